What follows belongs to an exercise in optimizing a design on an open flow for a short achievable clock period and few clock cycles; a production flow would make more cautious choices.
Where RTL was checked, it was by simulation tests only, not by an equivalence proof against the original.
Runs are listed by start time; runs that overlapped did not see each other's results, and the first one shown may already differ from the original design.
Some runs may be left out. An edit can pass the tests and still lose a function that they never use.
Only the layout flow was run in runs 1 and 2; the RTL was not checked for function there.
Power and IR drop assume default switching activity.

$ cat run.sh
#!/bin/bash
# synth_recipe.tcl (not shown) runs the flow's synth.tcl, then flattens the netlist and writes it again
# the make line also repeats each setting of config.mk as NAME=value (left out here)
make -C /OpenROAD-flow-scripts/flow DESIGN_CONFIG=/design/flow/config.mk WORK_HOME=/design/flow/orfs CLKGATE_MAP_FILE= SYNTH_SCRIPT=/design/flow/synth_recipe.tcl finish
$ cat config.mk
export PLATFORM = sky130hd
export DESIGN_NAME = riscv_cpu
export DESIGN_NICKNAME = riscv_cpu
export VERILOG_FILES = /design/flow/design.v
export SDC_FILE = /design/flow/constraint.sdc
export NUM_CORES = 4
export LEC_CHECK = 0
export ABC_CLOCK_PERIOD_IN_PS = 2500
export CAP_MARGIN = 20
export CORE_MARGIN = 2
export CORE_UTILIZATION = 40
export PLACE_DENSITY = 0.6
export SETUP_SLACK_MARGIN = 4.5
export SLEW_MARGIN = 20
export TNS_END_PERCENT = 5
$ cat constraint.sdc
create_clock -name core_clock -period 7.5 [get_ports {clk}]
set_input_delay 1.5000 -clock core_clock [delete_from_list [all_inputs] [get_ports {clk}]]
set_output_delay 1.5000 -clock core_clock [all_outputs]
set_load 0.01 [all_outputs]
$ cat design.v
package riscv_pkg;
endpackage
`timescale 1ns/100ps
module riscv_cpu (
    input  logic                 clk,
    input  logic                 reset,
    input  logic [32-1:0]     instr,
    output logic [32-1:0]     pc,
    input  logic [32-1:0]     read_data,
    output logic                 dmem_rd_en,
    output logic                 dmem_wr_en,
    output logic [32-1:0]     dmem_addr,
    output logic [32-1:0]     dmem_wr_data,
    input  logic                 cache_stall
);
    function automatic logic sum_is_zero(input logic [31:0] x, input logic [31:0] y,
                                         input logic cin);
        logic [31:0] t;
        logic [31:0] g;
        t = x ^ y;
        g = x | y;
        sum_is_zero = (t[0] == cin) && ((t[31:1] ^ g[30:0]) == 31'd0);
    endfunction
    function automatic logic alu_is_zero(input logic [31:0] x, input logic [31:0] y,
                                         input logic op_add, input logic op_sub,
                                         input logic op_and, input logic op_or,
                                         input logic op_xor);
        alu_is_zero = (op_add && sum_is_zero(x, y, 1'b0))
                   || (op_sub && sum_is_zero(x, ~y, 1'b1))
                   || (op_and && ((x & y) == 32'd0))
                   || (op_or  && ((x | y) == 32'd0))
                   || (op_xor && (x == y));
    endfunction
    logic [31:0] pc_q;
    logic        f_valid;
    logic [31:0] f_instr;
    logic [31:0] f_pc;
    logic        d_wrd;       
    logic [4:0]  d_rd;
    logic        d_ld;
    logic        d_st;
    logic        d_br;        
    logic        d_ne;
    logic        d_add;
    logic        d_sub;
    logic        d_and;
    logic        d_or;
    logic        d_xor;
    logic [31:0] d_a;         
    logic [31:0] d_b;         
    logic [31:0] d_s;         
    logic [31:0] d_target;
    logic        fa_res, fa_ld;    
    logic        fb_res, fb_ld;
    logic        fs_res, fs_ld;
    logic        e_wrd;
    logic [4:0]  e_rd;
    logic        e_ld;
    logic        e_st;
    logic [31:0] e_res;
    logic [31:0] e_sd;
    logic        e_zero;      
    logic [31:0] regs [1:31];
    logic        zflag [1:31];
    assign pc           = pc_q;
    assign dmem_rd_en   = e_ld;
    assign dmem_wr_en   = e_st;
    assign dmem_addr    = e_res;
    assign dmem_wr_data = e_sd;
    logic [31:0] mem_val;
    logic        mem_zero;
    assign mem_val  = e_ld ? read_data : e_res;
    assign mem_zero = e_ld ? (read_data == 32'd0) : e_zero;
    always_ff @(posedge clk) begin
        if (e_wrd && !cache_stall) begin
            regs[e_rd]  <= mem_val;
            zflag[e_rd] <= mem_zero;
        end
    end
    logic [6:0] opc;
    logic [2:0] f3;
    logic [4:0] rd, rs1, rs2;
    logic       f3_alu;
    logic       is_op, is_opi, is_ld, is_st, is_br;
    logic       i_add, i_sub, i_and, i_or, i_xor;
    logic       wrd;
    logic [31:0] imm_i, imm_s, imm_b;
    assign opc = f_instr[6:0];
    assign f3  = f_instr[14:12];
    assign rd  = f_instr[11:7];
    assign rs1 = f_instr[19:15];
    assign rs2 = f_instr[24:20];
    assign f3_alu = f3 == 3'b000 || (f3[2] && f3[1:0] != 2'b01);
    assign is_op  = f_valid && opc == 7'b0110011 && f3_alu && f_instr[31] == 1'b0
                    && f_instr[29:25] == 5'd0 && (!f_instr[30] || f3 == 3'b000);
    assign is_opi = f_valid && opc == 7'b0010011 && f3_alu;
    assign is_ld  = f_valid && opc == 7'b0000011 && f3 == 3'b010;
    assign is_st  = f_valid && opc == 7'b0100011 && f3 == 3'b010;
    assign is_br  = f_valid && opc == 7'b1100011 && f3[2:1] == 2'b00;
    assign i_xor = f3 == 3'b100;
    assign i_or  = f3 == 3'b110;
    assign i_and = f3 == 3'b111;
    assign i_sub = is_op && f_instr[30];
    assign i_add = !(i_xor || i_or || i_and) && !i_sub;
    assign wrd = (is_op || is_opi || is_ld) && rd != 5'd0;
    assign imm_i = {{20{f_instr[31]}}, f_instr[31:20]};
    assign imm_s = {{20{f_instr[31]}}, f_instr[31:25], f_instr[11:7]};
    assign imm_b = {{19{f_instr[31]}}, f_instr[31], f_instr[7], f_instr[30:25],
                    f_instr[11:8], 1'b0};
    logic [31:0] rv1, rv2;
    assign rv1 = (rs1 == 5'd0) ? 32'd0 : (e_wrd && e_rd == rs1) ? mem_val : regs[rs1];
    assign rv2 = (rs2 == 5'd0) ? 32'd0 : (e_wrd && e_rd == rs2) ? mem_val : regs[rs2];
    logic m1, m2;
    assign m1 = d_wrd && d_rd == rs1;
    assign m2 = d_wrd && d_rd == rs2;
    logic [31:0] id_target;
    assign id_target = f_pc + imm_b;
    logic [31:0] ex_a, ex_b, ex_s, ex_bx, ex_sum, ex_res;
    assign ex_a  = fa_ld ? read_data : fa_res ? e_res : d_a;
    assign ex_b  = fb_ld ? read_data : fb_res ? e_res : d_b;
    assign ex_s  = fs_ld ? read_data : fs_res ? e_res : d_s;
    assign ex_bx = d_sub ? ~ex_b : ex_b;
    assign ex_sum = ex_a + ex_bx + {31'd0, d_sub};
    assign ex_res = ({32{d_add || d_sub}} & ex_sum)
                  | ({32{d_and}} & (ex_a & ex_b))
                  | ({32{d_or}}  & (ex_a | ex_b))
                  | ({32{d_xor}} & (ex_a ^ ex_b));
    logic ex_zero;
    assign ex_zero = alu_is_zero(ex_a, ex_b, d_add, d_sub, d_and, d_or, d_xor);
    logic ex_redirect;
    assign ex_redirect = d_br && ((ex_a == ex_s) != d_ne);
    logic [4:0]  r;
    logic        br_z1, br_z2;
    logic        hit_ex, hit_mem;
    logic        z_ex, z_val;
    logic        id_ok;
    logic        id_redirect;
    logic [31:0] ea_early, eb_early;
    assign br_z1 = rs1 == 5'd0;
    assign br_z2 = rs2 == 5'd0;
    assign r     = br_z1 ? rs2 : rs1;
    assign hit_ex  = d_wrd && d_rd == r;
    assign hit_mem = e_wrd && e_rd == r;
    assign ea_early = fa_res ? e_res : d_a;
    assign eb_early = fb_res ? e_res : d_b;
    assign z_ex  = alu_is_zero(ea_early, eb_early, d_add, d_sub, d_and, d_or, d_xor);
    assign z_val = (r == 5'd0) ? 1'b1 : hit_ex ? z_ex : hit_mem ? mem_zero : zflag[r];
    assign id_ok = (br_z1 || br_z2) && !(hit_ex && (d_ld || fa_ld || fb_ld));
    assign id_redirect = is_br && id_ok && (z_val != f3[0]);
    always_ff @(posedge clk) begin
        if (reset) begin
            pc_q    <= 32'h0000_0000;
            f_valid <= 1'b0;
        end else if (!cache_stall) begin
            if (ex_redirect) begin
                pc_q <= d_target;
            end else if (id_redirect) begin
                pc_q <= id_target;
            end else begin
                pc_q <= pc_q + 32'd4;
            end
            f_valid <= !(ex_redirect || id_redirect);
        end
    end
    always_ff @(posedge clk) begin
        if (!cache_stall) begin
            f_instr <= instr;
            f_pc    <= pc_q;
        end
    end
    always_ff @(posedge clk) begin
        if (reset || (!cache_stall && ex_redirect)) begin
            d_wrd <= 1'b0;
            d_ld  <= 1'b0;
            d_st  <= 1'b0;
            d_br  <= 1'b0;
        end else if (!cache_stall) begin
            d_wrd <= wrd;
            d_ld  <= is_ld;
            d_st  <= is_st;
            d_br  <= is_br && !id_ok;
        end
    end
    always_ff @(posedge clk) begin
        if (!cache_stall) begin
            d_rd     <= rd;
            d_ne     <= f3[0];
            d_add    <= i_add;
            d_sub    <= i_sub;
            d_and    <= i_and;
            d_or     <= i_or;
            d_xor    <= i_xor;
            d_a      <= rv1;
            d_b      <= is_op ? rv2 : is_st ? imm_s : imm_i;
            d_s      <= rv2;
            d_target <= id_target;
            fa_res   <= m1 && !d_ld;
            fa_ld    <= m1 && d_ld;
            fb_res   <= m2 && is_op && !d_ld;
            fb_ld    <= m2 && is_op && d_ld;
            fs_res   <= m2 && !d_ld;
            fs_ld    <= m2 && d_ld;
        end
    end
    always_ff @(posedge clk) begin
        if (reset) begin
            e_wrd <= 1'b0;
            e_ld  <= 1'b0;
            e_st  <= 1'b0;
        end else if (!cache_stall) begin
            e_wrd <= d_wrd;
            e_ld  <= d_ld;
            e_st  <= d_st;
        end
    end
    always_ff @(posedge clk) begin
        if (!cache_stall) begin
            e_rd   <= d_rd;
            e_res  <= ex_res;
            e_sd   <= ex_s;
            e_zero <= ex_zero;
        end
    end
endmodule
==> flow_summary.ini, run 1 <==
[yosys]
synth-edff-count = 1302
synth_flop_cell = edfxtp_1
ys_ff_latch = 1347
synth_top_cell_area_share_pct = 54.5
synth_warnings = 1
ys_types = 84
synthTopCellsByArea = edfxtp_1 54%, mux4_2 15%, ha_1 4.4%
synth_largest_area_cell = edfxtp_1
post-synth-top-count-cell = edfxtp_1
postSynthCellCount = 4768
synth.avg_cell_area_sq_um = 15.1
syn_area_sq_um = 71800
netlist_top_cells_count = 1,302 x edfxtp_1, 488 x mux4_2, 305 x mux2i_1
yosysSeqAreaShare_pct = 55.7
synthArstFlopShare_pct = 0
syn_nets = 5088

[layout]
final_cells = 7557
fin_nets = 5396
postLayoutCellArea_sq_um = 85800
fillers = 15200
drive_gt1_share_pct = 28.0
synthToLayoutAreaGrowth_pct = 19.6

[sta]
worstMarginPinSlew_ns = 1.17
setup_tns_ns = 0
max_freq_ghz = 0.227
max_slew_margin_pct = 21.2
finalCritPeriodShare_pct = 58.6
finalClockSkew_ns = 0.0331
setup_viol = 0
setup_ws_ns = 3.10
hold_viol = 0
finalMaxSlewViolations = 0
period_needed_ns = 4.40
rsz0062_at_grt = true

[clock_tree]
numCtsBuffers = 148
cts_tree = built
cts.path.max_buffers = 3
path_clk_slew_ns = 0.06
insertion_delay_ns = 0.83
h-tree-depth = 4
cts_num_sinks = 1347
root_buffer = clkbuf_16
cts_hold_buf = 0

[placement]
port_buffers = 164
place_ws_ns = 1.31
post-dp-hpwl_microns = 161000
dpl-instance-area_sq_um = 76700
numPlacedInstances = 7110
gp_congestion = 1.00

[route]
via_per_inst = 6.32
first_pass_iters = 9
ant_nets = 0
wirelength_microns = 253000
drcViolationCount = 0
wl_per_cell_microns = 33.5
drt-initial-drc-count = 6197
dr_total_vias = 47800

[setup_path]
worstPathArrival_ns = 4.95
critPathRequiredTime_ns = 8.06
cpMostUsedCell = a21oi_2
end_kind = flop
worstSetupStartpointType = flop
crit_family = compound AO/OA/AOI/OAI gates
cp.buffers_inverters = 1
cp_slowest_cell = edfxtp_1
cp_cell_sequence = buf_6 > mux2_2 > mux2i_4 > xnor2_1 > ha_2 > o21a_1 > o21ai_0 > a21oi_2 > nand3_1 > o211ai_1 > a21oi_2 > o31a_1 > o221ai_2 > a41oi_2 > a21oi_1 > o21ai_1
cp_max_fo = 7
critPathMaxStageDelay_ns = 0.49
crit_type = reg2reg

[power_and_ir_drop]
p_clk_share_pct = 34.2
power.density_nw_per_um2 = 247
leakage_nw = 29.4
p_sw_w = 0.00632
p_seq_share_pct = 42.7
p_int_w = 0.0149
p_comb_share_pct = 23.1
sw_frac_of_total_pct = 29.8
max-vdd-ir-drop_v = 0.000251
power.total_w = 0.0212

[worst_hold_path]
hold_path_class = reg2reg

[status]
outcome = complete, no violations

[global_routing]
grt_use_total_pct = 27.3
grt_pass1_wl_microns = 354000
grt_max_degree = 99
grt_pass1_vias = 47100
antenna_found_initial = 8
grt_overflow = 0

[floorplanning]
die-area_sq_um = 183000
fp.dieW_microns = 428
fp.dieH_microns = 428
io_pins = 165
rows = 155
fp.coreArea_sq_um = 178000
initial_core_util_pct = 40.2

[run]
drv_cap = 0
cells in the final DEF (no fill, tap or decap), drive strengths merged, types with 45 or more instances in the layout:
master / instances
edfxtp: 1302
mux4: 488
mux2i: 308
buf: 282
ha: 251
nor2: 245
inv: 225
a21oi: 203
clkbuf: 186
xnor2: 159
o21ai: 153
clkdlybuf4s50: 134
xor2: 122
mux2: 122
a211oi: 112
nand2: 109
nand4: 74
clkinv: 71
a21o: 53
nor4: 52
dfxtp: 45
worst reg2reg max path, delay by kind of cell, from the launching register on:
family,cells,cell delay (ns)
fa+ha+maj,1,0.40
simple gates,1,0.15
mux,2,0.64
xor+xnor,1,0.11
compound gates,10,2.16
buf+inv,1,0.19
flops,1,0.49
timing repair:
| item | in CTS | in global routing |
|---|---|---|
| pin swaps | 82 | 85 |
| endpoints found under the setup margin | 1481 | 1515 |
| cloned | 14 | 2 |
| setup buffers | 95 | 59 |
| resized for setup | 421 | 146 |
worst paths after layout:
path	to	depth (start not counted)	start	slack (ns)
max	e_res[31]	16	fb_res	3.10
min	d_target[0]	0	f_pc[0]	0.46
max reg2reg	e_res[31]	16	fb_res	3.10
min reg2reg	d_target[0]	0	f_pc[0]	0.46
registers in the layout, indices dropped and copies added (netlist names), 5 cells and up, named ones only:
signal    count
d_b          32
f_instr      32
zflag        31
d_a          32
d_rd          5
d_s          32
pc_q         32
f_pc         32
e_res        32
e_rd          5
regs        992
d_target     32
e_sd         32
power by group through the flow:
stage / logic (W) / registers, W / clock network (W)
after detailed placement: 0.00410 / 0.00921 / 0
after CTS: 0.00463 / 0.00904 / 0.00735
after floorplan: 0.00262 / 0.00903 / 0
after global routing: 0.00513 / 0.00905 / 0.00763
after global placement: 0.00410 / 0.00921 / 0
final: 0.00489 / 0.00904 / 0.00725
area by class of cell:
class	count	area, sq um	area share [%]
clock inverter	89	818	0.954
antenna	4	10.0	0.0117
clock buffer	183	3950	4.60
timing repair buffer	456	4970	5.80
multi-input combinational	2902	32200	37.6
sequential	1347	40000	46.6
inverter	221	850	0.990
tap	2355	2950	3.43
logic make-up after synthesis:
logic type	after synthesis	synth area share [%]
AOI/OAI and AO/OA	781	7.34
buffers and inverters	520	2.85
muxes	918	21.6
adders and majority gates	253	4.43
DFF	1347	55.7
xor gates and xnor gates	281	3.43
and+or+nand+nor	668	4.61
layer usage:
| layer | track usage, % | up-vias | wire, microns |
|---|---|---|---|
| li1 | - | 19800 | - |
| met1 | 36.0 | 24900 | 98200 |
| met2 | 43.7 | 2540 | 119000 |
| met3 | 5.33 | 572 | 22000 |
| met4 | 12.7 | 2 | 13700 |
| met5 | 0 | - | 14 |
per-stage QoR:
step,util (%),hold WS (ns)
6_report,48.1,0.455
3_5_place_dp,43.0,0.444
4_1_cts,47.4,0.455
5_1_grt,48.1,0.474
3_3_place_gp,42.9,0.444
2_1_floorplan,-,0.426
==> inputs of run 2 (changes only) <==
--- a/design.v
+++ b/design.v
@@ -33,5 +33,12 @@
     endfunction
     logic [31:0] pc_q;
+    localparam int BTB_N = 4;
+    logic [BTB_N-1:0] btb_v;
+    logic [9:0]       btb_tag [BTB_N];
+    logic [31:0]      btb_tgt [BTB_N];
+    logic [BTB_N-1:0] btb_ptr;    
     logic        f_valid;
+    logic        f_pred;
+    logic [BTB_N-1:0] f_hit;
     logic [31:0] f_instr;
     logic [31:0] f_pc;
@@ -51,7 +58,13 @@
     logic [31:0] d_s;         
     logic [31:0] d_target;
+    logic [31:0] d_pc;
+    logic [31:0] d_fix;       
+    logic        d_pred;
+    logic        d_bwd;       
+    logic [BTB_N-1:0] d_hit;
     logic        fa_res, fa_ld;    
     logic        fb_res, fb_ld;
     logic        fs_res, fs_ld;
+    logic [3:0]  fsel;        
     logic        e_wrd;
     logic [4:0]  e_rd;
@@ -115,5 +128,20 @@
     assign m2 = d_wrd && d_rd == rs2;
     logic [31:0] id_target;
+    logic [31:0] id_pc4;
     assign id_target = f_pc + imm_b;
+    assign id_pc4    = f_pc + 32'd4;
+    logic [BTB_N-1:0] hit;
+    logic             btb_hit;
+    logic [31:0]      btb_target;
+    logic             pc_hi_zero;
+    assign pc_hi_zero = pc_q[31:10] == 22'd0;
+    always_comb begin
+        btb_target = 32'd0;
+        for (int i = 0; i < BTB_N; i++) begin
+            hit[i] = btb_v[i] && pc_hi_zero && btb_tag[i] == pc_q[9:0];
+            btb_target = btb_target | ({32{hit[i]}} & btb_tgt[i]);
+        end
+    end
+    assign btb_hit = |hit;
     logic [31:0] ex_a, ex_b, ex_s, ex_bx, ex_sum, ex_res;
     assign ex_a  = fa_ld ? read_data : fa_res ? e_res : d_a;
@@ -128,6 +156,7 @@
     logic ex_zero;
     assign ex_zero = alu_is_zero(ex_a, ex_b, d_add, d_sub, d_and, d_or, d_xor);
-    logic ex_redirect;
-    assign ex_redirect = d_br && ((ex_a == ex_s) != d_ne);
+    logic ex_taken, ex_redirect;
+    assign ex_taken    = (ex_a == ex_s) != d_ne;
+    assign ex_redirect = d_br && (ex_taken != d_pred);
     logic [4:0]  r;
     logic        br_z1, br_z2;
@@ -136,5 +165,5 @@
     logic        id_ok;
     logic        id_redirect;
-    logic [31:0] ea_early, eb_early;
+    logic        z_00, z_10, z_01, z_11;
     assign br_z1 = rs1 == 5'd0;
     assign br_z2 = rs2 == 5'd0;
@@ -142,10 +171,61 @@
     assign hit_ex  = d_wrd && d_rd == r;
     assign hit_mem = e_wrd && e_rd == r;
-    assign ea_early = fa_res ? e_res : d_a;
-    assign eb_early = fb_res ? e_res : d_b;
-    assign z_ex  = alu_is_zero(ea_early, eb_early, d_add, d_sub, d_and, d_or, d_xor);
-    assign z_val = (r == 5'd0) ? 1'b1 : hit_ex ? z_ex : hit_mem ? mem_zero : zflag[r];
-    assign id_ok = (br_z1 || br_z2) && !(hit_ex && (d_ld || fa_ld || fb_ld));
-    assign id_redirect = is_br && id_ok && (z_val != f3[0]);
+    assign z_00 = alu_is_zero(d_a,   d_b,   d_add, d_sub, d_and, d_or, d_xor);
+    assign z_10 = alu_is_zero(e_res, d_b,   d_add, d_sub, d_and, d_or, d_xor);
+    assign z_01 = alu_is_zero(d_a,   e_res, d_add, d_sub, d_and, d_or, d_xor);
+    assign z_11 = alu_is_zero(e_res, e_res, d_add, d_sub, d_and, d_or, d_xor);
+    assign z_ex = (fsel[0] && z_00) || (fsel[1] && z_10) || (fsel[2] && z_01)
+               || (fsel[3] && z_11);
+    assign z_val = (r == 5'd0) ? 1'b1 : hit_ex ? z_ex : hit_mem ? e_zero : zflag[r];
+    assign id_ok = (br_z1 || br_z2) && !(hit_ex && (d_ld || fa_ld || fb_ld))
+                && !(!hit_ex && hit_mem && e_ld);
+    logic id_taken;
+    assign id_taken    = z_val != f3[0];
+    assign id_redirect = (is_br && id_ok && (id_taken != f_pred))
+                      || (f_valid && f_pred && !is_br);
+    logic             btb_ins, btb_inv;
+    logic [9:0]       ins_tag;
+    logic [31:0]      ins_tgt;
+    logic [BTB_N-1:0] inv_hit;
+    always_comb begin
+        btb_ins = 1'b0;
+        btb_inv = 1'b0;
+        ins_tag = f_pc[9:0];
+        ins_tgt = id_target;
+        inv_hit = f_hit;
+        if (ex_redirect) begin
+            btb_ins = ex_taken && (1'b1 || d_bwd);
+            btb_inv = !ex_taken;
+            ins_tag = d_pc[9:0];
+            ins_tgt = d_target;
+            inv_hit = d_hit;
+        end else if (id_redirect) begin
+            btb_ins = !f_pred && (1'b1 || imm_b[31]);
+            btb_inv = f_pred;
+        end
+    end
+    always_ff @(posedge clk) begin
+        if (reset) begin
+            btb_v   <= '0;
+            btb_ptr <= BTB_N'(1);
+        end else if (!cache_stall) begin
+            if (btb_ins) begin
+                btb_v   <= btb_v | btb_ptr;
+                btb_ptr <= {btb_ptr[BTB_N-2:0], btb_ptr[BTB_N-1]};
+            end else if (btb_inv) begin
+                btb_v   <= btb_v & ~inv_hit;
+            end
+        end
+    end
+    always_ff @(posedge clk) begin
+        if (!cache_stall && btb_ins) begin
+            for (int i = 0; i < BTB_N; i++) begin
+                if (btb_ptr[i]) begin
+                    btb_tag[i] <= ins_tag;
+                    btb_tgt[i] <= ins_tgt;
+                end
+            end
+        end
+    end
     always_ff @(posedge clk) begin
         if (reset) begin
@@ -154,7 +234,9 @@
         end else if (!cache_stall) begin
             if (ex_redirect) begin
-                pc_q <= d_target;
+                pc_q <= d_fix;
             end else if (id_redirect) begin
-                pc_q <= id_target;
+                pc_q <= f_pred ? id_pc4 : id_target;
+            end else if (btb_hit) begin
+                pc_q <= btb_target;
             end else begin
                 pc_q <= pc_q + 32'd4;
@@ -167,4 +249,6 @@
             f_instr <= instr;
             f_pc    <= pc_q;
+            f_pred  <= btb_hit;
+            f_hit   <= hit;
         end
     end
@@ -195,4 +279,9 @@
             d_s      <= rv2;
             d_target <= id_target;
+            d_pc     <= f_pc;
+            d_fix    <= f_pred ? id_pc4 : id_target;
+            d_pred   <= f_pred;
+            d_bwd    <= imm_b[31];
+            d_hit    <= f_hit;
             fa_res   <= m1 && !d_ld;
             fa_ld    <= m1 && d_ld;
@@ -201,4 +290,8 @@
             fs_res   <= m2 && !d_ld;
             fs_ld    <= m2 && d_ld;
+            fsel[0]  <= !(m1 && !d_ld) && !(m2 && is_op && !d_ld);
+            fsel[1]  <=  (m1 && !d_ld) && !(m2 && is_op && !d_ld);
+            fsel[2]  <= !(m1 && !d_ld) &&  (m2 && is_op && !d_ld);
+            fsel[3]  <=  (m1 && !d_ld) &&  (m2 && is_op && !d_ld);
         end
     end
==> run 2 against run 1 <==
  * Area after synthesis grew 19%
  * Clock-buffer cell count rose by 26
  * First-iteration DRC count up 33%
  * Combinational power rose by 24%
  * Synthesized cell count increased by 26%
  * Non-clock buffer count grew 216
  * Clock power grew 18%
  * Critical endpoint is now btb_tgt[2][11]
  * Power increased by 19%
  * Largest power group unchanged
  * Highest routed layer unchanged
==> flow_summary.ini, run 2 <==
[worst_hold_path]
hp-start = f_hit[3]
hold_path_class = reg2reg

[sta]
finalMaxSlewViolations = 0
finalClockSkew_ns = 0.0920
period_needed_ns = 4.42
setup_viol = 0
setup_tns_ns = 0
max_slew_margin_pct = 21.4
max_freq_ghz = 0.226
rsz0062_at_grt = true
worstMarginPinSlew_ns = 1.15
finalCritPeriodShare_pct = 59.0
hold_viol = 0

[route]
via_per_inst = 6.29
wl_per_cell_microns = 34.4
ant_nets = 0
drcViolationCount = 0
first_pass_iters = 8
dr_total_vias = 59700
drt-initial-drc-count = 8250
wirelength_microns = 326000

[setup_path]
r2r-start = fa_res
r2r_end = e_zero
critPathRequiredTime_ns = 8.05
reg2reg_setup_slack_ns = 3.09
cp_max_fo = 12
rr_worst_depth = 24
critPathLaunch = read_data[28]
endpoint = btb_tgt[2][11]
crit_type = in2reg
worstPathArrival_ns = 4.97
end_kind = flop
worstSetupStartpointType = input pin

[yosys]
ys_ff_latch = 1573
postSynthCellCount = 6022
synth.avg_cell_area_sq_um = 14.2
ys_types = 95
synth-edff-count = 1520
post-synth-top-count-cell = edfxtp_1
synth_largest_area_cell = edfxtp_1
yosysSeqAreaShare_pct = 54.5
syn_area_sq_um = 85700
syn_nets = 6533
netlist_top_cells_count = 1,520 x edfxtp_1, 492 x mux4_2, 442 x ha_1
synthTopCellsByArea = edfxtp_1 53%, mux4_2 13%, ha_1 6.5%
synth_top_cell_area_share_pct = 53.2
synth_flop_cell = edfxtp_1
synthArstFlopShare_pct = 0
synth_warnings = 3

[floorplanning]
fp.dieW_microns = 467
die-area_sq_um = 218000
rows = 169
fp.coreArea_sq_um = 213000
fp.dieH_microns = 467
initial_core_util_pct = 40.3
io_pins = 165

[layout]
largest_reg_flops = 992
synthToLayoutAreaGrowth_pct = 19.7
fin_nets = 7028
reg_top3 = regs x992, btb_tgt x127, btb_tag x37
postLayoutCellArea_sq_um = 103000
regMostFlops = regs
drive_gt1_share_pct = 25.5
layout_common_cells = 1,520 x edfxtp_1, 492 x mux4_2, 419 x ha_1
fillers = 18300
seqCellArea_sq_um = 46700
final_cells = 9492
utilization_pct = 48.3
final_common_cell = edfxtp_1
multi_input_area_sq_um = 38700

[clock_tree]
cts_num_sinks = 1573
cts_tree = built
root_buffer = clkbuf_16
h-tree-depth = 4
path_clk_slew_ns = 0.06
insertion_delay_ns = 0.87
cts.path.max_buffers = 3
numCtsBuffers = 172

[power_and_ir_drop]
power.total_w = 0.0252
max-vdd-ir-drop_v = 0.000275
power.density_nw_per_um2 = 245
leakage_nw = 35.7

[global_routing]
grt_pass1_wl_microns = 450000
grt_use_met1_pct = 40.8
grt_pass1_vias = 57600
antenna_found_initial = 14
grt_use_total_pct = 29.4
gr-max-usage-layer = met2
use_met3_pct = 7.11
use_met2_pct = 43.7
grt_max_degree = 158
grt_overflow = 0

[placement]
post-dp-hpwl_microns = 213000
numPlacedInstances = 8844
port_buffers = 164
gp_congestion = 1.02
dpl-instance-area_sq_um = 91800

[status]
outcome = complete, no violations

[run]
drv_cap = 0
run 2: changes by cell type in the layout (fill, tap and decap cells not counted), sizes merged, moves of 49 or more:
cell,delta
buf,+220
nand2,+139
ha,+191
edfxtp,+218
xor2,+61
xnor2,+136
a21oi,+79
nor4,+57
nor2,+49
nand4,+70
run 2: stage by stage:
step | worst slack (ns) | hold slack [ns]
after CTS | 3.21 | 0.458
after detailed placement | 1.23 | 0.444
after global routing | 3.00 | 0.468
after floorplan | 2.95 | 0.428
final | 3.08 | 0.457
after global placement | 1.28 | 0.445
run 2: how the worst min path moves through the flow:
stage                    end  slack, ns  cells after the start
finish              d_hit[3]       0.46                      0
global route        d_hit[1]       0.47                      0
CTS                 d_hit[3]       0.46                      0
detailed placement  d_hit[3]       0.44                      0
global placement    d_hit[1]       0.44                      0
floorplan           d_hit[0]       0.43                      0
run 2: final cells by class:
type,count,share of cell area [%]
diodes,12,0.0293
repair buffers,672,6.66
inverters,265,1.08
multi-input cells,3832,37.7
flip-flops and latches,1573,45.5
clock buffers,209,4.43
clock inverters,107,1.07
repair inverters,1,0.00732
well taps,2821,3.44
run 2: logic make-up after synthesis:
family	share of synthesized area, %
DFF	54.5
and+or+nand+nor	6.45
buffers and inverters	2.87
adders and majority gates	6.50
xor gates and xnor gates	4.88
AOI/OAI and AO/OA	7.30
muxes	17.5
run 2: power by group:
| group | switching (W) | internal (W) | total, W |
|---|---|---|---|
| Combinational | 0.00376 | 0.00230 | 0.00605 |
| Clock | 0.00371 | 0.00483 | 0.00854 |
| Sequential | 0.000291 | 0.0103 | 0.0106 |
| Total | 0.00776 | 0.0174 | 0.0252 |
run 2: layer usage:
metal,share of wire (%),routed length [microns]
met5,0.021,70
met4,4.8,15800
met3,10,34200
met2,44,145000
met1,40,131000
run 2: timing repair:
action,CTS,global route
cloned,18,6
endpoints found under the setup margin,1955,1918
gates resized for setup,444,57
hold buffers,0,0
setup buffers,270,24
pin swaps,72,19
run 2: critical path, cell delays in order:
cell,delay (ns)
dlygate4sd2_1,0.51
nand2_1,0.09
o21ai_0,0.19
xnor2_1,0.12
nor4_1,0.23
nand2_1,0.16
nor4_4,0.70
xnor2_2,0.22
o221ai_2,0.29
o21bai_4,0.11
a21oi_4,0.24
and2_4,0.36
buf_8,0.21
==> inputs of run 3 (changes only) <==
==> design.v (replaced) <==
package riscv_pkg;
endpackage
`timescale 1ns/100ps
module riscv_cpu (
    input  logic                 clk,
    input  logic                 reset,
    input  logic [32-1:0]     instr,
    output logic [32-1:0]     pc,
    input  logic [32-1:0]     read_data,
    output logic                 dmem_rd_en,
    output logic                 dmem_wr_en,
    output logic [32-1:0]     dmem_addr,
    output logic [32-1:0]     dmem_wr_data,
    input  logic                 cache_stall
);
    function automatic logic sum_is_zero(input logic [31:0] x, input logic [31:0] y,
                                         input logic cin);
        logic [31:0] t;
        logic [31:0] g;
        t = x ^ y;
        g = x | y;
        sum_is_zero = (t[0] == cin) && ((t[31:1] ^ g[30:0]) == 31'd0);
    endfunction
    function automatic logic alu_is_zero(input logic [31:0] x, input logic [31:0] y,
                                         input logic op_add, input logic op_sub,
                                         input logic op_and, input logic op_or,
                                         input logic op_xor);
        alu_is_zero = (op_add && sum_is_zero(x, y, 1'b0))
                   || (op_sub && sum_is_zero(x, ~y, 1'b1))
                   || (op_and && ((x & y) == 32'd0))
                   || (op_or  && ((x | y) == 32'd0))
                   || (op_xor && (x == y));
    endfunction
    function automatic logic [31:0] pick(input logic [4:0] sel, input logic [31:0] own,
                                         input logic [31:0] sum, input logic [31:0] diff,
                                         input logic [31:0] lgc, input logic [31:0] ld);
        pick = ({32{sel[0]}} & own) | ({32{sel[1]}} & sum) | ({32{sel[2]}} & diff)
             | ({32{sel[3]}} & lgc) | ({32{sel[4]}} & ld);
    endfunction
    localparam int BTB_N = 4;
    logic [31:0]      pc_q;
    logic [BTB_N-1:0] btb_v;
    logic [9:0]       btb_tag [BTB_N];
    logic [31:0]      btb_tgt [BTB_N];
    logic [BTB_N-1:0] btb_ptr;    
    logic             f_valid;
    logic [31:0]      f_instr;
    logic [31:0]      f_pc;
    logic             f_pred;
    logic [BTB_N-1:0] f_hit;
    logic        d_wrd;       
    logic [4:0]  d_rd;
    logic        d_ld;
    logic        d_st;
    logic        d_br;        
    logic        d_ne;
    logic        d_add;       
    logic        d_sub;
    logic        d_and;
    logic        d_or;
    logic        d_xor;
    logic [31:0] d_a;         
    logic [31:0] d_b;         
    logic [31:0] d_s;         
    logic [4:0]  fa, fb, fs;  
    logic [6:0]  zsel;        
    logic        z_ok;        
    logic [31:0] d_target;
    logic [31:0] d_pc;
    logic [31:0] d_fix;       
    logic        d_pred;
    logic [BTB_N-1:0] d_hit;
    logic        e_wrd;
    logic [4:0]  e_rd;
    logic        e_ld;
    logic        e_st;
    logic        e_wsum, e_wdiff, e_wlgc;   
    logic [31:0] e_sum;
    logic [31:0] e_diff;
    logic [31:0] e_lgc;
    logic [31:0] e_sd;
    logic        e_zero;      
    logic [31:0] regs [1:31];
    logic        zflag [1:31];
    assign pc           = pc_q;
    assign dmem_rd_en   = e_ld;
    assign dmem_wr_en   = e_st;
    assign dmem_addr    = e_sum;
    assign dmem_wr_data = e_sd;
    logic [31:0] mem_val;
    logic        mem_zero;
    assign mem_val  = pick({e_ld, e_wlgc, e_wdiff, e_wsum, 1'b0}, 32'd0, e_sum, e_diff,
                           e_lgc, read_data);
    assign mem_zero = e_ld ? (read_data == 32'd0) : e_zero;
    always_ff @(posedge clk) begin
        if (e_wrd && !cache_stall) begin
            regs[e_rd]  <= mem_val;
            zflag[e_rd] <= mem_zero;
        end
    end
    logic [6:0] opc;
    logic [2:0] f3;
    logic [4:0] rd, rs1, rs2;
    logic       f3_alu;
    logic       is_op, is_opi, is_ld, is_st, is_br;
    logic       i_sub, i_and, i_or, i_xor, i_add;
    logic       wrd;
    logic [31:0] imm_i, imm_s, imm_b;
    assign opc = f_instr[6:0];
    assign f3  = f_instr[14:12];
    assign rd  = f_instr[11:7];
    assign rs1 = f_instr[19:15];
    assign rs2 = f_instr[24:20];
    assign f3_alu = f3 == 3'b000 || (f3[2] && f3[1:0] != 2'b01);
    assign is_op  = f_valid && opc == 7'b0110011 && f3_alu && f_instr[31] == 1'b0
                    && f_instr[29:25] == 5'd0 && (!f_instr[30] || f3 == 3'b000);
    assign is_opi = f_valid && opc == 7'b0010011 && f3_alu;
    assign is_ld  = f_valid && opc == 7'b0000011 && f3 == 3'b010;
    assign is_st  = f_valid && opc == 7'b0100011 && f3 == 3'b010;
    assign is_br  = f_valid && opc == 7'b1100011 && f3[2:1] == 2'b00;
    assign i_sub = is_op && f_instr[30];
    assign i_xor = (is_op || is_opi) && f3 == 3'b100;
    assign i_or  = (is_op || is_opi) && f3 == 3'b110;
    assign i_and = (is_op || is_opi) && f3 == 3'b111;
    assign i_add = !(i_xor || i_or || i_and || i_sub);
    assign wrd = (is_op || is_opi || is_ld) && rd != 5'd0;
    assign imm_i = {{20{f_instr[31]}}, f_instr[31:20]};
    assign imm_s = {{20{f_instr[31]}}, f_instr[31:25], f_instr[11:7]};
    assign imm_b = {{19{f_instr[31]}}, f_instr[31], f_instr[7], f_instr[30:25],
                    f_instr[11:8], 1'b0};
    logic [31:0] rv1, rv2;
    assign rv1 = (rs1 == 5'd0) ? 32'd0 : (e_wrd && e_rd == rs1) ? mem_val : regs[rs1];
    assign rv2 = (rs2 == 5'd0) ? 32'd0 : (e_wrd && e_rd == rs2) ? mem_val : regs[rs2];
    logic m1, m2, m2b;
    logic [4:0] prod;         
    assign m1  = d_wrd && d_rd == rs1;
    assign m2  = d_wrd && d_rd == rs2;
    assign m2b = m2 && is_op;
    assign prod = {d_ld, d_and || d_or || d_xor, d_sub, d_add && !d_ld, 1'b0};
    logic [31:0] id_target;
    logic [31:0] id_pc4;
    assign id_target = f_pc + imm_b;
    assign id_pc4    = f_pc + 32'd4;
    logic [BTB_N-1:0] hit;
    logic             btb_hit;
    logic [31:0]      btb_target;
    logic             pc_hi_zero;
    assign pc_hi_zero = pc_q[31:10] == 22'd0;
    always_comb begin
        btb_target = 32'd0;
        for (int i = 0; i < BTB_N; i++) begin
            hit[i] = btb_v[i] && pc_hi_zero && btb_tag[i] == pc_q[9:0];
            btb_target = btb_target | ({32{hit[i]}} & btb_tgt[i]);
        end
    end
    assign btb_hit = |hit;
    logic [31:0] ex_a, ex_b, ex_s, ex_sum, ex_diff, ex_lgc;
    assign ex_a    = pick(fa, d_a, e_sum, e_diff, e_lgc, read_data);
    assign ex_b    = pick(fb, d_b, e_sum, e_diff, e_lgc, read_data);
    assign ex_s    = pick(fs, d_s, e_sum, e_diff, e_lgc, read_data);
    ex_adder #(.SUB(1'b0)) ex_add_inst (.fa(fa), .fb(fb), .d_a(d_a), .d_b(d_b), .e_sum(e_sum),
                          .e_diff(e_diff), .e_lgc(e_lgc), .ld(read_data), .y(ex_sum));
    ex_adder #(.SUB(1'b1)) ex_sub_inst (.fa(fa), .fb(fb), .d_a(d_a), .d_b(d_b), .e_sum(e_sum),
                          .e_diff(e_diff), .e_lgc(e_lgc), .ld(read_data), .y(ex_diff));
    assign ex_lgc  = ({32{d_and}} & (ex_a & ex_b))
                   | ({32{d_or}}  & (ex_a | ex_b))
                   | ({32{d_xor}} & (ex_a ^ ex_b));
    logic ex_zero;
    assign ex_zero = alu_is_zero(ex_a, ex_b, d_add, d_sub, d_and, d_or, d_xor);
    logic ex_eq, ex_taken, ex_redirect;
    logic exr0, exr1;         
    assign ex_eq       = ex_a == ex_s;
    assign exr0        = d_br && (d_ne != d_pred);
    assign exr1        = d_br && (d_ne == d_pred);
    assign ex_taken    = ex_eq != d_ne;
    assign ex_redirect = ex_eq ? exr1 : exr0;
    logic [4:0]  r;
    logic        br_z1, br_z2;
    logic        hit_ex, hit_mem;
    logic        z_ex, z_val;
    logic        id_ok;
    logic        id_taken;
    logic        id_redirect;
    assign br_z1   = rs1 == 5'd0;
    assign br_z2   = rs2 == 5'd0;
    assign r       = br_z1 ? rs2 : rs1;
    assign hit_ex  = d_wrd && d_rd == r;
    assign hit_mem = e_wrd && e_rd == r;
    ex_zero_test ex_zero_inst (.zsel(zsel), .d_a(d_a), .d_b(d_b), .e_sum(e_sum),
                               .e_diff(e_diff), .e_lgc(e_lgc),
                               .op({d_xor, d_or, d_and, d_sub, d_add}), .z(z_ex));
    logic use_zex, z_old;
    logic idr0, idr1;         
    logic id_a, id_b, id_c;
    assign use_zex = r != 5'd0 && hit_ex;
    assign z_old   = (r == 5'd0) || (hit_mem ? e_zero : zflag[r]);
    assign z_val   = use_zex ? z_ex : z_old;
    assign id_ok = (br_z1 || br_z2) && !(hit_ex && (d_ld || !z_ok))
                && !(!hit_ex && hit_mem && e_ld);
    assign id_taken    = z_val != f3[0];
    assign id_a        = f_valid && f_pred && !is_br;
    assign id_b        = is_br && id_ok;
    assign id_c        = f3[0] != f_pred;
    assign idr0        = id_a || (id_b && ((use_zex ? 1'b0 : z_old) != id_c));
    assign idr1        = id_a || (id_b && ((use_zex ? 1'b1 : z_old) != id_c));
    assign id_redirect = z_ex ? idr1 : idr0;
    logic             btb_ins, btb_inv;
    logic [9:0]       ins_tag;
    logic [31:0]      ins_tgt;
    logic [BTB_N-1:0] inv_hit;
    always_comb begin
        btb_ins = 1'b0;
        btb_inv = 1'b0;
        ins_tag = f_pc[9:0];
        ins_tgt = id_target;
        inv_hit = f_hit;
        if (ex_redirect) begin
            btb_ins = ex_taken;
            btb_inv = !ex_taken;
            ins_tag = d_pc[9:0];
            ins_tgt = d_target;
            inv_hit = d_hit;
        end else if (id_redirect) begin
            btb_ins = !f_pred;
            btb_inv = f_pred;
        end
    end
    logic             u_ins, u_inv;
    logic [9:0]       u_tag;
    logic [31:0]      u_tgt;
    logic [BTB_N-1:0] u_hit;
    always_ff @(posedge clk) begin
        if (reset) begin
            u_ins <= 1'b0;
            u_inv <= 1'b0;
        end else begin
            u_ins <= !cache_stall && btb_ins;
            u_inv <= !cache_stall && btb_inv;
        end
        u_tag <= ins_tag;
        u_tgt <= ins_tgt;
        u_hit <= inv_hit;
    end
    always_ff @(posedge clk) begin
        if (reset) begin
            btb_v   <= '0;
            btb_ptr <= BTB_N'(1);
        end else if (u_ins) begin
            btb_v   <= btb_v | btb_ptr;
            btb_ptr <= {btb_ptr[BTB_N-2:0], btb_ptr[BTB_N-1]};
        end else if (u_inv) begin
            btb_v   <= btb_v & ~u_hit;
        end
    end
    always_ff @(posedge clk) begin
        if (u_ins) begin
            for (int i = 0; i < BTB_N; i++) begin
                if (btb_ptr[i]) begin
                    btb_tag[i] <= u_tag;
                    btb_tgt[i] <= u_tgt;
                end
            end
        end
    end
    logic [31:0] pc_seq, pc_id, pc_z0, pc_z1, pc_next;
    logic        fv0, fv1;
    assign pc_seq  = btb_hit ? btb_target : pc_q + 32'd4;
    assign pc_id   = f_pred ? id_pc4 : id_target;
    assign pc_z0   = idr0 ? pc_id : pc_seq;
    assign pc_z1   = idr1 ? pc_id : pc_seq;
    pc_late_pick pc_late_inst (.ex_eq(ex_eq), .z_ex(z_ex), .exr0(exr0), .exr1(exr1),
                               .d_fix(d_fix), .pc_z0(pc_z0), .pc_z1(pc_z1),
                               .pc_next(pc_next));
    assign fv0     = !(exr0 || id_redirect);
    assign fv1     = !(exr1 || id_redirect);
    always_ff @(posedge clk) begin
        if (reset) begin
            pc_q    <= 32'h0000_0000;
            f_valid <= 1'b0;
        end else if (!cache_stall) begin
            pc_q    <= pc_next;
            f_valid <= ex_eq ? fv1 : fv0;
        end
    end
    always_ff @(posedge clk) begin
        if (!cache_stall) begin
            f_instr <= instr;
            f_pc    <= pc_q;
            f_pred  <= btb_hit;
            f_hit   <= hit;
        end
    end
    always_ff @(posedge clk) begin
        if (reset || (!cache_stall && ex_redirect)) begin
            d_wrd <= 1'b0;
            d_ld  <= 1'b0;
            d_st  <= 1'b0;
            d_br  <= 1'b0;
        end else if (!cache_stall) begin
            d_wrd <= wrd;
            d_ld  <= is_ld;
            d_st  <= is_st;
            d_br  <= is_br && !id_ok;
        end
    end
    always_ff @(posedge clk) begin
        if (!cache_stall) begin
            d_rd     <= rd;
            d_ne     <= f3[0];
            d_add    <= i_add;
            d_sub    <= i_sub;
            d_and    <= i_and;
            d_or     <= i_or;
            d_xor    <= i_xor;
            d_a      <= rv1;
            d_b      <= is_op ? rv2 : is_st ? imm_s : imm_i;
            d_s      <= rv2;
            fa       <= m1  ? prod : 5'b00001;
            fb       <= m2b ? prod : 5'b00001;
            fs       <= m2  ? prod : 5'b00001;
            zsel     <= {m2b ? prod[3:1] : 3'b000, m1 && !m2b ? prod[3:1] : 3'b000,
                         !m1 && !m2b};
            z_ok     <= !(m1 && m2b) && !((m1 || m2b) && d_ld);
            d_target <= id_target;
            d_pc     <= f_pc;
            d_fix    <= f_pred ? id_pc4 : id_target;
            d_pred   <= f_pred;
            d_hit    <= f_hit;
        end
    end
    always_ff @(posedge clk) begin
        if (reset) begin
            e_wrd <= 1'b0;
            e_ld  <= 1'b0;
            e_st  <= 1'b0;
        end else if (!cache_stall) begin
            e_wrd <= d_wrd;
            e_ld  <= d_ld;
            e_st  <= d_st;
        end
    end
    always_ff @(posedge clk) begin
        if (!cache_stall) begin
            e_rd    <= d_rd;
            e_wsum  <= d_add && !d_ld;
            e_wdiff <= d_sub;
            e_wlgc  <= d_and || d_or || d_xor;
            e_sum   <= ex_sum;
            e_diff  <= ex_diff;
            e_lgc   <= ex_lgc;
            e_sd    <= ex_s;
            e_zero  <= ex_zero;
        end
    end
endmodule
module ex_adder #(parameter logic SUB = 1'b0) (
    input  logic [4:0]  fa,
    input  logic [4:0]  fb,
    input  logic [31:0] d_a,
    input  logic [31:0] d_b,
    input  logic [31:0] e_sum,
    input  logic [31:0] e_diff,
    input  logic [31:0] e_lgc,
    input  logic [31:0] ld,
    output logic [31:0] y
);
    logic [31:0] a, b;
    assign a = ({32{fa[0]}} & d_a) | ({32{fa[1]}} & e_sum) | ({32{fa[2]}} & e_diff)
             | ({32{fa[3]}} & e_lgc) | ({32{fa[4]}} & ld);
    assign b = ({32{fb[0]}} & d_b) | ({32{fb[1]}} & e_sum) | ({32{fb[2]}} & e_diff)
             | ({32{fb[3]}} & e_lgc) | ({32{fb[4]}} & ld);
    assign y = SUB ? a - b : a + b;
endmodule
module ex_zero_test (
    input  logic [6:0]  zsel,
    input  logic [31:0] d_a,
    input  logic [31:0] d_b,
    input  logic [31:0] e_sum,
    input  logic [31:0] e_diff,
    input  logic [31:0] e_lgc,
    input  logic [4:0]  op,       
    output logic        z
);
    function automatic logic sum_is_zero(input logic [31:0] x, input logic [31:0] y,
                                         input logic cin);
        logic [31:0] t;
        logic [31:0] g;
        t = x ^ y;
        g = x | y;
        sum_is_zero = (t[0] == cin) && ((t[31:1] ^ g[30:0]) == 31'd0);
    endfunction
    function automatic logic alu_is_zero(input logic [31:0] x, input logic [31:0] y,
                                         input logic [4:0] o);
        alu_is_zero = (o[0] && sum_is_zero(x, y, 1'b0))
                   || (o[1] && sum_is_zero(x, ~y, 1'b1))
                   || (o[2] && ((x & y) == 32'd0))
                   || (o[3] && ((x | y) == 32'd0))
                   || (o[4] && (x == y));
    endfunction
    logic [6:0] zt;
    assign zt[0] = alu_is_zero(d_a,    d_b,    op);
    assign zt[1] = alu_is_zero(e_sum,  d_b,    op);
    assign zt[2] = alu_is_zero(e_diff, d_b,    op);
    assign zt[3] = alu_is_zero(e_lgc,  d_b,    op);
    assign zt[4] = alu_is_zero(d_a,    e_sum,  op);
    assign zt[5] = alu_is_zero(d_a,    e_diff, op);
    assign zt[6] = alu_is_zero(d_a,    e_lgc,  op);
    assign z = |(zsel & zt);
endmodule
module pc_late_pick (
    input  logic        ex_eq,
    input  logic        z_ex,
    input  logic        exr0,
    input  logic        exr1,
    input  logic [31:0] d_fix,
    input  logic [31:0] pc_z0,
    input  logic [31:0] pc_z1,
    output logic [31:0] pc_next
);
    logic [31:0] pc_z;
    assign pc_z    = z_ex ? pc_z1 : pc_z0;
    assign pc_next = (ex_eq ? exr1 : exr0) ? d_fix : pc_z;
endmodule
--- a/config.mk
+++ b/config.mk
@@ -6,5 +6,4 @@
 export NUM_CORES = 4
 export LEC_CHECK = 0
-export ABC_CLOCK_PERIOD_IN_PS = 2500
 export CAP_MARGIN = 20
 export CORE_MARGIN = 2
@@ -13,3 +12,4 @@
 export SETUP_SLACK_MARGIN = 4.5
 export SLEW_MARGIN = 20
+export SYNTH_HIERARCHICAL = 1
 export TNS_END_PERCENT = 5
==> run 3 against run 2 <==
  * Critical path depth grew 2
  * Hold slack got worse by 0.029 ns
  * Synthesized cell count up 29%
  * Still clean on timing, DRC and antenna
  * Critical path type is now reg2reg
  * Final cell count up 28%
  * Power up 33%
  * Clock power up 9.5%
  * First-iteration DRC count grew 80%
  * Critical endpoint is now pc_q[15]
  * Sequential share of layout area is 6.1 points lower
  * Non-clock buffer count increased by 358
  * Design area rose by 24%
  * Wire length rose by 53%
==> flow_summary.ini, run 3 <==
[status]
outcome = complete, no violations

[power_and_ir_drop]
max-vdd-ir-drop_v = 0.000249
p_seq_share_pct = 35.3
sw_frac_of_total_pct = 36.8
power.density_nw_per_um2 = 264
p_clk_share_pct = 28.0
p_sw_w = 0.0123
power.total_w = 0.0334
p_int_w = 0.0211
leakage_nw = 46.2
p_comb_share_pct = 36.7

[clock_tree]
h-tree-depth = 4
cts_hold_buf = 0
insertion_delay_ns = 0.88
cts.path.max_buffers = 3
path_clk_slew_ns = 0.06
numCtsBuffers = 183
root_buffer = clkbuf_16
cts_num_sinks = 1697
cts_tree = built

[global_routing]
antenna_found_initial = 53
grt_pass1_wl_microns = 661000
grt_max_degree = 119
grt_pass1_vias = 78700
grt_use_total_pct = 36.0
grt_overflow = 0

[yosys]
postSynthCellCount = 7796
ys_ff_latch = 1697
synth.avg_cell_area_sq_um = 13.3
synth_flop_cell = edfxtp_1
synth-edff-count = 1597
syn_nets = 8720
ys_types = 116
post-synth-top-count-cell = edfxtp_1
synthTopCellsByArea = edfxtp_1 46%, mux4_2 12%, ha_1 10%
yosysSeqAreaShare_pct = 48.0
synth_largest_area_cell = edfxtp_1
syn_area_sq_um = 104000
synthArstFlopShare_pct = 0
netlist_top_cells_count = 1,597 x edfxtp_1, 854 x ha_1, 554 x mux4_2
synth_warnings = 10
synth_top_cell_area_share_pct = 46.1

[layout]
regMostFlops = regs
final_common_cell = edfxtp_1
reg_top3 = regs x992, btb_tgt x126, btb_tag x38
final_cells = 12200
fin_nets = 9502
layout_common_cells = 1,597 x edfxtp_1, 776 x ha_1, 597 x buf_4
synthToLayoutAreaGrowth_pct = 21.9
fillers = 22400
largest_reg_flops = 992
multi_input_area_sq_um = 53700
seqCellArea_sq_um = 50000
drive_gt1_share_pct = 26.7

[floorplanning]
initial_core_util_pct = 40.1
fp.dieH_microns = 514
die-area_sq_um = 264000
fp.dieW_microns = 514
rows = 187
fp.coreArea_sq_um = 259000
io_pins = 165

[route]
dr_total_vias = 82600
wl_per_cell_microns = 41.1
drcViolationCount = 0
drt-initial-drc-count = 14800
wirelength_microns = 500000
via_per_inst = 6.79
ant_nets = 0
first_pass_iters = 14

[setup_path]
cp_cell_sequence = buf_4 > ha_1 > nor4_4 > nand4_1 > nor3_2 > a31oi_1 > o41ai_2 > a222oi_1 > nand3_4 > buf_12 > buf_6 > mux2_4 > mux2_4 > mux2i_1 > nor2_1
cp_slowest_cell = edfxtp_1
cp_max_fo = 8
r2r_end = pc_q[15]
end_kind = flop
r2r-start = d_a[8]
cpMostUsedCell = mux2_4
reg2reg_setup_slack_ns = 3.15
cp.depth = 15
critPathMaxStageDelay_ns = 0.53
cp.buffers_inverters = 3
critPathRequiredTime_ns = 8.23
crit_type = reg2reg
worstSetupStartpointType = flop
crit_family = simple AND/OR/NAND/NOR gates
worstPathArrival_ns = 5.08
rr_worst_depth = 15

[worst_hold_path]
hold_path_depth = 1
hp-start = d_pc[3]
hold_path_class = reg2reg
min_to = u_tag[3]

[sta]
worstMarginPinSlew_ns = 1.22
rsz0062_at_grt = true
period_needed_ns = 4.35
max_slew_margin_pct = 17.9
finalMaxSlewViolations = 0
max_freq_ghz = 0.230
hold_viol = 0
finalCritPeriodShare_pct = 58.0
setup_viol = 0
finalClockSkew_ns = 0.0809

[placement]
port_buffers = 164
numPlacedInstances = 11200
post-dp-hpwl_microns = 312000
gp_congestion = 1.06

[run]
drv_cap = 0
==> run 3: cell count changes in the layout (fill, tap and decap cells not counted), sizes merged, moves of 51 or more <==
cell and change:
xnor2 +87, nand2 +204, ha +412, mux2i -64, inv +51, a22oi +278, a222oi +163, xor2 +167
nor4 +71, mux4 +62, nand4 +143, edfxtp +77, buf +341, a21oi -89
==> run 3: logic make-up after synthesis <==
| family | synth area share [%] |
|---|---|
| flops | 48.0 |
| simple gates | 7.55 |
| compound gates | 9.08 |
| mux | 15.8 |
| fa+ha+maj | 10.3 |
| buf+inv | 3.02 |
| xor+xnor | 6.16 |
==> run 3: metal layers <==
layer,global-route usage [%],vias to the layer above,share of wire (%),wire length [microns]
met5,0.0548,-,0.034,170
met4,21.3,22,7.8,39000
met3,11.3,1673,13,62800
met2,53.1,6490,43,214000
met1,46.6,42000,37,184000
li1,-,32500,-,-
==> run 3: metrics by stage <==
| stage | instance area, sq um | setup WS [ns] | util, % | hold WS, ns | setup TNS, ns |
|---|---|---|---|---|---|
| after floorplan | 104000 | -0.674 | - | 0.418 | -553.96 |
| final | 127000 | 3.15 | 48.9 | 0.428 | 0 |
| after CTS | 124000 | 3.26 | 47.8 | 0.424 | 0 |
| after global placement | 111000 | 1.51 | 42.8 | 0.430 | 0 |
| after detailed placement | 111000 | 1.46 | 42.8 | 0.428 | 0 |
| after global routing | 127000 | 3.03 | 48.9 | 0.437 | 0 |
==> run 3: worst max path at each step <==
stage	slack [ns]	start	endpoint
3_5_place_dp	1.46	read_data[0]	e_sum[24]
5_1_grt	3.03	f_instr[17]	pc_q[0]
3_3_place_gp	1.51	read_data[0]	e_sum[24]
2_1_floorplan	-0.67	cache_stall	d_a[0]
4_1_cts	3.26	f_instr[17]	pc_q[0]
6_report	3.15	d_a[8]	pc_q[15]
==> run 3: area by class of cell <==
cell class              count  share of cell area [%]
multi-input cells        5326                    42.4
flip-flops and latches   1697                    39.4
repair buffers           1030                    8.83
clock buffers             229                    3.79
well taps                3402                    3.36
inverters                 340                    1.16
clock inverters           116                    1.05
diodes                     29                  0.0572
==> run 3: what timing repair did <==
action | 4_1_cts | 5_1_grt
setup endpoints to repair | 1716 | 1669
setup buffers | 381 | 99
pin swaps | 165 | 80
cloned | 34 | 33
resized for setup | 644 | 251
==> run 3: per-module statistics from Yosys (local to each module, per instance), a selection <==
module,cells inside,flops+latches,times used
riscv_cpu,5086,1697,1
ex_zero_test,1676,0,1
pc_late_pick,72,0,1
==> run 3: worst reg2reg max path, stage by stage, from the launching register on <==
cell	delay (ns)
edfxtp_1	0.53
buf_4	0.23
ha_1	0.24
nor4_4	0.51
nand4_1	0.53
nor3_2	0.48
a31oi_1	0.09
o41ai_2	0.09
a222oi_1	0.19
nand3_4	0.14
buf_12	0.17
buf_6	0.28
mux2_4	0.31
mux2_4	0.25
mux2i_1	0.15
nor2_1	0.06
==> run 3: power by group through the flow <==
stage / clock network (W) / logic, W / registers [W]
floorplan: 0 / 0.00567 / 0.0121
global placement: 0 / 0.00988 / 0.0122
finish: 0.00935 / 0.0123 / 0.0118
detailed placement: 0 / 0.00985 / 0.0122
global route: 0.00980 / 0.0126 / 0.0118
CTS: 0.00942 / 0.0113 / 0.0118
Testbench counts for the RTL of run 3, summed over its fixed seeds: cycles 40,507.
==> inputs of run 4 (changes only) <==
--- a/design.v
+++ b/design.v
@@ -63,6 +63,8 @@
     logic [31:0] d_b;         
     logic [31:0] d_s;         
+    logic [31:0] d_az, d_bz;
+    logic [31:0] e_sumz, e_diffz, e_lgcz;
     logic [4:0]  fa, fb, fs;  
-    logic [6:0]  zsel;        
+    logic [19:0] zsel;        
     logic        z_ok;        
     logic [31:0] d_target;
@@ -77,4 +79,5 @@
     logic        e_wsum, e_wdiff, e_wlgc;   
     logic [31:0] e_sum;
+    logic [31:0] e_addr;      
     logic [31:0] e_diff;
     logic [31:0] e_lgc;
@@ -86,5 +89,5 @@
     assign dmem_rd_en   = e_ld;
     assign dmem_wr_en   = e_st;
-    assign dmem_addr    = e_sum;
+    assign dmem_addr    = e_addr;
     assign dmem_wr_data = e_sd;
     logic [31:0] mem_val;
@@ -94,13 +97,29 @@
     assign mem_zero = e_ld ? (read_data == 32'd0) : e_zero;
     always_ff @(posedge clk) begin
-        if (e_wrd && !cache_stall) begin
+        if (e_wrd) begin
             regs[e_rd]  <= mem_val;
             zflag[e_rd] <= mem_zero;
         end
     end
+    logic       p_op, p_opi, p_ld, p_st, p_br;
+    logic       p_zcmp;       
+    logic [4:0] p_r;          
+    logic       p_hex, p_hmem, p_m1, p_m2, p_b1, p_b2;
+    logic       p_zf;
+    logic [4:0] n_rs1, n_rs2, n_r;
+    logic [11:0] f_tlo;       
+    logic        f_tc;        
+    logic [19:0] f_pc_hi_p1, f_pc_hi_m1;
+    logic [31:0] f_pc4;
+    logic [2:0] n_f3;
+    logic       n_f3_alu;
+    assign n_rs1 = instr[19:15];
+    assign n_rs2 = instr[24:20];
+    assign n_r   = (n_rs1 == 5'd0) ? n_rs2 : n_rs1;
+    assign n_f3  = instr[14:12];
+    assign n_f3_alu = n_f3 == 3'b000 || (n_f3[2] && n_f3[1:0] != 2'b01);
     logic [6:0] opc;
     logic [2:0] f3;
     logic [4:0] rd, rs1, rs2;
-    logic       f3_alu;
     logic       is_op, is_opi, is_ld, is_st, is_br;
     logic       i_sub, i_and, i_or, i_xor, i_add;
@@ -112,11 +131,9 @@
     assign rs1 = f_instr[19:15];
     assign rs2 = f_instr[24:20];
-    assign f3_alu = f3 == 3'b000 || (f3[2] && f3[1:0] != 2'b01);
-    assign is_op  = f_valid && opc == 7'b0110011 && f3_alu && f_instr[31] == 1'b0
-                    && f_instr[29:25] == 5'd0 && (!f_instr[30] || f3 == 3'b000);
-    assign is_opi = f_valid && opc == 7'b0010011 && f3_alu;
-    assign is_ld  = f_valid && opc == 7'b0000011 && f3 == 3'b010;
-    assign is_st  = f_valid && opc == 7'b0100011 && f3 == 3'b010;
-    assign is_br  = f_valid && opc == 7'b1100011 && f3[2:1] == 2'b00;
+    assign is_op  = f_valid && p_op;
+    assign is_opi = f_valid && p_opi;
+    assign is_ld  = f_valid && p_ld;
+    assign is_st  = f_valid && p_st;
+    assign is_br  = f_valid && p_br;
     assign i_sub = is_op && f_instr[30];
     assign i_xor = (is_op || is_opi) && f3 == 3'b100;
@@ -129,17 +146,45 @@
     assign imm_b = {{19{f_instr[31]}}, f_instr[31], f_instr[7], f_instr[30:25],
                     f_instr[11:8], 1'b0};
+    always_ff @(posedge clk) begin
+        if (!cache_stall) begin
+            p_op   <= instr[6:0] == 7'b0110011 && n_f3_alu && instr[31] == 1'b0
+                      && instr[29:25] == 5'd0 && (!instr[30] || n_f3 == 3'b000);
+            p_opi  <= instr[6:0] == 7'b0010011 && n_f3_alu;
+            p_ld   <= instr[6:0] == 7'b0000011 && n_f3 == 3'b010;
+            p_st   <= instr[6:0] == 7'b0100011 && n_f3 == 3'b010;
+            p_br   <= instr[6:0] == 7'b1100011 && n_f3[2:1] == 2'b00;
+            p_zcmp <= n_rs1 == 5'd0 || n_rs2 == 5'd0;
+            p_r    <= n_r;
+            p_zf   <= (n_r == 5'd0) || ((e_wrd && e_rd == n_r) ? mem_zero : zflag[n_r]);
+            p_hex  <= wrd && rd == n_r;
+            p_hmem <= d_wrd && d_rd == n_r;
+            p_m1   <= wrd && rd == n_rs1;
+            p_m2   <= wrd && rd == n_rs2;
+            p_b1   <= d_wrd && d_rd == n_rs1;
+            p_b2   <= d_wrd && d_rd == n_rs2;
+            {f_tc, f_tlo} <= {1'b0, pc_q[11:0]} + {1'b0, instr[7], instr[30:25], instr[11:8], 1'b0};
+            f_pc_hi_p1 <= pc_q[31:12] + 20'd1;
+            f_pc_hi_m1 <= pc_q[31:12] - 20'd1;
+            f_pc4      <= pc_q + 32'd4;
+        end
+    end
     logic [31:0] rv1, rv2;
-    assign rv1 = (rs1 == 5'd0) ? 32'd0 : (e_wrd && e_rd == rs1) ? mem_val : regs[rs1];
-    assign rv2 = (rs2 == 5'd0) ? 32'd0 : (e_wrd && e_rd == rs2) ? mem_val : regs[rs2];
+    assign rv1 = (rs1 == 5'd0) ? 32'd0 : (e_wrd && p_b1) ? mem_val : regs[rs1];
+    assign rv2 = (rs2 == 5'd0) ? 32'd0 : (e_wrd && p_b2) ? mem_val : regs[rs2];
     logic m1, m2, m2b;
     logic [4:0] prod;         
-    assign m1  = d_wrd && d_rd == rs1;
-    assign m2  = d_wrd && d_rd == rs2;
+    assign m1  = d_wrd && p_m1;
+    assign m2  = d_wrd && p_m2;
     assign m2b = m2 && is_op;
     assign prod = {d_ld, d_and || d_or || d_xor, d_sub, d_add && !d_ld, 1'b0};
+    logic [3:0] a_pick;
+    logic [4:0] i_op;
+    assign a_pick = m1 ? prod[3:0] : 4'b0001;
+    assign i_op   = {i_xor, i_or, i_and, i_sub, i_add};
     logic [31:0] id_target;
     logic [31:0] id_pc4;
-    assign id_target = f_pc + imm_b;
-    assign id_pc4    = f_pc + 32'd4;
+    assign id_target = {(f_tc == f_instr[31]) ? f_pc[31:12] : f_tc ? f_pc_hi_p1 : f_pc_hi_m1,
+                        f_tlo};
+    assign id_pc4    = f_pc4;
     logic [BTB_N-1:0] hit;
     logic             btb_hit;
@@ -170,5 +215,12 @@
     logic ex_eq, ex_taken, ex_redirect;
     logic exr0, exr1;         
-    assign ex_eq       = ex_a == ex_s;
+    logic [31:0] eq_a, eq_s;
+    logic        fa_ld, fs_ld;
+    assign fa_ld = fa[4];
+    assign fs_ld = fs[4];
+    assign eq_a  = pick(fa, d_a, e_sum, e_diff, e_lgc, 32'd0);
+    assign eq_s  = pick(fs, d_s, e_sum, e_diff, e_lgc, 32'd0);
+    ex_compare ex_cmp_inst (.fa_ld(fa_ld), .fs_ld(fs_ld), .ld(read_data), .a(eq_a),
+                            .s(eq_s), .eq(ex_eq));
     assign exr0        = d_br && (d_ne != d_pred);
     assign exr1        = d_br && (d_ne == d_pred);
@@ -176,5 +228,4 @@
     assign ex_redirect = ex_eq ? exr1 : exr0;
     logic [4:0]  r;
-    logic        br_z1, br_z2;
     logic        hit_ex, hit_mem;
     logic        z_ex, z_val;
@@ -182,19 +233,16 @@
     logic        id_taken;
     logic        id_redirect;
-    assign br_z1   = rs1 == 5'd0;
-    assign br_z2   = rs2 == 5'd0;
-    assign r       = br_z1 ? rs2 : rs1;
-    assign hit_ex  = d_wrd && d_rd == r;
-    assign hit_mem = e_wrd && e_rd == r;
-    ex_zero_test ex_zero_inst (.zsel(zsel), .d_a(d_a), .d_b(d_b), .e_sum(e_sum),
-                               .e_diff(e_diff), .e_lgc(e_lgc),
-                               .op({d_xor, d_or, d_and, d_sub, d_add}), .z(z_ex));
+    assign r       = p_r;
+    assign hit_ex  = d_wrd && p_hex;
+    assign hit_mem = e_wrd && p_hmem;
+    ex_zero_test ex_zero_inst (.zsel(zsel), .d_a(d_az), .d_b(d_bz), .e_sum(e_sumz),
+                               .e_diff(e_diffz), .e_lgc(e_lgcz), .z(z_ex));
     logic use_zex, z_old;
     logic idr0, idr1;         
     logic id_a, id_b, id_c;
     assign use_zex = r != 5'd0 && hit_ex;
-    assign z_old   = (r == 5'd0) || (hit_mem ? e_zero : zflag[r]);
+    assign z_old   = (r != 5'd0 && hit_mem) ? e_zero : p_zf;
     assign z_val   = use_zex ? z_ex : z_old;
-    assign id_ok = (br_z1 || br_z2) && !(hit_ex && (d_ld || !z_ok))
+    assign id_ok = p_zcmp && !(hit_ex && (d_ld || !z_ok))
                 && !(!hit_ex && hit_mem && e_ld);
     assign id_taken    = z_val != f3[0];
@@ -205,24 +253,24 @@
     assign idr1        = id_a || (id_b && ((use_zex ? 1'b1 : z_old) != id_c));
     assign id_redirect = z_ex ? idr1 : idr0;
-    logic             btb_ins, btb_inv;
-    logic [9:0]       ins_tag;
-    logic [31:0]      ins_tgt;
-    logic [BTB_N-1:0] inv_hit;
-    always_comb begin
-        btb_ins = 1'b0;
-        btb_inv = 1'b0;
-        ins_tag = f_pc[9:0];
-        ins_tgt = id_target;
-        inv_hit = f_hit;
-        if (ex_redirect) begin
-            btb_ins = ex_taken;
-            btb_inv = !ex_taken;
-            ins_tag = d_pc[9:0];
-            ins_tgt = d_target;
-            inv_hit = d_hit;
-        end else if (id_redirect) begin
-            btb_ins = !f_pred;
-            btb_inv = f_pred;
+    logic             u_exr, u_idr, u_extk, u_fpred;
+    logic [9:0]       u_dtag, u_ftag;
+    logic [31:0]      u_dtgt, u_ftgt;
+    logic [BTB_N-1:0] u_dhit, u_fhit;
+    always_ff @(posedge clk) begin
+        if (reset) begin
+            u_exr <= 1'b0;
+            u_idr <= 1'b0;
+        end else begin
+            u_exr <= !cache_stall && ex_redirect;
+            u_idr <= !cache_stall && id_redirect;
         end
+        u_extk  <= ex_taken;
+        u_fpred <= f_pred;
+        u_dtag  <= d_pc[9:0];
+        u_dtgt  <= d_target;
+        u_dhit  <= d_hit;
+        u_ftag  <= f_pc[9:0];
+        u_ftgt  <= id_target;
+        u_fhit  <= f_hit;
     end
     logic             u_ins, u_inv;
@@ -230,16 +278,9 @@
     logic [31:0]      u_tgt;
     logic [BTB_N-1:0] u_hit;
-    always_ff @(posedge clk) begin
-        if (reset) begin
-            u_ins <= 1'b0;
-            u_inv <= 1'b0;
-        end else begin
-            u_ins <= !cache_stall && btb_ins;
-            u_inv <= !cache_stall && btb_inv;
-        end
-        u_tag <= ins_tag;
-        u_tgt <= ins_tgt;
-        u_hit <= inv_hit;
-    end
+    assign u_ins = u_exr ? u_extk  : u_idr && !u_fpred;
+    assign u_inv = u_exr ? !u_extk : u_idr && u_fpred;
+    assign u_tag = u_exr ? u_dtag  : u_ftag;
+    assign u_tgt = u_exr ? u_dtgt  : u_ftgt;
+    assign u_hit = u_exr ? u_dhit  : u_fhit;
     always_ff @(posedge clk) begin
         if (reset) begin
@@ -263,24 +304,31 @@
         end
     end
-    logic [31:0] pc_seq, pc_id, pc_z0, pc_z1, pc_next;
-    logic        fv0, fv1;
+    logic [31:0] pc_seq, pc_id;
+    logic [32:0] nx [2][2];   
     assign pc_seq  = btb_hit ? btb_target : pc_q + 32'd4;
     assign pc_id   = f_pred ? id_pc4 : id_target;
-    assign pc_z0   = idr0 ? pc_id : pc_seq;
-    assign pc_z1   = idr1 ? pc_id : pc_seq;
-    pc_late_pick pc_late_inst (.ex_eq(ex_eq), .z_ex(z_ex), .exr0(exr0), .exr1(exr1),
-                               .d_fix(d_fix), .pc_z0(pc_z0), .pc_z1(pc_z1),
-                               .pc_next(pc_next));
-    assign fv0     = !(exr0 || id_redirect);
-    assign fv1     = !(exr1 || id_redirect);
-    always_ff @(posedge clk) begin
-        if (reset) begin
-            pc_q    <= 32'h0000_0000;
-            f_valid <= 1'b0;
-        end else if (!cache_stall) begin
-            pc_q    <= pc_next;
-            f_valid <= ex_eq ? fv1 : fv0;
+    always_comb begin
+        for (int e = 0; e < 2; e++) begin
+            for (int z = 0; z < 2; z++) begin
+                if (reset) begin
+                    nx[e][z] = {1'b0, 32'h0000_0000};
+                end else if (cache_stall) begin
+                    nx[e][z] = {f_valid, pc_q};
+                end else if (e != 0 ? exr1 : exr0) begin
+                    nx[e][z] = {1'b0, d_fix};
+                end else if (z != 0 ? idr1 : idr0) begin
+                    nx[e][z] = {1'b0, pc_id};
+                end else begin
+                    nx[e][z] = {1'b1, pc_seq};
+                end
+            end
         end
     end
+    logic [32:0] pc_fv_next;
+    pc_late_pick pc_late_inst (.ex_eq(ex_eq), .z_ex(z_ex), .n00(nx[0][0]), .n01(nx[0][1]),
+                               .n10(nx[1][0]), .n11(nx[1][1]), .q(pc_fv_next));
+    always_ff @(posedge clk) begin
+        {f_valid, pc_q} <= pc_fv_next;
+    end
     always_ff @(posedge clk) begin
         if (!cache_stall) begin
@@ -316,10 +364,17 @@
             d_b      <= is_op ? rv2 : is_st ? imm_s : imm_i;
             d_s      <= rv2;
+            if (is_op || is_opi) begin
+                d_az <= rv1;
+                d_bz <= is_op ? rv2 : imm_i;
+            end
             fa       <= m1  ? prod : 5'b00001;
             fb       <= m2b ? prod : 5'b00001;
             fs       <= m2  ? prod : 5'b00001;
-            zsel     <= {m2b ? prod[3:1] : 3'b000, m1 && !m2b ? prod[3:1] : 3'b000,
-                         !m1 && !m2b};
-            z_ok     <= !(m1 && m2b) && !((m1 || m2b) && d_ld);
+            for (int c = 0; c < 4; c++) begin
+                for (int o = 0; o < 5; o++) begin
+                    zsel[c*5+o] <= a_pick[c] && i_op[o];
+                end
+            end
+            z_ok     <= !m2b && !(m1 && d_ld);
             d_target <= id_target;
             d_pc     <= f_pc;
@@ -347,4 +402,16 @@
             e_wlgc  <= d_and || d_or || d_xor;
             e_sum   <= ex_sum;
+            if (d_wrd && d_add && !d_ld) begin
+                e_sumz <= ex_sum;
+            end
+            if (d_wrd && d_sub) begin
+                e_diffz <= ex_diff;
+            end
+            if (d_wrd && (d_and || d_or || d_xor)) begin
+                e_lgcz <= ex_lgc;
+            end
+            if (d_ld || d_st) begin
+                e_addr <= ex_sum;
+            end
             e_diff  <= ex_diff;
             e_lgc   <= ex_lgc;
@@ -365,13 +432,24 @@
     output logic [31:0] y
 );
-    logic [31:0] a, b;
-    assign a = ({32{fa[0]}} & d_a) | ({32{fa[1]}} & e_sum) | ({32{fa[2]}} & e_diff)
-             | ({32{fa[3]}} & e_lgc) | ({32{fa[4]}} & ld);
-    assign b = ({32{fb[0]}} & d_b) | ({32{fb[1]}} & e_sum) | ({32{fb[2]}} & e_diff)
-             | ({32{fb[3]}} & e_lgc) | ({32{fb[4]}} & ld);
+    logic [31:0] a4, b4, a, b;
+    pick4 pick_a (.sel(fa[3:0]), .own(d_a), .sum(e_sum), .diff(e_diff), .lgc(e_lgc), .y(a4));
+    pick4 pick_b (.sel(fb[3:0]), .own(d_b), .sum(e_sum), .diff(e_diff), .lgc(e_lgc), .y(b4));
+    assign a = fa[4] ? ld : a4;
+    assign b = fb[4] ? ld : b4;
     assign y = SUB ? a - b : a + b;
 endmodule
+module pick4 (
+    input  logic [3:0]  sel,
+    input  logic [31:0] own,
+    input  logic [31:0] sum,
+    input  logic [31:0] diff,
+    input  logic [31:0] lgc,
+    output logic [31:0] y
+);
+    assign y = ({32{sel[0]}} & own) | ({32{sel[1]}} & sum) | ({32{sel[2]}} & diff)
+             | ({32{sel[3]}} & lgc);
+endmodule
 module ex_zero_test (
-    input  logic [6:0]  zsel,
+    input  logic [19:0] zsel,
     input  logic [31:0] d_a,
     input  logic [31:0] d_b,
@@ -379,5 +457,4 @@
     input  logic [31:0] e_diff,
     input  logic [31:0] e_lgc,
-    input  logic [4:0]  op,       
     output logic        z
 );
@@ -390,20 +467,13 @@
         sum_is_zero = (t[0] == cin) && ((t[31:1] ^ g[30:0]) == 31'd0);
     endfunction
-    function automatic logic alu_is_zero(input logic [31:0] x, input logic [31:0] y,
-                                         input logic [4:0] o);
-        alu_is_zero = (o[0] && sum_is_zero(x, y, 1'b0))
-                   || (o[1] && sum_is_zero(x, ~y, 1'b1))
-                   || (o[2] && ((x & y) == 32'd0))
-                   || (o[3] && ((x | y) == 32'd0))
-                   || (o[4] && (x == y));
+    function automatic logic [4:0] alu_is_zero(input logic [31:0] x, input logic [31:0] y);
+        alu_is_zero = {x == y, (x | y) == 32'd0, (x & y) == 32'd0,
+                       sum_is_zero(x, ~y, 1'b1), sum_is_zero(x, y, 1'b0)};
     endfunction
-    logic [6:0] zt;
-    assign zt[0] = alu_is_zero(d_a,    d_b,    op);
-    assign zt[1] = alu_is_zero(e_sum,  d_b,    op);
-    assign zt[2] = alu_is_zero(e_diff, d_b,    op);
-    assign zt[3] = alu_is_zero(e_lgc,  d_b,    op);
-    assign zt[4] = alu_is_zero(d_a,    e_sum,  op);
-    assign zt[5] = alu_is_zero(d_a,    e_diff, op);
-    assign zt[6] = alu_is_zero(d_a,    e_lgc,  op);
+    logic [19:0] zt;
+    assign zt[4:0]   = alu_is_zero(d_a,    d_b);
+    assign zt[9:5]   = alu_is_zero(e_sum,  d_b);
+    assign zt[14:10] = alu_is_zero(e_diff, d_b);
+    assign zt[19:15] = alu_is_zero(e_lgc,  d_b);
     assign z = |(zsel & zt);
 endmodule
@@ -411,13 +481,20 @@
     input  logic        ex_eq,
     input  logic        z_ex,
-    input  logic        exr0,
-    input  logic        exr1,
-    input  logic [31:0] d_fix,
-    input  logic [31:0] pc_z0,
-    input  logic [31:0] pc_z1,
-    output logic [31:0] pc_next
+    input  logic [32:0] n00,
+    input  logic [32:0] n01,
+    input  logic [32:0] n10,
+    input  logic [32:0] n11,
+    output logic [32:0] q
+);
+    assign q = ex_eq ? (z_ex ? n11 : n10) : (z_ex ? n01 : n00);
+endmodule
+module ex_compare (
+    input  logic        fa_ld,
+    input  logic        fs_ld,
+    input  logic [31:0] ld,
+    input  logic [31:0] a,
+    input  logic [31:0] s,
+    output logic        eq
 );
-    logic [31:0] pc_z;
-    assign pc_z    = z_ex ? pc_z1 : pc_z0;
-    assign pc_next = (ex_eq ? exr1 : exr0) ? d_fix : pc_z;
+    assign eq = fa_ld ? (fs_ld || ld == s) : fs_ld ? a == ld : a == s;
 endmodule
--- a/config.mk
+++ b/config.mk
@@ -10,6 +10,6 @@
 export CORE_UTILIZATION = 40
 export PLACE_DENSITY = 0.6
-export SETUP_SLACK_MARGIN = 4.5
+export SETUP_SLACK_MARGIN = 4.4
 export SLEW_MARGIN = 20
 export SYNTH_HIERARCHICAL = 1
-export TNS_END_PERCENT = 5
+export TNS_END_PERCENT = 100
==> run 4 against run 3 <==
  * Area after synthesis grew 7.6%
  * Critical path depth shrank 4
  * Design area grew 8.6%
  * Clock skew grew 0.021 ns
  * Final cell count grew 4.6%
  * Synthesized cell count grew 5.2%
  * Sequential share of layout area grew 4.2 points
  * Clock power grew 21%
  * Clock-buffer cell count grew 40
  * Maximum frequency grew 19%
  * Flip-flop and latch count grew 351
  * Via count grew 0.40%
  * Critical endpoint is now pc_q[14]
  * Highest routed layer unchanged
==> flow_summary.ini, run 4 <==
[layout]
final_cells = 12700
largest_reg_flops = 992
final_common_cell = edfxtp_1
fillers = 23600
drive_gt1_share_pct = 30.5
layout_common_cells = 1,896 x edfxtp_1, 585 x mux4_2, 473 x a22oi_1
regMostFlops = regs
synthToLayoutAreaGrowth_pct = 23.1
reg_top3 = regs x992, btb_tgt x124, btb_tag x40
fin_nets = 9414

[sta]
setup_ws_ns = 3.84
max_slew_margin_pct = 23.1
timing.hold.ws_ns = 0.323
finalCritPeriodShare_pct = 48.7
period_needed_ns = 3.66
finalMaxSlewViolations = 0
hold_viol = 0
worstMarginPinSlew_ns = 1.15
rsz0062_at_grt = true
finalClockSkew_ns = 0.102
setup_viol = 0
setup_tns_ns = 0
max_freq_ghz = 0.274

[placement]
place_ws_ns = 2.13
post-dp-hpwl_microns = 295000
port_buffers = 164
numPlacedInstances = 11800
gp_congestion = 1.02

[worst_hold_path]
hold_path_class = reg2reg
hp-start = d_target[12]
hold_path_depth = 0
min_to = u_dtgt[12]

[yosys]
synth_warnings = 14
ys_ff_latch = 2048
netlist_top_cells_count = 1,896 x edfxtp_1, 582 x mux4_2, 552 x ha_1
synthArstFlopShare_pct = 0
postSynthCellCount = 8201
yosysSeqAreaShare_pct = 53.6
synth_flop_cell = edfxtp_1
syn_area_sq_um = 112000
post-synth-top-count-cell = edfxtp_1
synthTopCellsByArea = edfxtp_1 51%, mux4_2 12%, ha_1 6.2%
synth.avg_cell_area_sq_um = 13.6
synth_top_cell_area_share_pct = 50.9
synth-edff-count = 1896
syn_nets = 8823
ys_types = 94
synth_largest_area_cell = edfxtp_1

[global_routing]
grt_use_met1_pct = 41.5
grt_use_total_pct = 31.9
grt_pass1_wl_microns = 638000
gr-max-usage-layer = met2
use_met2_pct = 47.4
antenna_found_initial = 46
use_met3_pct = 8.36
grt_overflow = 0
grt_pass1_vias = 79700
grt_max_degree = 120

[setup_path]
worstPathArrival_ns = 4.46
cpMostUsedCell = nand4_1
cp_slowest_cell = or4_4
cp_cell_sequence = inv_1 > ha_1 > nor4_1 > nand4_1 > nor3_4 > a41oi_2 > nand4_1 > or4_4 > buf_12 > buf_16 > mux4_2
rr_worst_depth = 11
worstSetupStartpointType = flop
critPathMaxStageDelay_ns = 0.68
critPathRequiredTime_ns = 8.30
critPathLaunch = d_az[20]
crit_type = reg2reg
cp_max_fo = 6
end_kind = flop
r2r-start = d_az[20]
r2r_end = pc_q[14]
reg2reg_setup_slack_ns = 3.84

[floorplanning]
fp.dieH_microns = 533
rows = 194
initial_core_util_pct = 40.1
fp.coreArea_sq_um = 279000
fp.dieW_microns = 533
die-area_sq_um = 284000
io_pins = 165

[route]
wl_per_cell_microns = 37.0
via_per_inst = 6.52
wirelength_microns = 471000
drt-initial-drc-count = 13100
dr_total_vias = 83000
first_pass_iters = 9
ant_nets = 0
drcViolationCount = 0

[clock_tree]
insertion_delay_ns = 0.96
path_clk_slew_ns = 0.06
cts.path.max_buffers = 4
cts_num_sinks = 2048
cts_hold_buf = 0
root_buffer = clkbuf_16
cts_tree = built
numCtsBuffers = 226
h-tree-depth = 4

[power_and_ir_drop]
power.total_w = 0.0352
power.density_nw_per_um2 = 256
leakage_nw = 49.2
max-vdd-ir-drop_v = 0.000232

[status]
outcome = complete, no violations

[run]
drv_cap = 0
[run 4: cell count changes in the layout (fill, tap and decap cells not counted), sizes merged, moves of 73 or more]
cell | before | now
a22oi | 330 | 544
a222oi | 196 | 0
edfxtp | 1597 | 1896
clkdlybuf4s50 | 129 | 26
ha | 854 | 552
nor2 | 311 | 402
a21o | 62 | 151
xnor2 | 382 | 295
nand2 | 452 | 525
a21oi | 193 | 277
buf | 843 | 715
[run 4: metal layers]
| layer | wire length, microns | vias up |
|---|---|---|
| li1 | - | 33300 |
| met1 | 175000 | 42200 |
| met2 | 204000 | 5960 |
| met3 | 54900 | 1436 |
| met4 | 36400 | 14 |
| met5 | 73 | - |
[run 4: cells by family (layout without fill, tap and decap cells)]
| logic type | count (synthesis) | count (layout) | share of synthesized area, % |
|---|---|---|---|
| adders and majority gates | 555 | 555 | 6.23 |
| DFF | 2048 | 2048 | 53.6 |
| other | 0 | 27 | 0 |
| and+or+nand+nor | 1604 | 1605 | 6.94 |
| xor gates and xnor gates | 574 | 574 | 4.49 |
| muxes | 1017 | 1017 | 15.8 |
| buffers and inverters | 851 | 1621 | 3.19 |
| AOI/OAI and AO/OA | 1552 | 1553 | 9.71 |
[run 4: power breakdown]
group / leakage, nW / switching (W) / internal, W
Sequential: 18.7 / 0.000857 / 0.0137
Clock: 3.59 / 0.00487 / 0.00644
Combinational: 26.9 / 0.00556 / 0.00375
Total: 49.2 / 0.0113 / 0.0239
[run 4: worst max-delay path: cells and delay by family, from the launching register on]
kind,cells,cell delay [ns]
AOI/OAI and AO/OA,1,0.28
adders and majority gates,1,0.43
buffers and inverters,3,0.64
DFF,1,0.55
muxes,1,0.43
and+or+nand+nor,5,1.20
[run 4: repair_timing]
action                     4_1_cts  5_1_grt
setup endpoints to repair     1115      303
gates resized for setup       1287      278
pin swaps                      201      176
gates cloned                    40       18
hold endpoints to repair         0        0
setup buffers                  353       80
[run 4: worst max-delay path by stage]
| stage | depth (start not counted) | slack [ns] | endpoint |
|---|---|---|---|
| finish | 11 | 3.84 | pc_q[14] |
| CTS | 15 | 3.91 | e_diff[18] |
| global route | 14 | 3.79 | e_sumz[24] |
| global placement | 8 | 2.08 | pc_q[27] |
| detailed placement | 8 | 2.13 | pc_q[14] |
| floorplan | 4 | 3.21 | e_lgcz[0] |
[run 4: per-stage QoR]
| stage | cell area, sq um | utilization, % |
|---|---|---|
| after global routing | 138000 | 49.4 |
| final | 138000 | 49.4 |
| after detailed placement | 119000 | 42.7 |
| after global placement | 119000 | 42.7 |
| after floorplan | 113000 | - |
| after CTS | 135000 | 48.5 |
[run 4: per-module statistics from Yosys (local to each module, per instance), excerpt]
module / copies in the design / flops+latches / area [sq um] / cells
pick4: 4 / 0 / 679 / 108
pc_late_pick: 1 / 0 / 845 / 41
ex_zero_test: 1 / 0 / 8990 / 1022
ex_compare: 1 / 0 / 1060 / 123
riscv_cpu: 1 / 2048 / 93200 / 5929
[run 4: area by class of cell]
type	instances	area (sq um)	share of cell area, %
antenna	27	67.6	0.0490
clock buffer	269	5940	4.31
clock inverter	140	1420	1.03
inverter	351	1490	1.08
multi-input combinational	5304	54200	39.3
sequential	2048	60100	43.6
tap	3724	4660	3.38
timing repair buffer	856	9860	7.16
timing repair inverter	5	25.0	0.0182
Testbench counts for the RTL of run 4, summed over its fixed seeds: cycles 40,507.
==> inputs of run 5 (changes only) <==
--- a/design.v
+++ b/design.v
@@ -66,4 +66,5 @@
     logic [31:0] e_sumz, e_diffz, e_lgcz;
     logic [4:0]  fa, fb, fs;  
+    logic [4:0]  fa_add, fb_add, fa_sub, fb_sub;
     logic [19:0] zsel;        
     logic        z_ok;        
@@ -204,7 +205,7 @@
     assign ex_b    = pick(fb, d_b, e_sum, e_diff, e_lgc, read_data);
     assign ex_s    = pick(fs, d_s, e_sum, e_diff, e_lgc, read_data);
-    ex_adder #(.SUB(1'b0)) ex_add_inst (.fa(fa), .fb(fb), .d_a(d_a), .d_b(d_b), .e_sum(e_sum),
+    ex_adder #(.SUB(1'b0)) ex_add_inst (.fa(fa_add), .fb(fb_add), .d_a(d_a), .d_b(d_b), .e_sum(e_sum),
                           .e_diff(e_diff), .e_lgc(e_lgc), .ld(read_data), .y(ex_sum));
-    ex_adder #(.SUB(1'b1)) ex_sub_inst (.fa(fa), .fb(fb), .d_a(d_a), .d_b(d_b), .e_sum(e_sum),
+    ex_adder #(.SUB(1'b1)) ex_sub_inst (.fa(fa_sub), .fb(fb_sub), .d_a(d_a), .d_b(d_b), .e_sum(e_sum),
                           .e_diff(e_diff), .e_lgc(e_lgc), .ld(read_data), .y(ex_diff));
     assign ex_lgc  = ({32{d_and}} & (ex_a & ex_b))
@@ -371,4 +372,8 @@
             fb       <= m2b ? prod : 5'b00001;
             fs       <= m2  ? prod : 5'b00001;
+            fa_add   <= m1 && i_add  ? prod : 5'b00001;
+            fb_add   <= m2b && i_add ? prod : 5'b00001;
+            fa_sub   <= m1 && i_sub  ? prod : 5'b00001;
+            fb_sub   <= m2b && i_sub ? prod : 5'b00001;
             for (int c = 0; c < 4; c++) begin
                 for (int o = 0; o < 5; o++) begin
@@ -487,5 +492,15 @@
     output logic [32:0] q
 );
-    assign q = ex_eq ? (z_ex ? n11 : n10) : (z_ex ? n01 : n00);
+    logic [32:0] nz0, nz1;
+    pick2 #(.W(66)) eq_pick (.sel(ex_eq), .a({n00, n01}), .b({n10, n11}), .y({nz0, nz1}));
+    pick2 #(.W(33)) z_pick (.sel(z_ex), .a(nz0), .b(nz1), .y(q));
+endmodule
+module pick2 #(parameter int W = 1) (
+    input  logic         sel,
+    input  logic [W-1:0] a,
+    input  logic [W-1:0] b,
+    output logic [W-1:0] y
+);
+    assign y = sel ? b : a;
 endmodule
 module ex_compare (
==> run 5 against run 4 <==
  * Core utilization down 0.30 points
  * Hold slack better by 0.013 ns
  * Non-clock buffer count rose by 69
  * Area after synthesis rose by 1.2%
  * Critical path type unchanged
  * Largest cell class unchanged
==> flow_summary.ini, run 5 <==
[sta]
worstMarginPinSlew_ns = 1.43
setup_ws_ns = 3.84
finalClockSkew_ns = 0.110
setup_viol = 0
hold_viol = 0
max_freq_ghz = 0.273
finalMaxSlewViolations = 0
finalCritPeriodShare_pct = 48.8
setup_tns_ns = 0
period_needed_ns = 3.66
rsz0062_at_grt = true
max_slew_margin_pct = 3.65
timing.hold.ws_ns = 0.336

[power_and_ir_drop]
p_clk_share_pct = 32.1
sw_frac_of_total_pct = 32.3
p_seq_share_pct = 41.2
power.total_w = 0.0357
leakage_nw = 49.6
p_int_w = 0.0241
power.density_nw_per_um2 = 257
max-vdd-ir-drop_v = 0.000217
p_sw_w = 0.0115
p_comb_share_pct = 26.7

[clock_tree]
h-tree-depth = 4
cts.path.max_buffers = 4
insertion_delay_ns = 0.96
path_clk_slew_ns = 0.07
numCtsBuffers = 226
root_buffer = clkbuf_16
cts_tree = built
cts_num_sinks = 2068

[global_routing]
grt_use_total_pct = 32.8
antenna_found_initial = 28
grt_max_degree = 228
grt_overflow = 0
grt_pass1_vias = 81300
grt_pass1_wl_microns = 658000

[run]
drv_cap = 0

[layout]
synthToLayoutAreaGrowth_pct = 22.2
regMostFlops = regs
drive_gt1_share_pct = 30.4
final_cells = 12900
final_common_cell = edfxtp_1
fin_nets = 9593
largest_reg_flops = 992
layout_common_cells = 1,916 x edfxtp_1, 556 x mux4_2, 493 x buf_4
reg_top3 = regs x992, btb_tgt x124, btb_tag x40

[setup_path]
end_kind = flop
critPathRequiredTime_ns = 8.34
worstSetupStartpointType = flop
cp_max_fo = 6
crit_type = reg2reg
worstPathArrival_ns = 4.50
endpoint = pc_q[27]
reg2reg_setup_slack_ns = 3.84
critPathLaunch = d_az[19]
r2r_end = pc_q[27]
r2r-start = d_az[19]
rr_worst_depth = 13

[route]
wl_per_cell_microns = 37.6
top_layer_used = met5
via_per_inst = 6.48
met2_length_microns = 212000
ant_nets = 0
wirelength_microns = 486000
met1_length_microns = 185000
dr_total_vias = 83800
drcViolationCount = 0
drt-initial-drc-count = 12100
first_pass_iters = 9
wl_met3_microns = 52400

[yosys]
synthArstFlopShare_pct = 0
synth-edff-count = 1916
synthTopCellsByArea = edfxtp_1 51%, mux4_2 11%, ha_1 6.1%
yosysSeqAreaShare_pct = 53.5
synth_top_cell_area_share_pct = 50.8
synth_flop_cell = edfxtp_1
ys_ff_latch = 2068
synth.avg_cell_area_sq_um = 13.6
syn_nets = 8928
synth_warnings = 14
post-synth-top-count-cell = edfxtp_1
netlist_top_cells_count = 1,916 x edfxtp_1, 556 x mux4_2, 552 x ha_1
syn_area_sq_um = 113000
postSynthCellCount = 8306
synth_largest_area_cell = edfxtp_1
ys_types = 96

[placement]
numPlacedInstances = 12000
port_buffers = 164
post-dp-hpwl_microns = 314000
place_ws_ns = 1.96
gp_congestion = 1.04

[worst_hold_path]
hold_path_class = reg2reg
hold_path_depth = 0

[floorplanning]
rows = 195
die-area_sq_um = 288000
fp.coreArea_sq_um = 282000
fp.dieH_microns = 536
initial_core_util_pct = 40.2
io_pins = 165
fp.dieW_microns = 536

[status]
outcome = complete, no violations
-- run 5: metrics by stage --
stage	instance area (sq um)	util [%]
2_1_floorplan	114000	-
5_1_grt	138000	49.1
4_1_cts	136000	48.1
6_report	138000	49.1
3_5_place_dp	120000	42.7
3_3_place_gp	120000	42.7
-- run 5: how the worst min path moves through the flow --
stage | start | to | slack, ns
6_report | d_target[12] | u_dtgt[12] | 0.34
5_1_grt | d_target[20] | u_dtgt[20] | 0.35
4_1_cts | d_target[12] | u_dtgt[12] | 0.34
3_5_place_dp | d_hit[1] | u_dhit[1] | 0.33
3_3_place_gp | d_pc[6] | u_dtag[6] | 0.32
2_1_floorplan | d_hit[0] | u_dhit[0] | 0.32
-- run 5: area by class of cell --
type	instances	area [sq um]
tap	3743	4680
multi-input combinational	5401	54000
timing repair buffer	925	10100
inverter	347	1470
antenna	15	37.5
timing repair inverter	2	12.5
clock inverter	136	1370
clock buffer	288	6150
sequential	2068	60700
fill	24200	144000
-- run 5: power groups by stage --
stage | Sequential (W) | Clock [W] | Combinational [W]
CTS | 0.0147 | 0.0116 | 0.00854
detailed placement | 0.0151 | 0 | 0.00716
global placement | 0.0151 | 0 | 0.00711
floorplan | 0.0145 | 0 | 0.00451
global route | 0.0147 | 0.0120 | 0.00982
finish | 0.0147 | 0.0114 | 0.00952
-- run 5: modules after synthesis, one instance, submodules excluded, a selection --
module / area, sq um / copies in the design / cells
riscv_cpu: 93900 / 1 / 5965
pick4: 679 / 4 / 108
ex_zero_test: 8990 / 1 / 1022
ex_compare: 1060 / 1 / 123
-- run 5: logic make-up (layout without fill, tap and decap cells) --
kind of cell	count (synthesis)	count (layout)	synth area share, %
flip-flops	2068	2068	53.5
AO/OA/AOI/OAI	1559	1561	9.64
AND/OR/NAND/NOR	1632	1633	6.95
other	0	15	0
adder cells (fa/ha/maj)	555	555	6.15
XOR/XNOR	573	573	4.43
buffers and inverters	840	1698	3.15
multiplexers	1079	1079	16.2
-- run 5: repair_timing --
item,4_1_cts,5_1_grt
gates cloned,31,12
hold buffers,0,0
pin swaps,174,143
setup buffers,377,109
resized for setup,1203,349
setup endpoints to repair,1307,281
hold endpoints to repair,0,0
-- run 5: worst max-delay path: stages (launching register included) --
cell and delay [ns]:
edfxtp_1 0.70, inv_1 0.17, ha_1 0.42, nor4_1 0.08
nand4_1 0.10, nor3_1 0.07, buf_4 0.18, a41oi_4 0.31
nand4_1 0.13, or4_4 0.66, buf_6 0.18, buf_12 0.12
buf_16 0.14, mux2_4 0.29
-- run 5: metal layers --
| layer | track usage [%] | vias up |
|---|---|---|
| met3 | 8.15 | 1311 |
| met1 | 42.9 | 42900 |
| met4 | 19.4 | 8 |
| met5 | 0 | - |
| met2 | 49.4 | 5630 |
| li1 | - | 33900 |
Testbench counts for the RTL of run 5, summed over its fixed seeds: cycles 40,507.
==> inputs of run 6 (changes only) <==
--- a/config.mk
+++ b/config.mk
@@ -8,6 +8,6 @@
 export CAP_MARGIN = 20
 export CORE_MARGIN = 2
-export CORE_UTILIZATION = 40
-export PLACE_DENSITY = 0.6
+export CORE_UTILIZATION = 55
+export PLACE_DENSITY = 0.68
 export SETUP_SLACK_MARGIN = 4.4
 export SLEW_MARGIN = 20
==> run 6 against run 5 <==
  * Sequential power hardly changed
  * Largest power group unchanged
  * Die area is 27% lower
  * Critical path type unchanged
  * Via count is 5.6% higher
  * Critical endpoint is now e_addr[28]
  * Synthesized cell count stayed put
  * Area after synthesis stayed put
  * Clock skew is 0.0076 ns lower
  * Highest routed layer unchanged
  * Non-clock buffer count is 137 higher
==> flow_summary.ini, run 6 <==
[yosys]
syn_area_sq_um = 113000
netlist_top_cells_count = 1,916 x edfxtp_1, 556 x mux4_2, 552 x ha_1
postSynthCellCount = 8306
synth-edff-count = 1916
synthTopCellsByArea = edfxtp_1 51%, mux4_2 11%, ha_1 6.1%
ys_types = 96
synth.avg_cell_area_sq_um = 13.6
synth_top_cell_area_share_pct = 50.8
synth_mux_area_share_pct = 16.2
synth_comb_area_leader = multiplexers
synthAdderAreaFrac_pct = 6.15
synth_compound_area_share_pct = 9.64
synth_flop_cell = edfxtp_1
synth_warnings = 14
post-synth-top-count-cell = edfxtp_1
syn_nets = 8928
synth-simple-area-share_pct = 6.95
synth_largest_area_cell = edfxtp_1
synthArstFlopShare_pct = 0
yosysSeqAreaShare_pct = 53.5
synth-xor-area-share_pct = 4.43
ys_ff_latch = 2068

[global_routing]
grt_pass1_wl_microns = 675000
grt_max_degree = 114
antenna_found_initial = 40
grt_use_total_pct = 46.5
grt_pass1_vias = 84100
grt_overflow = 0

[floorplanning]
die-area_sq_um = 210000
initial_core_util_pct = 55.4
io_pins = 165
rows = 166
fp.dieH_microns = 458
fp.coreArea_sq_um = 205000
fp.dieW_microns = 458

[placement]
gp_congestion = 1.05
post-dp-hpwl_microns = 303000
port_buffers = 164
numPlacedInstances = 10900

[route]
drt-initial-drc-count = 16100
wl_per_cell_microns = 42.1
wirelength_microns = 505000
via_per_inst = 7.38
ant_nets = 0
drcViolationCount = 0
dr_total_vias = 88500
first_pass_iters = 10

[sta]
finalClockSkew_ns = 0.102
finalMaxSlewViolations = 0
rsz0062_at_grt = true
timing.hold.ws_ns = 0.321
hold_viol = 0
setup_viol = 0
period_needed_ns = 3.67
setup_tns_ns = 0
max_freq_ghz = 0.272
finalCritPeriodShare_pct = 48.9
max_slew_margin_pct = 12.4
worstMarginPinSlew_ns = 1.31

[power_and_ir_drop]
max-vdd-ir-drop_v = 0.000292
power.density_nw_per_um2 = 257
power.total_w = 0.0359
leakage_nw = 50.6

[clock_tree]
insertion_delay_ns = 0.93
path_clk_slew_ns = 0.06
cts_tree = built
cts_num_sinks = 2068
cts.path.max_buffers = 3
h-tree-depth = 4
numCtsBuffers = 211
root_buffer = clkbuf_16

[setup_path]
cp_max_fo = 32
critPathMaxStageDelay_ns = 0.43
cp_slowest_cell = edfxtp_1
cp_cell_sequence = buf_12 > a22oi_2 > nand2_1 > mux2_4 > ha_4 > buf_4 > a21o_4 > a31o_4 > a2111oi_4 > a2111oi_4 > buf_4 > a211oi_4
cp.buffers_inverters = 3
end_kind = flop
worstSetupStartpointType = flop
reg2reg_setup_slack_ns = 3.83
crit_family = compound AO/OA/AOI/OAI gates
crit_type = reg2reg
worstPathArrival_ns = 4.33
critPathRequiredTime_ns = 8.16

[layout]
drive_gt1_share_pct = 31.4
final_common_cell = edfxtp_1
layout_common_cells = 1,916 x edfxtp_1, 556 x mux4_2, 544 x buf_4
reg_top3 = regs x992, btb_tgt x124, btb_tag x40
synthToLayoutAreaGrowth_pct = 23.2
fin_nets = 9720
utilization_pct = 68.2
regMostFlops = regs
final_cells = 12000
largest_reg_flops = 992

[run]
drv_cap = 0

[status]
outcome = complete, no violations

[worst_hold_path]
hold_path_class = reg2reg
-- run 6: cell types whose count changed in the layout (fill, tap and decap cells not counted), moves of 19 or more --
| cell | change |
|---|---|
| a21oi_4 | +19 |
| buf_12 | +33 |
| buf_16 | +20 |
| buf_4 | +51 |
| dlygate4sd2_1 | +50 |
| nand2_1 | +24 |
| nand2_2 | -25 |
-- run 6: area by class of cell --
class / count / area, sq um
Inverter: 347 / 1460
Fill cell: 13700 / 65000
Timing Repair Buffer: 1062 / 12000
Multi-Input combinational cell: 5404 / 54800
Antenna cell: 26 / 65.1
Clock buffer: 271 / 5680
Clock inverter: 120 / 1470
Timing Repair inverter: 4 / 31.3
Tap cell: 2688 / 3360
Sequential cell: 2068 / 60700
-- run 6: worst register-to-register path, delay by kind of cell (launching register included) --
| kind | cells | cell delay (ns) |
|---|---|---|
| muxes | 1 | 0.31 |
| adders and majority gates | 1 | 0.26 |
| AOI/OAI and AO/OA | 6 | 1.74 |
| buffers and inverters | 3 | 0.56 |
| DFF | 1 | 0.43 |
| and+or+nand+nor | 1 | 0.14 |
-- run 6: path summary, 6_finish.rpt --
path                              endpoint  cells past startpoint         start
worst min register to register  u_dtgt[11]                      0  d_target[11]
worst min-delay path            u_dtgt[11]                      0  d_target[11]
worst max-delay path            e_addr[28]                     12     fb_add[1]
worst max register to register  e_addr[28]                     12     fb_add[1]
-- run 6: layer usage --
metal | vias up | track usage [%] | wire, microns | part of all wire [%]
met5 | - | 0.344 | 270 | 0.053
met4 | 30 | 34.9 | 51000 | 10
met3 | 2254 | 15.7 | 71300 | 14
met2 | 8234 | 68.6 | 218000 | 43
met1 | 43800 | 56.8 | 164000 | 33
li1 | 34100 | - | - | -
-- run 6: cell families (layout without fill, tap and decap cells) --
| logic type | Yosys count | count (layout) |
|---|---|---|
| DFF | 2068 | 2068 |
| and+or+nand+nor | 1632 | 1636 |
| AOI/OAI and AO/OA | 1559 | 1561 |
| muxes | 1079 | 1079 |
| buffers and inverters | 840 | 1804 |
| xor gates and xnor gates | 573 | 573 |
| adders and majority gates | 555 | 555 |
| other | 0 | 26 |
-- run 6: timing repair --
item                       4_1_cts  5_1_grt
setup endpoints to repair      833      406
pin swaps                      135      183
hold buffers                     0        0
setup buffers                  404      185
cloned                          51       15
resized for setup             1198      426
-- run 6: Yosys stat by module, one instance, submodules excluded, a selection --
module,cells inside,flops+latches,times used,cell area [sq um]
pick4,108,0,4,679
riscv_cpu,5965,2068,1,93900
ex_compare,123,0,1,1060
ex_zero_test,1022,0,1,8990
-- run 6: per-stage QoR --
stage	setup WS, ns	cell area [sq um]
3_3_place_gp	1.99	119000
3_5_place_dp	2.03	119000
5_1_grt	3.81	140000
4_1_cts	4.01	136000
6_report	3.83	140000
2_1_floorplan	3.47	114000
-- run 6: power breakdown --
group / internal [W] / total (W) / switching [W] / leakage (nW)
sequential: 0.0139 / 0.0147 / 0.000887 / 18.9
clock: 0.00610 / 0.0110 / 0.00492 / 3.43
combinational: 0.00400 / 0.0101 / 0.00612 / 28.2
total: 0.0239 / 0.0359 / 0.0119 / 50.6
==> inputs of run 7 (changes only) <==
--- a/design.v
+++ b/design.v
@@ -231,4 +231,5 @@
     logic        hit_ex, hit_mem;
     logic        z_ex, z_val;
+    logic [3:0]  z_ex4;       
     logic        id_ok;
     logic        id_taken;
@@ -238,5 +239,6 @@
     assign hit_mem = e_wrd && p_hmem;
     ex_zero_test ex_zero_inst (.zsel(zsel), .d_a(d_az), .d_b(d_bz), .e_sum(e_sumz),
-                               .e_diff(e_diffz), .e_lgc(e_lgcz), .z(z_ex));
+                               .e_diff(e_diffz), .e_lgc(e_lgcz), .z(z_ex4));
+    assign z_ex = |z_ex4;
     logic use_zex, z_old;
     logic idr0, idr1;         
@@ -327,5 +329,5 @@
     end
     logic [32:0] pc_fv_next;
-    pc_late_pick pc_late_inst (.ex_eq(ex_eq), .z_ex(z_ex), .n00(nx[0][0]), .n01(nx[0][1]),
+    pc_late_pick pc_late_inst (.ex_eq(ex_eq), .z_ex4(z_ex4), .n00(nx[0][0]), .n01(nx[0][1]),
                                .n10(nx[1][0]), .n11(nx[1][1]), .q(pc_fv_next));
     always_ff @(posedge clk) begin
@@ -462,5 +464,5 @@
     input  logic [31:0] e_diff,
     input  logic [31:0] e_lgc,
-    output logic        z
+    output logic [3:0]  z        
 );
     function automatic logic sum_is_zero(input logic [31:0] x, input logic [31:0] y,
@@ -481,9 +483,11 @@
     assign zt[14:10] = alu_is_zero(e_diff, d_b);
     assign zt[19:15] = alu_is_zero(e_lgc,  d_b);
-    assign z = |(zsel & zt);
+    for (genvar c = 0; c < 4; c++) begin : g_or
+        assign z[c] = |(zsel[c*5 +: 5] & zt[c*5 +: 5]);
+    end
 endmodule
 module pc_late_pick (
     input  logic        ex_eq,
-    input  logic        z_ex,
+    input  logic [3:0]  z_ex4,    
     input  logic [32:0] n00,
     input  logic [32:0] n01,
@@ -494,5 +498,16 @@
     logic [32:0] nz0, nz1;
     pick2 #(.W(66)) eq_pick (.sel(ex_eq), .a({n00, n01}), .b({n10, n11}), .y({nz0, nz1}));
-    pick2 #(.W(33)) z_pick (.sel(z_ex), .a(nz0), .b(nz1), .y(q));
+    z_pick #(.W(9)) z_pick0 (.z4(z_ex4), .a(nz0[8:0]),   .b(nz1[8:0]),   .y(q[8:0]));
+    z_pick #(.W(8)) z_pick1 (.z4(z_ex4), .a(nz0[16:9]),  .b(nz1[16:9]),  .y(q[16:9]));
+    z_pick #(.W(8)) z_pick2 (.z4(z_ex4), .a(nz0[24:17]), .b(nz1[24:17]), .y(q[24:17]));
+    z_pick #(.W(8)) z_pick3 (.z4(z_ex4), .a(nz0[32:25]), .b(nz1[32:25]), .y(q[32:25]));
+endmodule
+module z_pick #(parameter int W = 1) (
+    input  logic [3:0]   z4,
+    input  logic [W-1:0] a,
+    input  logic [W-1:0] b,
+    output logic [W-1:0] y
+);
+    assign y = (|z4) ? b : a;
 endmodule
 module pick2 #(parameter int W = 1) (
--- a/config.mk
+++ b/config.mk
@@ -8,6 +8,6 @@
 export CAP_MARGIN = 20
 export CORE_MARGIN = 2
-export CORE_UTILIZATION = 55
-export PLACE_DENSITY = 0.68
+export CORE_UTILIZATION = 40
+export PLACE_DENSITY = 0.6
 export SETUP_SLACK_MARGIN = 4.4
 export SLEW_MARGIN = 20
==> run 7 against run 6 <==
  * Global-route usage down 13 points
  * Sequential power about the same
  * Non-clock buffer count down 103
  * Largest cell class unchanged
  * Still clean
  * Wire length down 1.2%
  * Core utilization down 19 points
  * Die area up 37%
  * Clock-buffer cell count up 5
  * First-iteration DRC count down 22%
  * Maximum frequency down 2.6%
  * Via count down 4.1%
==> flow_summary.ini, run 7 <==
[floorplanning]
fp.dieW_microns = 536
die-area_sq_um = 288000
io_pins = 165
rows = 195
fp.dieH_microns = 536
initial_core_util_pct = 40.2
fp.coreArea_sq_um = 282000

[route]
drcViolationCount = 0
dr_total_vias = 84800
drt-initial-drc-count = 12600
wl_met3_microns = 56300
wirelength_microns = 499000
first_pass_iters = 12
met2_length_microns = 217000
met1_length_microns = 188000
top_layer_used = met5
wl_per_cell_microns = 38.5
via_per_inst = 6.54
ant_nets = 0

[yosys]
syn_area_sq_um = 113000
yosysSeqAreaShare_pct = 53.4
synthTopCellsByArea = edfxtp_1 51%, mux4_2 11%, ha_1 6.1%
post-synth-top-count-cell = edfxtp_1
synth-edff-count = 1916
synth_flop_cell = edfxtp_1
syn_nets = 8940
synth_largest_area_cell = edfxtp_1
ys_ff_latch = 2068
ys_types = 99
postSynthCellCount = 8318
netlist_top_cells_count = 1,916 x edfxtp_1, 552 x a22oi_1, 552 x ha_1
synthArstFlopShare_pct = 0
synth.avg_cell_area_sq_um = 13.6
synth_top_cell_area_share_pct = 50.8
synth_warnings = 14

[setup_path]
end_kind = flop
crit_family = buffers and inverters
cp_slowest_cell = edfxtp_1
reg2reg_setup_slack_ns = 3.73
worstSetupStartpointType = flop
rr_worst_depth = 17
cp.depth = 17
critPathRequiredTime_ns = 8.32
critPathMaxStageDelay_ns = 0.38
cp_max_fo = 8
crit_type = reg2reg
cp.buffers_inverters = 8
cpMostUsedCell = buf_6
cp_cell_sequence = buf_6 > buf_16 > buf_16 > a22oi_2 > nand2_4 > buf_4 > xnor2_2 > nand4_1 > nor4_4 > a41o_4 > buf_6 > buf_12 > a32o_4 > buf_6 > buf_12 > mux2_4 > mux2_4
worstPathArrival_ns = 4.59

[clock_tree]
h-tree-depth = 4
numCtsBuffers = 226
cts_tree = built
cts_hold_buf = 0
insertion_delay_ns = 0.96
root_buffer = clkbuf_16
path_clk_slew_ns = 0.07
cts_num_sinks = 2068
cts.path.max_buffers = 4

[sta]
finalMaxSlewViolations = 0
setup_ws_ns = 3.73
timing.hold.ws_ns = 0.337
setup_tns_ns = 0
max_freq_ghz = 0.265
finalCritPeriodShare_pct = 50.3
setup_viol = 0
rsz0062_at_grt = true
hold_viol = 0
worstMarginPinSlew_ns = 1.36
finalClockSkew_ns = 0.103
period_needed_ns = 3.77
max_slew_margin_pct = 9.34

[power_and_ir_drop]
power.density_nw_per_um2 = 258
p_sw_w = 0.0117
p_int_w = 0.0243
p_seq_share_pct = 41.2
p_clk_share_pct = 32.2
p_comb_share_pct = 26.6
sw_frac_of_total_pct = 32.4
leakage_nw = 50.1
power.total_w = 0.0360
max-vdd-ir-drop_v = 0.000200

[global_routing]
grt_pass1_wl_microns = 675000
grt_use_total_pct = 33.8
grt_overflow = 0
antenna_found_initial = 41
grt_max_degree = 137
grt_pass1_vias = 82100

[layout]
fin_nets = 9633
drive_gt1_share_pct = 31.2
layout_common_cells = 1,916 x edfxtp_1, 551 x mux4_2, 519 x buf_4
largest_reg_flops = 992
synthToLayoutAreaGrowth_pct = 23.0
regMostFlops = regs
utilization_pct = 49.4
reg_top3 = regs x992, btb_tgt x124, btb_tag x40
final_common_cell = edfxtp_1

[placement]
post-dp-hpwl_microns = 320000
gp_congestion = 1.03
place_ws_ns = 1.81
port_buffers = 164

[status]
outcome = complete, no violations

[worst_hold_path]
hold_path_depth = 0
hold_path_class = reg2reg

[run]
drv_cap = 0
[run 7: cell count changes in the layout (fill, tap and decap cells not counted), sizes merged, moves of 16 or more]
cell         before  now
buf             904  829
diode            26   10
nand3            48   64
nor2            418  397
dlygate4sd2      79   57
nand4           207  226
o311ai            3   19
a221o            32   14
[run 7: per-module statistics from Yosys, one instance, submodules excluded, a selection]
module        cells inside  cell area [sq um]
pick4                  108                679
riscv_cpu             5975              94100
ex_zero_test          1024               8990
ex_compare             123               1060
[run 7: cell families (layout without fill, tap and decap cells)]
logic type,after synthesis,in the layout,synth area share [%]
DFF,2068,2068,53.4
and+or+nand+nor,1622,1623,7.04
AOI/OAI and AO/OA,1573,1574,9.74
muxes,1082,1082,16.1
buffers and inverters,847,1731,3.14
xor gates and xnor gates,571,571,4.41
adders and majority gates,555,555,6.15
other,0,10,0
[run 7: through the flow]
stage,std cells,area [sq um]
after detailed placement,12000,120000
final,13000,139000
after CTS,12800,137000
after global routing,13000,139000
after global placement,12000,120000
after floorplan,8318,114000
[run 7: worst reg2reg max path: cells and delay by family (launching register included)]
kind,cells,cell delay (ns)
mux,2,0.56
buf+inv,8,1.20
simple gates,3,0.55
compound gates,3,0.75
flops,1,0.38
xor+xnor,1,0.18
[run 7: what timing repair did]
| action | CTS | global route |
|---|---|---|
| endpoints found under the setup margin | 1756 | 555 |
| resized for setup | 1376 | 280 |
| gates cloned | 35 | 13 |
| pin swaps | 210 | 145 |
| setup buffers | 413 | 90 |
[run 7: per-layer routing]
metal / vias up / track usage, %
li1: 34000 / -
met1: 43500 / 44.0
met2: 5870 / 50.9
met3: 1399 / 8.77
met4: 23 / 20.0
met5: - / 0
[run 7: path summary, 6_finish.rpt]
kind | start | to
worst max-delay path | fs[0] | pc_q[11]
worst min register to register | d_target[1] | u_dtgt[1]
worst min-delay path | d_target[1] | u_dtgt[1]
worst max register to register | fs[0] | pc_q[11]
[run 7: area by class of cell]
class	count	area [sq um]
clock buffer	276	6030
sequential	2068	60700
tap	3743	4680
timing repair buffer	959	10600
timing repair inverter	5	30.0
fill	24200	143000
multi-input combinational	5405	54400
antenna	10	25.0
inverter	346	1450
clock inverter	145	1550
[run 7: power groups by stage]
stage / Sequential [W] / Combinational, W / Clock [W]
floorplan: 0.0145 / 0.00447 / 0
global placement: 0.0150 / 0.00718 / 0
detailed placement: 0.0150 / 0.00723 / 0
CTS: 0.0147 / 0.00872 / 0.0117
global route: 0.0148 / 0.00989 / 0.0121
finish: 0.0148 / 0.00959 / 0.0116
Testbench counts for the RTL of run 7, summed over its fixed seeds: cycles 40,507.
==> inputs of run 8 (changes only) <==
--- a/design.v
+++ b/design.v
@@ -231,5 +231,4 @@
     logic        hit_ex, hit_mem;
     logic        z_ex, z_val;
-    logic [3:0]  z_ex4;       
     logic        id_ok;
     logic        id_taken;
@@ -239,6 +238,5 @@
     assign hit_mem = e_wrd && p_hmem;
     ex_zero_test ex_zero_inst (.zsel(zsel), .d_a(d_az), .d_b(d_bz), .e_sum(e_sumz),
-                               .e_diff(e_diffz), .e_lgc(e_lgcz), .z(z_ex4));
-    assign z_ex = |z_ex4;
+                               .e_diff(e_diffz), .e_lgc(e_lgcz), .z(z_ex));
     logic use_zex, z_old;
     logic idr0, idr1;         
@@ -329,5 +327,5 @@
     end
     logic [32:0] pc_fv_next;
-    pc_late_pick pc_late_inst (.ex_eq(ex_eq), .z_ex4(z_ex4), .n00(nx[0][0]), .n01(nx[0][1]),
+    pc_late_pick pc_late_inst (.ex_eq(ex_eq), .z_ex(z_ex), .n00(nx[0][0]), .n01(nx[0][1]),
                                .n10(nx[1][0]), .n11(nx[1][1]), .q(pc_fv_next));
     always_ff @(posedge clk) begin
@@ -464,5 +462,5 @@
     input  logic [31:0] e_diff,
     input  logic [31:0] e_lgc,
-    output logic [3:0]  z        
+    output logic        z
 );
     function automatic logic sum_is_zero(input logic [31:0] x, input logic [31:0] y,
@@ -483,11 +481,9 @@
     assign zt[14:10] = alu_is_zero(e_diff, d_b);
     assign zt[19:15] = alu_is_zero(e_lgc,  d_b);
-    for (genvar c = 0; c < 4; c++) begin : g_or
-        assign z[c] = |(zsel[c*5 +: 5] & zt[c*5 +: 5]);
-    end
+    assign z = |(zsel & zt);
 endmodule
 module pc_late_pick (
     input  logic        ex_eq,
-    input  logic [3:0]  z_ex4,    
+    input  logic        z_ex,
     input  logic [32:0] n00,
     input  logic [32:0] n01,
@@ -498,16 +494,5 @@
     logic [32:0] nz0, nz1;
     pick2 #(.W(66)) eq_pick (.sel(ex_eq), .a({n00, n01}), .b({n10, n11}), .y({nz0, nz1}));
-    z_pick #(.W(9)) z_pick0 (.z4(z_ex4), .a(nz0[8:0]),   .b(nz1[8:0]),   .y(q[8:0]));
-    z_pick #(.W(8)) z_pick1 (.z4(z_ex4), .a(nz0[16:9]),  .b(nz1[16:9]),  .y(q[16:9]));
-    z_pick #(.W(8)) z_pick2 (.z4(z_ex4), .a(nz0[24:17]), .b(nz1[24:17]), .y(q[24:17]));
-    z_pick #(.W(8)) z_pick3 (.z4(z_ex4), .a(nz0[32:25]), .b(nz1[32:25]), .y(q[32:25]));
-endmodule
-module z_pick #(parameter int W = 1) (
-    input  logic [3:0]   z4,
-    input  logic [W-1:0] a,
-    input  logic [W-1:0] b,
-    output logic [W-1:0] y
-);
-    assign y = (|z4) ? b : a;
+    pick2 #(.W(33)) z_pick (.sel(z_ex), .a(nz0), .b(nz1), .y(q));
 endmodule
 module pick2 #(parameter int W = 1) (
==> flow/run.sh (new file) <==
#!/bin/bash
# The standard layout, with two resizer settings changed: port buffers are buf_8 cells
# rather than the library's delay buffers, and timing repair may swap a cell for one of
# another footprint (so port buffers and slow cells can be resized).
set -euo pipefail
bash standard.sh MATCH_CELL_FOOTPRINT=0 "BUFFER_PORTS_ARGS=-buffer_cell sky130_fd_sc_hd__buf_8" finish > standard_flow.log 2>&1
==> standard.sh (new file) <==
#!/bin/bash
# synth_recipe.tcl (not shown) runs the flow's synth.tcl, then flattens the netlist and writes it again
# the make line also repeats each setting of config.mk as NAME=value (left out here)
make -C /OpenROAD-flow-scripts/flow DESIGN_CONFIG=/design/flow/config.mk WORK_HOME=/design/flow/orfs CLKGATE_MAP_FILE= SYNTH_SCRIPT=/design/flow/synth_recipe.tcl "${@:-finish}"
removed: run.sh
==> run 8 against run 7 <==
  * Die area about the same
  * Maximum frequency rose by 0.15%
  * Sequential power barely moved
  * Still clean on timing, DRC and antenna
  * Global-route usage grew 0.25 points
  * Worst setup slack improved by 0.0056 ns
  * Clock-buffer cell count shrank 4
==> flow_summary.ini, run 8 <==
[sta]
setup_viol = 0
setup_tns_ns = 0
rsz0062_at_grt = true
finalMaxSlewViolations = 0
max_freq_ghz = 0.266
period_needed_ns = 3.76
timing.hold.ws_ns = 0.333
hold_viol = 0
max_slew_margin_pct = 14.6
worstMarginPinSlew_ns = 1.27
finalClockSkew_ns = 0.0687
finalCritPeriodShare_pct = 50.2

[layout]
drive_gt1_share_pct = 31.1
synthToLayoutAreaGrowth_pct = 23.4
largest_reg_flops = 992
layout_common_cells = 1,916 x edfxtp_1, 556 x mux4_2, 490 x a22oi_1
utilization_pct = 49.6
final_common_cell = edfxtp_1
fin_nets = 9567
fillers = 24000
reg_top3 = regs x992, btb_tgt x124, btb_tag x40
regMostFlops = regs

[floorplanning]
fp.dieW_microns = 536
rows = 195
initial_core_util_pct = 40.2
io_pins = 165
fp.coreArea_sq_um = 282000
fp.dieH_microns = 536
die-area_sq_um = 288000

[worst_hold_path]
min_to = u_dtgt[7]
hold_path_class = reg2reg
hold_path_depth = 0
hp-start = d_target[7]

[yosys]
synthArstFlopShare_pct = 0
ys_types = 96
syn_area_sq_um = 113000
synth_warnings = 14
synth_flop_cell = edfxtp_1
ys_ff_latch = 2068
postSynthCellCount = 8306
yosysSeqAreaShare_pct = 53.5
post-synth-top-count-cell = edfxtp_1
synth.avg_cell_area_sq_um = 13.6
netlist_top_cells_count = 1,916 x edfxtp_1, 556 x mux4_2, 552 x ha_1
syn_nets = 8928
synth-edff-count = 1916
synth_top_cell_area_share_pct = 50.8
synth_largest_area_cell = edfxtp_1
synthTopCellsByArea = edfxtp_1 51%, mux4_2 11%, ha_1 6.1%

[route]
wl_per_cell_microns = 38.8
via_per_inst = 6.55
drcViolationCount = 0
drt-initial-drc-count = 13100
ant_nets = 0
wirelength_microns = 501000
first_pass_iters = 7
dr_total_vias = 84500

[clock_tree]
cts_tree = built
cts_num_sinks = 2068
root_buffer = clkbuf_16
h-tree-depth = 4
insertion_delay_ns = 0.95
numCtsBuffers = 227
cts.path.max_buffers = 4
path_clk_slew_ns = 0.06
cts_hold_buf = 0

[placement]
post-dp-hpwl_microns = 317000
port_buffers = 164
gp_congestion = 1.04

[setup_path]
end_kind = flop
crit_type = reg2reg
rr_worst_depth = 15
r2r-start = fs[0]
worstSetupStartpointType = flop
reg2reg_setup_slack_ns = 3.74
r2r_end = pc_q[8]
cp_max_fo = 8
critPathRequiredTime_ns = 8.30
worstPathArrival_ns = 4.57

[global_routing]
grt_pass1_wl_microns = 678000
grt_max_degree = 133
antenna_found_initial = 33
grt_use_total_pct = 34.0
grt_overflow = 0
grt_pass1_vias = 82200

[power_and_ir_drop]
power.density_nw_per_um2 = 259
max-vdd-ir-drop_v = 0.000247
leakage_nw = 50.0

[status]
outcome = complete, no violations

[run]
drv_cap = 0
[run 8: cell types whose count changed in the layout (fill, tap and decap cells not counted), moves of 23 or more]
cell | before | now
buf_4 | 519 | 442
buf_2 | 29 | 3
mux2i_2 | 31 | 8
buf_6 | 103 | 80
nand2_1 | 424 | 449
buf_16 | 43 | 19
dlygate4sd2_1 | 57 | 0
clkbuf_16 | 243 | 268
buf_8 | 19 | 185
clkdlybuf4s50_1 | 25 | 0
ha_1 | 457 | 434
[run 8: worst max-delay path by stage]
stage | startpoint | to | slack, ns | depth (start not counted)
after floorplan | cache_stall | e_diffz[0] | 3.48 | 3
after global placement | read_data[12] | pc_q[11] | 2.39 | 9
after detailed placement | read_data[12] | pc_q[30] | 2.31 | 9
after CTS | fa_add[0] | e_sum[27] | 3.92 | 13
after global routing | fs[0] | pc_q[22] | 3.72 | 16
final | fs[0] | pc_q[8] | 3.74 | 15
[run 8: through the flow]
step / std cells / setup WS [ns] / area, sq um / total power [W]
final: 12900 / 3.74 / 140000 / 0.0362
after global routing: 12900 / 3.72 / 140000 / 0.0370
after CTS: 12800 / 3.92 / 137000 / 0.0354
after detailed placement: 11900 / 2.31 / 121000 / 0.0225
after global placement: 11900 / 2.39 / 121000 / 0.0224
after floorplan: 8306 / 3.48 / 114000 / 0.0190
[run 8: timing repair]
item                       4_1_cts  5_1_grt
setup endpoints to repair     1021      305
setup buffers                  377       82
cloned                          51       10
resized for setup              900      242
pin swaps                      180      139
[run 8: per-layer routing]
metal / part of all wire (%) / vias up / track usage [%]
li1: - / 33800 / -
met1: 38 / 43200 / 44.4
met2: 44 / 6169 / 50.5
met3: 11 / 1364 / 9.38
met4: 7.1 / 6 / 20.6
met5: 0.010 / - / 0
[run 8: final cells by class]
type	instances	area, sq um	share of cell area, %
Sequential cell	2068	60700	43.4
Multi-Input combinational cell	5400	54400	38.9
Timing Repair Buffer	895	11000	7.89
Clock buffer	272	5910	4.23
Tap cell	3743	4680	3.35
Clock inverter	146	1510	1.08
Inverter	347	1420	1.02
Antenna cell	27	67.6	0.0483
Timing Repair inverter	6	38.8	0.0277
[run 8: cell families after synthesis]
group                    Yosys count  synth area share, %
multiplexers                    1079                 16.2
flip-flops                      2068                 53.5
buffers and inverters            840                 3.15
AO/OA/AOI/OAI                   1559                 9.64
XOR/XNOR                         573                 4.43
AND/OR/NAND/NOR                 1632                 6.95
adder cells (fa/ha/maj)          555                 6.15
[run 8: worst max-delay path, stage by stage, from the launching register on]
cell	delay (ns)
edfxtp_1	0.42
buf_6	0.16
buf_12	0.14
clkbuf_16	0.20
a22oi_1	0.22
nand2_2	0.11
mux2i_1	0.17
xor2_1	0.36
nand4_1	0.22
nor3_4	0.27
buf_4	0.16
buf_8	0.17
a32o_4	0.30
buf_12	0.17
mux2_4	0.31
mux2_4	0.27
[run 8: modules after synthesis (local to each module, per instance), a selection]
module | copies in the design | cells inside
riscv_cpu | 1 | 5965
pick4 | 4 | 108
ex_compare | 1 | 123
ex_zero_test | 1 | 1022
[run 8: where the power goes]
group	internal (W)	switching (W)
clock	0.00649	0.00496
combinational	0.00405	0.00605
sequential	0.0139	0.000832
total	0.0244	0.0118
Testbench counts for the RTL of run 8, summed over its fixed seeds: cycles 40,507.
==> inputs of run 9 (changes only) <==
--- a/design.v
+++ b/design.v
@@ -231,4 +231,5 @@
     logic        hit_ex, hit_mem;
     logic        z_ex, z_val;
+    logic [3:0]  z_ex4;       
     logic        id_ok;
     logic        id_taken;
@@ -238,5 +239,6 @@
     assign hit_mem = e_wrd && p_hmem;
     ex_zero_test ex_zero_inst (.zsel(zsel), .d_a(d_az), .d_b(d_bz), .e_sum(e_sumz),
-                               .e_diff(e_diffz), .e_lgc(e_lgcz), .z(z_ex));
+                               .e_diff(e_diffz), .e_lgc(e_lgcz), .z(z_ex4));
+    assign z_ex = |z_ex4;
     logic use_zex, z_old;
     logic idr0, idr1;         
@@ -327,5 +329,5 @@
     end
     logic [32:0] pc_fv_next;
-    pc_late_pick pc_late_inst (.ex_eq(ex_eq), .z_ex(z_ex), .n00(nx[0][0]), .n01(nx[0][1]),
+    pc_late_pick pc_late_inst (.ex_eq(ex_eq), .z_ex4(z_ex4), .n00(nx[0][0]), .n01(nx[0][1]),
                                .n10(nx[1][0]), .n11(nx[1][1]), .q(pc_fv_next));
     always_ff @(posedge clk) begin
@@ -462,5 +464,5 @@
     input  logic [31:0] e_diff,
     input  logic [31:0] e_lgc,
-    output logic        z
+    output logic [3:0]  z        
 );
     function automatic logic sum_is_zero(input logic [31:0] x, input logic [31:0] y,
@@ -481,9 +483,11 @@
     assign zt[14:10] = alu_is_zero(e_diff, d_b);
     assign zt[19:15] = alu_is_zero(e_lgc,  d_b);
-    assign z = |(zsel & zt);
+    for (genvar c = 0; c < 4; c++) begin : g_or
+        assign z[c] = |(zsel[c*5 +: 5] & zt[c*5 +: 5]);
+    end
 endmodule
 module pc_late_pick (
     input  logic        ex_eq,
-    input  logic        z_ex,
+    input  logic [3:0]  z_ex4,    
     input  logic [32:0] n00,
     input  logic [32:0] n01,
@@ -494,5 +498,16 @@
     logic [32:0] nz0, nz1;
     pick2 #(.W(66)) eq_pick (.sel(ex_eq), .a({n00, n01}), .b({n10, n11}), .y({nz0, nz1}));
-    pick2 #(.W(33)) z_pick (.sel(z_ex), .a(nz0), .b(nz1), .y(q));
+    z_pick #(.W(9)) z_pick0 (.z4(z_ex4), .a(nz0[8:0]),   .b(nz1[8:0]),   .y(q[8:0]));
+    z_pick #(.W(8)) z_pick1 (.z4(z_ex4), .a(nz0[16:9]),  .b(nz1[16:9]),  .y(q[16:9]));
+    z_pick #(.W(8)) z_pick2 (.z4(z_ex4), .a(nz0[24:17]), .b(nz1[24:17]), .y(q[24:17]));
+    z_pick #(.W(8)) z_pick3 (.z4(z_ex4), .a(nz0[32:25]), .b(nz1[32:25]), .y(q[32:25]));
+endmodule
+module z_pick #(parameter int W = 1) (
+    input  logic [3:0]   z4,
+    input  logic [W-1:0] a,
+    input  logic [W-1:0] b,
+    output logic [W-1:0] y
+);
+    assign y = (|z4) ? b : a;
 endmodule
 module pick2 #(parameter int W = 1) (
==> run 9 against run 8 <==
  * Area after synthesis about the same
  * Design area decreased by 1.4%
  * Final cell count decreased by 0.43%
  * Core utilization decreased by 0.71 points
  * Sequential power about the same
  * Critical path type unchanged
  * Largest power group unchanged
==> flow_summary.ini, run 9 <==
[status]
outcome = complete, no violations

[sta]
max_freq_ghz = 0.277
period_needed_ns = 3.61
setup_ws_ns = 3.89
setup_tns_ns = 0
rsz0062_at_grt = true
setup_viol = 0
finalMaxSlewViolations = 0
worstMarginPinSlew_ns = 1.27
hold_viol = 0
finalCritPeriodShare_pct = 48.1
finalClockSkew_ns = 0.0852
max_slew_margin_pct = 14.6

[setup_path]
end_kind = flop
cp_max_fo = 8
crit_type = reg2reg
cp_slowest_cell = nor4_4
worstSetupStartpointType = flop
critPathMaxStageDelay_ns = 0.45
cp_cell_sequence = buf_12 > buf_12 > buf_8 > a22oi_2 > nand2_2 > mux2i_1 > xor2_1 > nand4_1 > nor4_4 > a32o_4 > buf_12 > clkbuf_16 > clkbuf_16 > mux2_4 > mux2_4
worstPathArrival_ns = 4.40
cpMostUsedCell = buf_12
critPathRequiredTime_ns = 8.29

[layout]
synthToLayoutAreaGrowth_pct = 21.6
layout_common_cells = 1,916 x edfxtp_1, 551 x mux4_2, 484 x a22oi_1
reg_top3 = regs x992, btb_tgt x124, btb_tag x40
fin_nets = 9512
regMostFlops = regs
largest_reg_flops = 992
utilization_pct = 48.9
final_common_cell = edfxtp_1
drive_gt1_share_pct = 29.6
final_cells = 12800
fillers = 24200

[placement]
port_buffers = 164
place_ws_ns = 2.76
numPlacedInstances = 11900
post-dp-hpwl_microns = 320000
gp_congestion = 1.03

[floorplanning]
fp.coreArea_sq_um = 282000
die-area_sq_um = 288000
io_pins = 165
initial_core_util_pct = 40.2
fp.dieW_microns = 536
rows = 195
fp.dieH_microns = 536

[yosys]
ys_types = 99
synth_warnings = 14
synthArstFlopShare_pct = 0
postSynthCellCount = 8318
synth_largest_area_cell = edfxtp_1
synth-edff-count = 1916
post-synth-top-count-cell = edfxtp_1
synth_mux_area_share_pct = 16.1
syn_area_sq_um = 113000
synth-simple-area-share_pct = 7.04
synthTopCellsByArea = edfxtp_1 51%, mux4_2 11%, ha_1 6.1%
yosysSeqAreaShare_pct = 53.4
synth_flop_cell = edfxtp_1
ys_ff_latch = 2068
synth_compound_area_share_pct = 9.74
syn_nets = 8940
synth.avg_cell_area_sq_um = 13.6
synthAdderAreaFrac_pct = 6.15
synth-xor-area-share_pct = 4.41
synth_comb_area_leader = multiplexers
synth_top_cell_area_share_pct = 50.8
netlist_top_cells_count = 1,916 x edfxtp_1, 552 x a22oi_1, 552 x ha_1

[power_and_ir_drop]
power.total_w = 0.0359
p_sw_w = 0.0116
p_comb_share_pct = 26.8
p_seq_share_pct = 41.0
sw_frac_of_total_pct = 32.2
leakage_nw = 49.5
p_int_w = 0.0243
max-vdd-ir-drop_v = 0.000209
power.density_nw_per_um2 = 260
p_clk_share_pct = 32.2

[clock_tree]
insertion_delay_ns = 0.94
h-tree-depth = 4
cts_num_sinks = 2068
cts_hold_buf = 0
root_buffer = clkbuf_16
cts.path.max_buffers = 4
cts_tree = built
numCtsBuffers = 227
path_clk_slew_ns = 0.06

[route]
drcViolationCount = 0
ant_nets = 0
first_pass_iters = 13
wl_per_cell_microns = 38.8
wirelength_microns = 498000
drt-initial-drc-count = 12400
via_per_inst = 6.53
dr_total_vias = 84000

[global_routing]
grt_pass1_wl_microns = 670000
grt_pass1_vias = 81200
grt_max_degree = 127
grt_overflow = 0
grt_use_total_pct = 33.5
antenna_found_initial = 38

[worst_hold_path]
hold_path_class = reg2reg

[run]
drv_cap = 0
## run 9: what timing repair did
action,in CTS,in global routing
pin swaps,106,111
gates resized for setup,704,281
gates cloned,35,13
endpoints found under the setup margin,731,442
hold endpoints to repair,0,0
setup buffers,315,93
## run 9: metal layers
metal	wire length, microns	vias up	global-route usage (%)
li1	-	33800	-
met1	192000	43100	44.4
met2	219000	5777	50.8
met3	54900	1243	8.53
met4	32300	18	17.3
met5	391	-	0
## run 9: layout make-up
cell class | instances | area [sq um] | area share [%]
well taps | 3743 | 4680 | 3.40
diodes | 19 | 47.5 | 0.0345
inverters | 346 | 1420 | 1.03
flip-flops and latches | 2068 | 60700 | 44.1
clock inverters | 134 | 1440 | 1.05
multi-input cells | 5406 | 53300 | 38.7
repair buffers | 841 | 10100 | 7.30
clock buffers | 292 | 6140 | 4.46
## run 9: logic make-up (layout without fill, tap and decap cells)
group,after synthesis,count (layout)
DFF,2068,2068
and+or+nand+nor,1622,1625
AOI/OAI and AO/OA,1573,1573
muxes,1082,1082
buffers and inverters,847,1613
xor gates and xnor gates,571,571
adders and majority gates,555,555
other,0,19
## run 9: path summary, 6_finish.rpt
| path | start | end | slack, ns | cells after the start |
|---|---|---|---|---|
| max | fs[1] | pc_q[4] | 3.89 | 15 |
| min | d_target[10] | u_dtgt[10] | 0.30 | 0 |
| max reg2reg | fs[1] | pc_q[4] | 3.89 | 15 |
| min reg2reg | d_target[10] | u_dtgt[10] | 0.30 | 0 |
## run 9: modules after synthesis, one instance, submodules excluded, a selection
module,area (sq um),copies in the design,flops+latches
riscv_cpu,94100,1,2068
ex_zero_test,8990,1,0
ex_compare,1060,1,0
pick4,679,4,0
## run 9: critical path, delay by kind of cell (launching register included)
family / cells / cell delay [ns]
AOI/OAI and AO/OA: 2 / 0.43
and+or+nand+nor: 3 / 0.75
muxes: 3 / 0.72
DFF: 1 / 0.41
xor gates and xnor gates: 1 / 0.18
buffers and inverters: 6 / 0.98
## run 9: per-stage QoR
stage          area, sq um  hold WS, ns
2_1_floorplan       114000        0.323
3_3_place_gp        121000        0.324
3_5_place_dp        121000        0.327
4_1_cts             135000        0.314
5_1_grt             138000        0.321
6_report            138000        0.300
## run 9: power by group through the flow
stage	logic (W)	registers, W	clock network (W)
6_report	0.00963	0.0147	0.0116
5_1_grt	0.00990	0.0147	0.0121
4_1_cts	0.00874	0.0146	0.0117
3_5_place_dp	0.00729	0.0151	0
3_3_place_gp	0.00725	0.0151	0
2_1_floorplan	0.00441	0.0145	0
Testbench counts for the RTL of run 9, summed over its fixed seeds: cycles 40,507.

==> what the ideal ports hide <==
In the flow no input, the clock included, has a driving cell. The finished layouts below were timed again as built, in two steps.
Step 1, drivers: a clkbuf_16 drives clk and a buf_2 each remaining input, both assumed.
Step 2 times the ports against the registers' clock, not the clock port: input delays grow and output delays shrink by t, the midpoint of the rising clock arrivals with the driver on.
Slacks: no drivers / after step 1 / after step 2; pairs: no drivers / after step 1.
| run | shift t [ns] | setup WS [ns] | worst setup path at the end | clock arrival spread, ns |
|---|---|---|---|---|
| run 1 | 0.893 | 3.103 / 3.103 / 2.217 | input to register | 0.037 / 0.037 |
| run 2 | 0.914 | 3.077 / 3.087 / 2.224 | input to register | 0.094 / 0.095 |
| run 3 | 0.930 | 3.153 / 3.153 / 2.476 | input to register | 0.088 / 0.088 |
| run 4 | 1.034 | 3.845 / 3.845 / 2.922 | input to register | 0.103 / 0.103 |
| run 5 | 1.019 | 3.837 / 3.837 / 3.011 | input to register | 0.114 / 0.114 |
| run 6 | 0.972 | 3.830 / 3.830 / 2.995 | input to register | 0.105 / 0.104 |
| run 7 | 1.011 | 3.730 / 3.730 / 2.830 | input to register | 0.103 / 0.103 |
| run 8 | 1.034 | 3.736 / 3.736 / 3.125 | input to register | 0.071 / 0.071 |
| run 9 | 1.006 | 3.890 / 3.890 / 3.162 | input to register | 0.088 / 0.089 |
After both steps setup and hold are still met in every run listed. For run 4, which loses most, drivers alone change the setup slack by 0.000 ns; drivers and shift together by -0.923 ns.
